Source: an optimization exercise on an open RTL-to-GDS flow (aim: small area and few clock cycles per item). Production flows keep margins and buffers that such runs may drop.
Only simulation tests tie the RTL to the original design; equivalence was not proved.
The runs stand in the order in which they began. Some may have run side by side, so a run need not build on the results above it, and the first need not be the original design.
The series may have gaps, and a smaller design here may also do less where the tests do not look.
Power and IR drop assume default switching activity.

==> flow/design.v <==
`default_nettype none
package rlsi_pkg;
	typedef enum logic [1:0] {
		CMD_LOAD  = 2'd0,
		CMD_TAKE  = 2'd1,
		CMD_CLEAR = 2'd2
	} rlsi_cmd_t;
	localparam logic [7:0] CHAR_SPACE   = 8'd32;
	localparam logic [7:0] CHAR_ZERO    = 8'd48;
	localparam logic [7:0] CHAR_NINE    = 8'd57;
	localparam logic [7:0] CHAR_UPPER_A = 8'd65;
	localparam logic [7:0] CHAR_UPPER_Z = 8'd90;
	localparam logic [7:0] CHAR_LOWER_A = 8'd97;
	localparam logic [7:0] CHAR_LOWER_Z = 8'd122;
	localparam int         DECIMAL_BASE = 10;
	typedef struct packed {
		logic [7:0] out_char;
		logic       has_more;
		logic       table_full;
	} rlsi_result_t;
endpackage
`default_nettype wire
`default_nettype none
module rlsi_run_mem #(
	parameter int DEPTH  = 64,
	parameter int ADDR_W = 6,
	parameter int DATA_W = 40
) (
	input  wire logic              clk,
	input  wire logic              we,
	input  wire logic [ADDR_W-1:0] waddr,
	input  wire logic [DATA_W-1:0] wdata,
	input  wire logic [ADDR_W-1:0] raddr,
	output logic      [DATA_W-1:0] rdata
);
	logic [DATA_W-1:0] mem [DEPTH];
	always_ff @(posedge clk) begin
		if (we) begin
			mem[waddr] <= wdata;
		end
		if (we && (waddr == raddr)) begin
			rdata <= wdata;
		end else begin
			rdata <= mem[raddr];
		end
	end
endmodule
`default_nettype wire
`default_nettype none
import rlsi_pkg::*;
module rlsi_engine #(
	parameter int RUN_SLOTS  = 64,
	parameter int COUNT_BITS = 32
) (
	input  wire logic                clk,
	input  wire logic                arst_n,
	input  wire logic                go,
	input  wire rlsi_pkg::rlsi_cmd_t cmd,
	input  wire logic [7:0]          byte_value,
	output rlsi_pkg::rlsi_result_t   result
);
	localparam int IDX_W  = $clog2(RUN_SLOTS);
	localparam int RUNS_W = $clog2(RUN_SLOTS + 1);
	localparam int REM_W  = COUNT_BITS + IDX_W;
	localparam int MUL_W  = COUNT_BITS + 4;
	localparam int ENT_W  = 8 + COUNT_BITS;
	localparam logic [MUL_W-1:0] COUNT_MAX_W = {{4{1'b0}}, {COUNT_BITS{1'b1}}};
	logic [RUNS_W-1:0]     runs_q, runs_d;
	logic [IDX_W-1:0]      rslot_q, rslot_d;
	logic [COUNT_BITS-1:0] used_q, used_d;
	logic [REM_W-1:0]      remain_q, remain_d;
	logic                  skip_q, skip_d;
	logic [7:0]            tail_letter_q, tail_letter_d;
	logic [COUNT_BITS-1:0] tail_count_q, tail_count_d;
	logic [7:0]            cur_letter_q, cur_letter_d;
	logic [COUNT_BITS-1:0] cur_count_q, cur_count_d;
	logic [RUNS_W-1:0]     tail_full;
	logic [IDX_W-1:0]      tail_idx;
	logic                  has_tail;
	logic                  rs_is_tail;
	logic [IDX_W:0]        nxt_full;
	logic                  nxt_is_tail;
	logic [IDX_W:0]        rd_full;
	logic [IDX_W-1:0]      raddr;
	logic [ENT_W-1:0]      rdata;
	logic [7:0]            eff_cur_letter, eff_nxt_letter;
	logic [COUNT_BITS-1:0] eff_cur_count, eff_nxt_count;
	logic [MUL_W-1:0]      prod;
	logic [COUNT_BITS-1:0] new_count;
	logic [COUNT_BITS-1:0] delta;
	logic                  byte_is_letter;
	logic                  byte_is_digit;
	logic                  we;
	logic [IDX_W-1:0]      waddr;
	logic [ENT_W-1:0]      wdata;
	assign tail_full   = runs_q - RUNS_W'(1);
	assign tail_idx    = tail_full[IDX_W-1:0];
	assign has_tail    = (runs_q != '0);
	assign rs_is_tail  = has_tail && (rslot_q == tail_idx);
	assign nxt_full    = {1'b0, rslot_q} + (IDX_W + 1)'(1);
	assign nxt_is_tail = has_tail && (nxt_full == {1'b0, tail_idx});
	assign rd_full = {1'b0, rslot_d} + (IDX_W + 1)'(1);
	assign raddr   = (rd_full >= (IDX_W + 1)'(RUN_SLOTS)) ? '0 : rd_full[IDX_W-1:0];
	assign eff_cur_letter = rs_is_tail ? tail_letter_q : cur_letter_q;
	assign eff_cur_count  = rs_is_tail ? tail_count_q  : cur_count_q;
	assign eff_nxt_letter = nxt_is_tail ? tail_letter_q : rdata[ENT_W-1:COUNT_BITS];
	assign eff_nxt_count  = nxt_is_tail ? tail_count_q  : rdata[COUNT_BITS-1:0];
	assign byte_is_letter = ((byte_value >= CHAR_LOWER_A) && (byte_value <= CHAR_LOWER_Z)) ||
		((byte_value >= CHAR_UPPER_A) && (byte_value <= CHAR_UPPER_Z));
	assign byte_is_digit  = (byte_value >= CHAR_ZERO) && (byte_value <= CHAR_NINE);
	assign prod = (MUL_W'(tail_count_q) << 3) + (MUL_W'(tail_count_q) << 1) +
		MUL_W'(byte_value[3:0]);
	assign new_count = (prod > COUNT_MAX_W) ? {COUNT_BITS{1'b1}} : prod[COUNT_BITS-1:0];
	assign delta     = new_count - tail_count_q;
	always_comb begin
		runs_d        = runs_q;
		rslot_d       = rslot_q;
		used_d        = used_q;
		remain_d      = remain_q;
		skip_d        = skip_q;
		tail_letter_d = tail_letter_q;
		tail_count_d  = tail_count_q;
		cur_letter_d  = eff_cur_letter;
		cur_count_d   = eff_cur_count;
		we            = 1'b0;
		waddr         = tail_idx;
		wdata         = {byte_value, {COUNT_BITS{1'b0}}};
		result.out_char   = CHAR_SPACE;
		result.has_more   = 1'b0;
		result.table_full = 1'b0;
		if (go) begin
			unique case (cmd)
				CMD_LOAD: begin
					if (byte_is_letter) begin
						if (has_tail && (tail_count_q == '0)) begin
							tail_letter_d = byte_value;
							skip_d        = 1'b0;
							we            = 1'b1;
						end else if (runs_q >= RUNS_W'(RUN_SLOTS)) begin
							skip_d            = 1'b1;
							result.table_full = 1'b1;
						end else begin
							tail_letter_d = byte_value;
							tail_count_d  = '0;
							runs_d        = runs_q + RUNS_W'(1);
							skip_d        = 1'b0;
							we            = 1'b1;
							waddr         = runs_q[IDX_W-1:0];
						end
					end else if (byte_is_digit && !skip_q && has_tail) begin
						tail_count_d = new_count;
						remain_d     = remain_q + REM_W'(delta);
						we           = 1'b1;
						wdata        = {tail_letter_q, new_count};
					end
				end
				CMD_TAKE: begin
					if (remain_q != '0) begin
						remain_d = remain_q - REM_W'(1);
						if (used_q >= eff_cur_count) begin
							rslot_d         = nxt_full[IDX_W-1:0];
							used_d          = COUNT_BITS'(1);
							cur_letter_d    = eff_nxt_letter;
							cur_count_d     = eff_nxt_count;
							result.out_char = eff_nxt_letter;
						end else begin
							used_d          = used_q + COUNT_BITS'(1);
							result.out_char = eff_cur_letter;
						end
					end
				end
				CMD_CLEAR: begin
					runs_d   = '0;
					rslot_d  = '0;
					used_d   = '0;
					remain_d = '0;
					skip_d   = 1'b0;
				end
				default: begin
				end
			endcase
			result.has_more = (remain_d != '0);
		end
	end
	always_ff @(posedge clk or negedge arst_n) begin
		if (!arst_n) begin
			runs_q   <= '0;
			rslot_q  <= '0;
			used_q   <= '0;
			remain_q <= '0;
			skip_q   <= 1'b0;
		end else begin
			runs_q   <= runs_d;
			rslot_q  <= rslot_d;
			used_q   <= used_d;
			remain_q <= remain_d;
			skip_q   <= skip_d;
		end
	end
	always_ff @(posedge clk) begin
		if (go) begin
			tail_letter_q <= tail_letter_d;
			tail_count_q  <= tail_count_d;
			cur_letter_q  <= cur_letter_d;
			cur_count_q   <= cur_count_d;
		end
	end
	rlsi_run_mem #(
		.DEPTH  (RUN_SLOTS),
		.ADDR_W (IDX_W),
		.DATA_W (ENT_W)
	) u_mem (
		.clk   (clk),
		.we    (we),
		.waddr (waddr),
		.wdata (wdata),
		.raddr (raddr),
		.rdata (rdata)
	);
endmodule
`default_nettype wire
`default_nettype none
import rlsi_pkg::*;
module run_length_string_iterator #(
	parameter int RUN_SLOTS  = 64,
	parameter int COUNT_BITS = 32
) (
	input  wire logic        clk,
	input  wire logic        arst_n,
	input  wire logic        s_tvalid,
	output logic             s_tready,
	input  wire logic [7:0]  s_tdata,    
	input  wire logic [1:0]  s_tuser,    
	output logic             m_tvalid,
	input  wire logic        m_tready,
	output logic      [15:0] m_tdata     
);
	logic         v_s1;
	rlsi_pkg::rlsi_cmd_t    cmd_s1;
	logic [7:0]   byte_s1;
	logic         go;
	rlsi_pkg::rlsi_result_t res;
	rlsi_pkg::rlsi_result_t res_q;
	assign go       = v_s1 && (!m_tvalid || m_tready);
	assign s_tready = !v_s1 || go;
	assign m_tdata  = {6'b0, res_q.table_full, res_q.has_more, res_q.out_char};
	always_ff @(posedge clk or negedge arst_n) begin
		if (!arst_n) begin
			v_s1     <= 1'b0;
			m_tvalid <= 1'b0;
		end else begin
			if (s_tready) begin
				v_s1 <= s_tvalid;
			end
			if (go) begin
				m_tvalid <= 1'b1;
			end else if (m_tready) begin
				m_tvalid <= 1'b0;
			end
		end
	end
	always_ff @(posedge clk) begin
		if (s_tvalid && s_tready) begin
			cmd_s1  <= rlsi_pkg::rlsi_cmd_t'(s_tuser);
			byte_s1 <= s_tdata;
		end
		if (go) begin
			res_q <= res;
		end
	end
	rlsi_engine #(
		.RUN_SLOTS  (RUN_SLOTS),
		.COUNT_BITS (COUNT_BITS)
	) u_engine (
		.clk        (clk),
		.arst_n     (arst_n),
		.go         (go),
		.cmd        (cmd_s1),
		.byte_value (byte_s1),
		.result     (res)
	);
endmodule
`default_nettype wire
==> flow/run.sh <==
#!/bin/bash
# synth_recipe.tcl (not shown) runs the flow's synth.tcl, then flattens the netlist and writes it again
# the make line also repeats each setting of config.mk as NAME=value (left out here)
make -C /OpenROAD-flow-scripts/flow DESIGN_CONFIG=/design/flow/config.mk WORK_HOME=/design/flow/orfs CLKGATE_MAP_FILE= SYNTH_SCRIPT=/design/flow/synth_recipe.tcl finish
==> flow/config.mk <==
export PLATFORM = sky130hd
export DESIGN_NAME = run_length_string_iterator
export DESIGN_NICKNAME = run_length_string_iterator
export VERILOG_FILES = /design/flow/design.v
export SDC_FILE = /design/flow/constraint.sdc
export NUM_CORES = 4
export LEC_CHECK = 0
export CAP_MARGIN = 20
export CORE_MARGIN = 2
export CORE_UTILIZATION = 40
export SLEW_MARGIN = 20
==> flow/constraint.sdc <==
create_clock -name core_clock -period 10.0 [get_ports {clk}]
set_input_delay 2.0000 -clock core_clock [delete_from_list [all_inputs] [get_ports {clk}]]
set_output_delay 2.0000 -clock core_clock [all_outputs]
set_load 0.01 [all_outputs]
==> flow_summary_export.csv, run 1 <==
group,metric,value,unit
clock_network,numCtsBuffers,290,
critical_path,critical_path.max_stage_delay,510,ps
clock_network,cts_hold_buf,0,
timing,relSlewSlack,16.7,%
die,die_area,291000,um^2
clock_network,cts_buffer_depth,4,
die,fp-row-count,196,
placement,place_congestion,0.882,
timing,setup_viol,0,
detailed_routing,vias,60300,
timing,period_needed,9510,ps
power,leakage,43.5,nW
placement,dp_slack,-349,ps
timing,fin_crit_sh,95.1,%
critical_path,critPathSlowestCell,"fa_1",
hold_path,hold_depth,2,
critical_path,critPathRequiredTime,10600,ps
critical_path,critPathKind,"register to register",
run_status,status,"finished clean",
placement,place_hpwl,175000,um
clock_network,cts_tree,"built",
critical_path,r2r-start,"u_engine.tail_count_q[0]",
synth,ys.flop_type,"edfxtp_1",
final_layout,fin_nets,6480,
synth,synth_edf_count,2660,
die,start_util,40.2,%
final_layout,area_growth,14.3,%
global_routing,antenna_found_initial,18,
synth,yosysWarnings,3,
die,boundaryPins,32,
hold_path,min_to,"u_engine.used_q[4]",
power,p_per_area,192,nW/um^2
power,p_seq_share,50.8,%
clock_network,clk_pin_slew,60,ps
hold_path,min_from,"u_engine.used_q[4]",
detailed_routing,drt_pass1_iterations,8,
critical_path,path_max_fanout,7,
final_layout,final_core_util,46.0,%
timing,hold_viol,0,
global_routing,grt_first_pass_wirelength,439000,um
global_routing,grt_pass1_vias,60600,
timing,worst_pin_slew,1250,ps
hold_path,hp-class,"register to register",
final_layout,layout-drive-gt1-share,26.9,%
power,switching_power,6.04,mW
global_routing,grt_remaining_overflow,0,
clock_network,htree_levels,5,
timing,setup_slack,491,ps
global_routing,grt_max_degree,129,
power,peakVddDrop,0.151,mV
detailed_routing,drc_errors,0,
synth,syn-cell-area,115000,um^2
clock_network,cts-root-buf,"clkbuf_16",
critical_path,arrival,10110,ps
critical_path,crit_path_end_kind,"register",
synth,syn_area_per_cell,19.5,um^2
clock_network,cts.sinks,2752,
power,internal_power,19.1,mW
synth,syn_inst,5900,
global_routing,grtUsageTotal,20.7,%
timing,fmax,0.105,GHz
power,comb_power_share,9.5,%
timing,finalMaxSlewViolations,0,
die,dieHeight,540,um
critical_path,reg2reg_depth,39,
die,fp.dieW,540,um
synth,async_flop_share,3.13,%
critical_path,reg2reg_to,"res_q[1]",
placement,io_buffers,25,
synth,ys_ff_latch,2752,
power,swShare,24.0,%
timing,finClkSkew,56.4,ps
detailed_routing,wirelength,305000,um
detailed_routing,drt_iter0_drc,6920,
flow_run,maxCapViolations,0,
final_layout,fill_cells,23800,
critical_path,startpoint_type,"register",
final_layout,final_common_cell,"edfxtp_1",
synth,yosysUniqueCellTypes,95,
detailed_routing,drt.antenna.violating_nets,0,
detailed_routing,vias_per_cell,5.87,
die,coreArea,285000,um^2
critical_path,r2r_slack,490,ps
power,clkPwrFrac,39.7,%
clock_network,insertion_delay,880,ps
synth,seq_area_frac_synth,71.5,%
final_layout,mostFrequentLayoutCells,"edfxtp_1, mux4_2, buf_4, clkbuf_16, nor2_1",
detailed_routing,detail_route.wl_per_cell,29.7,um
## synthesized netlist by cell type (19+ instances only)
library cell | n | area, um^2
a211oi_1 | 75 | 563
a21o_1 | 54 | 405
a21oi_1 | 148 | 741
a31oi_1 | 29 | 181
and3_1 | 28 | 175
buf_1 | 81 | 304
clkbuf_1 | 194 | 728
dfrtp_1 | 86 | 2150
edfxtp_1 | 2660 | 79900
ha_1 | 172 | 2150
inv_1 | 107 | 402
mux2i_1 | 68 | 681
mux4_2 | 827 | 18600
nand2_1 | 206 | 773
nand2b_1 | 35 | 219
nand3_1 | 67 | 335
nand4_1 | 43 | 269
nor2_1 | 316 | 1190
nor2b_1 | 46 | 288
nor3_1 | 62 | 310
nor4_1 | 21 | 131
o211ai_1 | 19 | 143
o21a_1 | 22 | 165
o21ai_0 | 152 | 761
o31ai_1 | 19 | 143
or3_1 | 25 | 156
xnor2_1 | 55 | 482
xor2_1 | 47 | 412
## routing by layer
layer | track usage [%] | wire length (um) | vias to the layer above | part of all wire [%]
met5 | 0 | 0 | - | 0
met4 | 4.92 | 6480 | 0 | 2.1
met3 | 3.09 | 20800 | 430 | 6.8
met2 | 34.6 | 152000 | 2258 | 50
met1 | 28.5 | 126000 | 32300 | 41
li1 | - | - | 25300 | -
## sequential cells by signal (all words and copies together) (netlist names), named ones only
name / flops
u_engine.remain_q: 38
u_engine.cur_letter_q: 8
u_engine.rslot_q: 6
v_s1: 1
u_engine.cur_count_q: 32
byte_s1: 8
u_engine.u_mem.mem: 2560
res_q: 10
m_tvalid: 1
cmd_s1: 2
u_engine.tail_letter_q: 8
u_engine.skip_q: 1
u_engine.runs_q: 7
u_engine.used_q: 32
u_engine.tail_count_q: 32
## kinds of logic (layout without fill, tap and decap cells)
family	after synthesis	after routing	synth area share [%]
flops	2752	2752	71.5
fa+ha+maj	176	176	1.94
buf+inv	399	1002	1.36
simple gates	924	924	3.88
other cells	1	10	0.00326
xor+xnor	102	102	0.778
compound gates	644	644	3.65
mux	902	902	16.9
## critical path, delay by kind of cell (launching register included)
family | cells | cell delay (ps)
compound gates | 20 | 4430
simple gates | 9 | 1890
fa+ha+maj | 5 | 1840
flops | 1 | 450
buf+inv | 3 | 380
mux | 1 | 140
xor+xnor | 1 | 100
## how the worst max path moves through the flow
stage / to / cells past startpoint / from
global placement: res_q[1] / 40 / u_engine.tail_count_q[0]
floorplan: res_q[1] / 41 / u_engine.tail_count_q[1]
finish: res_q[1] / 39 / u_engine.tail_count_q[0]
global route: res_q[1] / 43 / byte_s1[3]
CTS: res_q[1] / 41 / u_engine.tail_count_q[0]
detailed placement: res_q[1] / 42 / byte_s1[2]
## per-stage QoR
stage	hold slack (ps)	TNS, ps	total power, mW	std cells	area (um^2)
2_1_floorplan	441	0	14.3	5905	115000
3_3_place_gp	511	-751	15.4	9740	122000
3_5_place_dp	536	-432	15.4	9744	122000
4_1_cts	553	0	25.3	10300	131000
5_1_grt	574	-42.6	25.9	10300	131000
6_report	553	0	25.2	10300	131000
## repair_timing
action                                  4_1_cts  5_1_grt
hold endpoints to repair                      0        0
pin swaps                                     0       23
resized for setup                             5       44
setup buffers                                 0        9
endpoints found under the setup margin        2        6
## power by group through the flow
| stage | clock network [mW] | logic [mW] | registers [mW] |
|---|---|---|---|
| floorplan | 0 | 1.41 | 12.9 |
| global placement | 0 | 2.34 | 13.0 |
| detailed placement | 0 | 2.35 | 13.0 |
| CTS | 10.2 | 2.36 | 12.8 |
| global route | 10.6 | 2.54 | 12.8 |
| finish | 9.99 | 2.39 | 12.8 |
## area by class of cell
cell class	instances	area [um^2]	share of cell area [%]
sequential	2752	82200	62.6
timing repair buffer	383	3230	2.46
multi-input combinational	2754	32200	24.5
inverter	109	409	0.312
clock buffer	368	7770	5.92
tap	3762	4710	3.58
antenna	4	10.0	0.00762
clock inverter	142	846	0.644
Testbench counts, summed over its fixed seeds: cycles 48,369, items 48,353.
==> inputs of run 2 (changes only) <==
==> flow/design.v (replaced) <==
`default_nettype none
package rlsi_pkg;
	localparam logic [1:0] CMD_LOAD  = 2'd0;
	localparam logic [1:0] CMD_TAKE  = 2'd1;
	localparam logic [1:0] CMD_CLEAR = 2'd2;
	localparam logic [7:0] CHAR_SPACE   = 8'd32;
	localparam logic [7:0] CHAR_ZERO    = 8'd48;
	localparam logic [7:0] CHAR_NINE    = 8'd57;
	localparam logic [7:0] CHAR_UPPER_A = 8'd65;
	localparam logic [7:0] CHAR_UPPER_Z = 8'd90;
	localparam logic [7:0] CHAR_LOWER_A = 8'd97;
	localparam logic [7:0] CHAR_LOWER_Z = 8'd122;
endpackage
`default_nettype wire
`default_nettype none
module rlsi_run_mem #(
	parameter int ADDR_W = 6,
	parameter int DATA_W = 38,
	parameter int RING_L = 4,
	parameter int BUF_N  = 2
) (
	input  wire logic              clk,
	input  wire logic              active,     
	input  wire logic              restart,    
	input  wire logic              push,       
	input  wire logic [ADDR_W-1:0] tidx,       
	input  wire logic [DATA_W-1:0] tail_data,
	input  wire logic [ADDR_W-1:0] raddr,
	input  wire logic              tail_sel,   
	output logic      [DATA_W-1:0] rdata
);
	localparam int PH_W   = $clog2(RING_L);
	localparam int RINGS  = (1 << ADDR_W) / RING_L;
	localparam int BSEL_W = $clog2(BUF_N);
	logic [PH_W-1:0]   phase_q;                    
	logic [ADDR_W-1:0] kw_q;                       
	logic [DATA_W-1:0] buf_q  [BUF_N];
	logic [DATA_W-1:0] ring_q [RINGS][RING_L];
	logic [ADDR_W-1:0] waiting;
	logic [ADDR_W-1:0] roff;
	logic              wr;
	logic [DATA_W-1:0] wdata;
	logic              in_buf;
	logic [PH_W-1:0]   rpos;
	assign waiting = tidx - kw_q;
	assign wr      = active && (waiting != '0) && (kw_q[PH_W-1:0] == phase_q);
	assign wdata   = buf_q[kw_q[BSEL_W-1:0]];
	always_ff @(posedge clk) begin
		phase_q <= phase_q + PH_W'(1);
		if (restart) begin
			kw_q <= '0;
		end else if (wr) begin
			kw_q <= kw_q + ADDR_W'(1);
		end
		if (push) begin
			buf_q[tidx[BSEL_W-1:0]] <= tail_data;
		end
	end
	genvar gj, gp;
	generate
		for (gj = 0; gj < RINGS; gj++) begin : g_ring
			always_ff @(posedge clk) begin
				if (wr && (kw_q[ADDR_W-1:PH_W] == (ADDR_W - PH_W)'(gj))) begin
					ring_q[gj][0] <= wdata;
				end else begin
					ring_q[gj][0] <= ring_q[gj][RING_L-1];
				end
			end
			for (gp = 1; gp < RING_L; gp++) begin : g_pos
				always_ff @(posedge clk) begin
					ring_q[gj][gp] <= ring_q[gj][gp-1];
				end
			end
		end
	endgenerate
	assign roff   = raddr - kw_q;
	assign in_buf = !tail_sel && (roff < waiting);
	assign rpos   = phase_q - raddr[PH_W-1:0] - PH_W'(1);
	always_comb begin
		rdata = '0;
		if (tail_sel) begin
			rdata = tail_data;
		end
		for (int b = 0; b < BUF_N; b++) begin
			if (in_buf && (raddr[BSEL_W-1:0] == BSEL_W'(b))) begin
				rdata = rdata | buf_q[b];
			end
		end
		for (int j = 0; j < RINGS; j++) begin
			for (int p = 0; p < RING_L; p++) begin
				if (!tail_sel && !in_buf && (raddr[ADDR_W-1:PH_W] == (ADDR_W - PH_W)'(j)) &&
						(rpos == PH_W'(p))) begin
					rdata = rdata | ring_q[j][p];
				end
			end
		end
	end
endmodule
`default_nettype wire
`default_nettype none
import rlsi_pkg::*;
module rlsi_engine #(
	parameter int RUN_SLOTS  = 64,
	parameter int COUNT_BITS = 32
) (
	input  wire logic             clk,
	input  wire logic             arst_n,
	input  wire logic             go,
	input  wire logic [1:0]       cmd,
	input  wire logic [7:0]       byte_value,
	output logic                  has_more,
	output logic [5:0]            cur_letter,
	output logic                  take_letter,
	output logic                  table_full
);
	localparam int IDX_W = $clog2(RUN_SLOTS);
	localparam int MUL_W = COUNT_BITS + 4;
	localparam int ENT_W = 6 + COUNT_BITS;
	logic                  nonempty_q;    
	logic                  drop_q;        
	logic [IDX_W-1:0]      tidx_q;        
	logic [IDX_W-1:0]      rslot_q;       
	logic [COUNT_BITS-1:0] used_q;        
	logic [5:0]            tail_letter_q;
	logic [COUNT_BITS-1:0] tail_count_q;
	logic                  tail_nz_q;     
	logic                  byte_is_letter;
	logic                  byte_is_digit;
	logic                  is_full;
	logic                  cur_is_tail;
	logic                  nxt_is_tail;
	logic [IDX_W-1:0]      rslot_inc;
	logic [ENT_W-1:0]      cur;
	logic [COUNT_BITS-1:0] cur_count;
	logic                  cur_left;
	logic [MUL_W-1:0]      prod;
	logic [COUNT_BITS-1:0] new_count;
	logic                  do_replace;
	logic                  do_append;
	logic                  do_drop;
	logic                  do_digit;
	logic                  do_take;
	logic                  do_clear;
	assign byte_is_letter = ((byte_value >= CHAR_LOWER_A) && (byte_value <= CHAR_LOWER_Z)) ||
		((byte_value >= CHAR_UPPER_A) && (byte_value <= CHAR_UPPER_Z));
	assign byte_is_digit  = (byte_value >= CHAR_ZERO) && (byte_value <= CHAR_NINE);
	assign is_full     = nonempty_q && (tidx_q == IDX_W'(RUN_SLOTS - 1));
	assign rslot_inc   = rslot_q + IDX_W'(1);
	assign cur_is_tail = (rslot_q == tidx_q);
	assign nxt_is_tail = (rslot_inc == tidx_q);
	assign cur_letter = cur[ENT_W-1:COUNT_BITS];
	assign cur_count  = cur[COUNT_BITS-1:0];
	assign cur_left   = (used_q != cur_count);
	assign has_more   = nonempty_q && (cur_left || (!cur_is_tail && (!nxt_is_tail || tail_nz_q)));
	assign prod = (MUL_W'(tail_count_q) << 3) + (MUL_W'(tail_count_q) << 1) +
		MUL_W'(byte_value[3:0]);
	assign new_count = (prod[MUL_W-1:COUNT_BITS] != '0) ? {COUNT_BITS{1'b1}} : prod[COUNT_BITS-1:0];
	assign do_replace = (cmd == CMD_LOAD) && byte_is_letter && nonempty_q && !tail_nz_q;
	assign do_drop    = (cmd == CMD_LOAD) && byte_is_letter && tail_nz_q && is_full;
	assign do_append  = (cmd == CMD_LOAD) && byte_is_letter && !do_replace && !is_full;
	assign do_digit   = (cmd == CMD_LOAD) && byte_is_digit && !drop_q && nonempty_q;
	assign do_take    = (cmd == CMD_TAKE) && has_more;
	assign do_clear   = (cmd == CMD_CLEAR);
	assign take_letter = do_take;
	assign table_full  = do_drop;
	always_ff @(posedge clk or negedge arst_n) begin
		if (!arst_n) begin
			nonempty_q <= 1'b0;
			drop_q     <= 1'b0;
		end else if (go) begin
			if (do_clear) begin
				nonempty_q <= 1'b0;
				drop_q     <= 1'b0;
			end else if (do_append) begin
				nonempty_q <= 1'b1;
				drop_q     <= 1'b0;
			end else if (do_replace) begin
				drop_q     <= 1'b0;
			end else if (do_drop) begin
				drop_q     <= 1'b1;
			end
		end
	end
	always_ff @(posedge clk) begin
		if (go) begin
			if (do_append) begin
				tidx_q        <= nonempty_q ? (tidx_q + IDX_W'(1)) : '0;
				tail_letter_q <= byte_value[5:0];
				tail_count_q  <= '0;
				tail_nz_q     <= 1'b0;
			end else if (do_replace) begin
				tail_letter_q <= byte_value[5:0];
			end else if (do_digit) begin
				tail_count_q  <= new_count;
				tail_nz_q     <= tail_nz_q || (byte_value[3:0] != 4'd0);
			end
			if (do_append && !nonempty_q) begin
				rslot_q <= '0;
				used_q  <= '0;
			end else if (do_take) begin
				if (cur_left) begin
					used_q  <= used_q + COUNT_BITS'(1);
				end else begin
					rslot_q <= rslot_inc;
					used_q  <= COUNT_BITS'(1);
				end
			end
		end
	end
	rlsi_run_mem #(
		.ADDR_W (IDX_W),
		.DATA_W (ENT_W)
	) u_mem (
		.clk       (clk),
		.active    (nonempty_q),
		.restart   (go && do_append && !nonempty_q),
		.push      (go && do_append && nonempty_q),
		.tidx      (tidx_q),
		.tail_data ({tail_letter_q, tail_count_q}),
		.raddr     (rslot_q),
		.tail_sel  (cur_is_tail),
		.rdata     (cur)
	);
endmodule
`default_nettype wire
`default_nettype none
import rlsi_pkg::*;
module run_length_string_iterator #(
	parameter int RUN_SLOTS  = 64,
	parameter int COUNT_BITS = 32
) (
	input  wire logic        clk,
	input  wire logic        arst_n,
	input  wire logic        s_tvalid,
	output logic             s_tready,
	input  wire logic [7:0]  s_tdata,    
	input  wire logic [1:0]  s_tuser,    
	output logic             m_tvalid,
	input  wire logic        m_tready,
	output logic      [15:0] m_tdata     
);
	logic       go;
	logic       has_more;
	logic [5:0] cur_letter;
	logic       take_letter;
	logic       table_full;
	logic       took_q;
	logic       full_q;
	assign s_tready = !m_tvalid || m_tready;
	assign go       = s_tvalid && s_tready;
	assign m_tdata  = {6'b0, full_q, has_more, took_q ? {2'b01, cur_letter} : CHAR_SPACE};
	always_ff @(posedge clk or negedge arst_n) begin
		if (!arst_n) begin
			m_tvalid <= 1'b0;
		end else if (s_tready) begin
			m_tvalid <= s_tvalid;
		end
	end
	always_ff @(posedge clk) begin
		if (go) begin
			took_q <= take_letter;
			full_q <= table_full;
		end
	end
	rlsi_engine #(
		.RUN_SLOTS  (RUN_SLOTS),
		.COUNT_BITS (COUNT_BITS)
	) u_engine (
		.clk         (clk),
		.arst_n      (arst_n),
		.go          (go),
		.cmd         (s_tuser),
		.byte_value  (s_tdata),
		.has_more    (has_more),
		.cur_letter  (cur_letter),
		.take_letter (take_letter),
		.table_full  (table_full)
	);
endmodule
`default_nettype wire
==> run 2 against run 1 <==
Net effect: the layout now fails its checks (setup timing); via count increased by 19%; largest power group unchanged; global-route usage increased by 16 points; synthesized area decreased by 27%; hold slack got worse by 270 ps; register-to-register slack improved by 1500 ps; critical endpoint is now m_tdata[8].
==> flow_summary_export.csv, run 2 <==
group,metric,value,unit
clock_network,clk_pin_slew,60,ps
critical_path,r2r-start,"u_engine.rslot_q[0]",
timing,relSlewSlack,15.2,%
synth,synth_common_cells,"dfxtp_1, nand2_1, a22oi_1, o21ai_0, a21oi_1",
synth,syn_inst,7629,
critical_path,cp_top_family,"simple AND/OR/NAND/NOR gates",
detailed_routing,detail_route.wl_per_cell,37.6,um
synth,seq_area_frac_synth,64.0,%
die,coreArea,209000,um^2
global_routing,grtUsageTotal,36.9,%
timing,grt_setup_unrepaired,"false",
critical_path,critPathKind,"register to output pin",
clock_network,insertion_delay,990,ps
timing,fin_crit_sh,102,%
global_routing,grt-busiest-layer,"met2",
placement,dp_cells,10200,
final_layout,stdcell_area,98900,um^2
critical_path,path_max_fanout,18,
final_layout,area_growth,17.8,%
hold_path,hp-class,"register to register",
timing,whs,285,ps
critical_path,cp_common_cell,"buf_4",
die,boundaryPins,32,
die,fp.dieW,462,um
detailed_routing,vias_per_cell,6.63,
synth,synth_edf_count,161,
synth,yosysMostFrequentCell,"dfxtp_1",
die,fp-row-count,168,
clock_network,cts_buffer_depth,4,
power,leakage,35.6,nW
synth,yosysWarnings,4,
final_layout,largest_reg_flops,2432,
synth,synth_top_area_share,58.2,%
clock_network,cts_hold_buf,0,
final_layout,fin_nets,7844,
final_layout,fin_cells,10800,
timing,fmax,0.0982,GHz
power,peakVddDrop,0.341,mV
detailed_routing,drt.antenna.violating_nets,0,
timing,setup_slack,-179,ps
detailed_routing,vias,71400,
detailed_routing,drc_errors,0,
placement,placed_area,89300,um^2
timing,finClkSkew,72.4,ps
critical_path,startpoint_type,"register",
global_routing,antenna_found_initial,42,
critical_path,critical_path.max_stage_delay,790,ps
run_status,status,"finished with violations",
synth,syn-cell-area,84000,um^2
final_layout,seqCellArea,53800,um^2
synth,yosys-top-cells-area,"dfxtp_1, edfxtp_1, a22oi_1",
timing,setup_viol,1,
die,dieHeight,462,um
synth,ys.flop_type,"dfxtp_1",
run_status,violations,"setup timing",
critical_path,path_buf_inv,5,
critical_path,path_cells,"buf_4 -> xnor2_4 -> nand4b_4 -> buf_4 -> o21ai_4 -> nor3_2 -> buf_4 -> a222oi_1 -> nor4bb_1 -> nand4_1 -> xor2_1 -> a2111oi_2 -> nand4_1 -> nor4_4 -> buf_4 -> a21boi_1 -> clkdlybuf4s50_1",
global_routing,met1_usage,45.5,%
placement,place_hpwl,258000,um
clock_network,numCtsBuffers,280,
flow_run,maxCapViolations,0,
timing,finalMaxSlewViolations,0,
final_layout,multi_input_area,28700,um^2
synth,async_flop_share,0.115,%
clock_network,cts_tree,"built",
timing,period_needed,10180,ps
power,p_per_area,294,nW/um^2
critical_path,critPathSlowestCell,"nand4b_4",
final_layout,layout-drive-gt1-share,13.0,%
clock_network,cts.sinks,2605,
synth,ys_ff_latch,2605,
die,start_util,40.1,%
global_routing,use_met2,52.2,%
final_layout,regMostFlops,"u_engine.u_mem.ring_q",
timing,worst_pin_slew,1270,ps
placement,io_buffers,24,
final_layout,mostFrequentLayoutCells,"dfxtp_1, nand2_1, a22oi_1, o21ai_0, a21oi_1",
placement,place_congestion,1.05,
critical_path,crit_path_end_kind,"output pin",
clock_network,cts-root-buf,"clkbuf_16",
clock_network,htree_levels,5,
global_routing,grt_first_pass_wirelength,548000,um
critical_path,arrival,8180,ps
critical_path,r2r_slack,2040,ps
global_routing,grt_max_degree,98,
global_routing,grt_pass1_vias,67300,
die,die_area,214000,um^2
synth,yosysUniqueCellTypes,95,
synth,yosysTopAreaCell,"dfxtp_1",
critical_path,critical_path.startpoint,"u_engine.rslot_q[0]",
global_routing,grt_remaining_overflow,0,
global_routing,use_met3,13.0,%
detailed_routing,drt_pass1_iterations,13,
detailed_routing,drt_iter0_drc,12600,
critical_path,critPathRequiredTime,8000,ps
timing,hold_viol,0,
detailed_routing,wirelength,406000,um
final_layout,fill_cells,18900,
synth,syn_area_per_cell,11.0,um^2
hold_path,min_from,"u_engine.u_mem.ring_q[16][32]",
final_layout,final_common_cell,"dfxtp_1",
-- run 2: cell count changes after synthesis, moves of 73 or more --
cell      previous run  this run
a21oi_1            148       445
a22o_1               5       148
a22oi_1              2       624
buf_2                4        89
clkbuf_1           194       376
dfrtp_1             86         3
dfxtp_1              6      2441
edfxtp_1          2660       161
ha_1               172        83
inv_1              107        34
mux4_2             827         3
nand2_1            206       803
nand4_1             43       153
o21ai_0            152       505
-- run 2: area by class of cell --
type	instances	area share, %
inverters	34	0.129
clock inverters	69	0.683
flip-flops and latches	2605	54.4
diodes	31	0.0784
clock buffers	414	8.56
multi-input cells	4415	29.0
repair buffers	407	3.62
well taps	2805	3.55
-- run 2: timing repair --
item | 4_1_cts | 5_1_grt
cloned | 4 | 0
endpoints found under the setup margin | 1 | 1
gates resized for setup | 11 | 9
pin swaps | 7 | 4
setup buffers | 15 | 4
-- run 2: metrics by stage --
step                      utilization [%]  TNS, ps  setup WS, ps  total power, mW
after floorplan                         -        0          1210             14.5
after CTS                            47.2        0          14.4             28.5
after global placement               42.7        0           134             17.8
after global routing                 47.3        0          34.1             29.4
after detailed placement             42.7        0           218             17.9
final                                47.3     -179          -179             29.1
-- run 2: routing by layer --
layer  up-vias  wire length (um)
li1      28400                 -
met1     34800            148000
met2      6395            164000
met3      1855             56300
met4        32             37500
met5         -               284
-- run 2: kinds of logic after synthesis --
group / count (synthesis) / synth area share, %
XOR/XNOR: 110 / 1.24
flip-flops: 2605 / 64.0
buffers and inverters: 619 / 3.09
multiplexers: 110 / 1.39
AO/OA/AOI/OAI: 2376 / 19.2
other: 1 / 0.00447
AND/OR/NAND/NOR: 1721 / 9.70
adder cells (fa/ha/maj): 87 / 1.33
-- run 2: power by group --
group          internal (mW)  total [mW]  switching, mW  leakage, nW
logic                   1.68        6.61           4.93         9.85
registers               11.4        12.0          0.666         21.2
clock network           6.12        10.5           4.34         4.53
-- run 2: final timing paths --
kind / to / cells after the start
min in group asynchronous: m_tvalid / 1
setup reg to reg: u_engine.used_q[14] / 18
hold reg to reg: u_engine.u_mem.ring_q[17][32] / 0
max in group asynchronous: u_engine.drop_q / 1
hold / removal: u_engine.u_mem.ring_q[17][32] / 0
setup / recovery: m_tdata[8] / 17
Testbench counts for the RTL of run 2, summed over its fixed seeds: cycles 48,361, items 48,353.
==> inputs of run 3 (changes only) <==
--- a/flow/design.v
+++ b/flow/design.v
@@ -17,23 +17,26 @@
 	parameter int ADDR_W = 6,
 	parameter int DATA_W = 38,
 	parameter int RING_L = 4,
-	parameter int BUF_N  = 2
+	parameter int RINGS  = 15,
+	parameter int BUF_N  = 3
 ) (
 	input  wire logic              clk,
 	input  wire logic              active,     
 	input  wire logic              restart,    
 	input  wire logic              push,       
 	input  wire logic [ADDR_W-1:0] tidx,       
+	input  wire logic [1:0]        tslot,      
 	input  wire logic [DATA_W-1:0] tail_data,
 	input  wire logic [ADDR_W-1:0] raddr,
+	input  wire logic [1:0]        rslot,      
 	input  wire logic              tail_sel,   
 	output logic      [DATA_W-1:0] rdata
 );
-	localparam int PH_W   = $clog2(RING_L);
-	localparam int RINGS  = (1 << ADDR_W) / RING_L;
-	localparam int BSEL_W = $clog2(BUF_N);
+	localparam int PH_W  = $clog2(RING_L);
+	localparam int RID_W = ADDR_W - PH_W;
 	logic [PH_W-1:0]   phase_q;                    
 	logic [ADDR_W-1:0] kw_q;                       
+	logic [1:0]        kslot_q;                    
 	logic [DATA_W-1:0] buf_q  [BUF_N];
 	logic [DATA_W-1:0] ring_q [RINGS][RING_L];
 	logic [ADDR_W-1:0] waiting;
@@ -43,24 +46,38 @@
 	logic              in_buf;
 	logic [PH_W-1:0]   rpos;
 	assign waiting = tidx - kw_q;
-	assign wr      = active && (waiting != '0) && (kw_q[PH_W-1:0] == phase_q);
-	assign wdata   = buf_q[kw_q[BSEL_W-1:0]];
+	assign wr      = active && (waiting != '0) && (kw_q[ADDR_W-1:PH_W] != RID_W'(RINGS)) &&
+		(kw_q[PH_W-1:0] == phase_q);
+	always_comb begin
+		wdata = '0;
+		for (int b = 0; b < BUF_N; b++) begin
+			if (kslot_q == 2'(b)) begin
+				wdata = buf_q[b];
+			end
+		end
+	end
 	always_ff @(posedge clk) begin
 		phase_q <= phase_q + PH_W'(1);
 		if (restart) begin
-			kw_q <= '0;
+			kw_q    <= '0;
+			kslot_q <= '0;
 		end else if (wr) begin
-			kw_q <= kw_q + ADDR_W'(1);
-		end
-		if (push) begin
-			buf_q[tidx[BSEL_W-1:0]] <= tail_data;
+			kw_q    <= kw_q + ADDR_W'(1);
+			kslot_q <= (kslot_q == 2'(BUF_N - 1)) ? 2'd0 : (kslot_q + 2'd1);
 		end
 	end
-	genvar gj, gp;
+	genvar gb, gj, gp;
 	generate
+		for (gb = 0; gb < BUF_N; gb++) begin : g_buf
+			always_ff @(posedge clk) begin
+				if (push && (tslot == 2'(gb))) begin
+					buf_q[gb] <= tail_data;
+				end
+			end
+		end
 		for (gj = 0; gj < RINGS; gj++) begin : g_ring
 			always_ff @(posedge clk) begin
-				if (wr && (kw_q[ADDR_W-1:PH_W] == (ADDR_W - PH_W)'(gj))) begin
+				if (wr && (kw_q[ADDR_W-1:PH_W] == RID_W'(gj))) begin
 					ring_q[gj][0] <= wdata;
 				end else begin
 					ring_q[gj][0] <= ring_q[gj][RING_L-1];
@@ -82,13 +99,13 @@
 			rdata = tail_data;
 		end
 		for (int b = 0; b < BUF_N; b++) begin
-			if (in_buf && (raddr[BSEL_W-1:0] == BSEL_W'(b))) begin
+			if (in_buf && (rslot == 2'(b))) begin
 				rdata = rdata | buf_q[b];
 			end
 		end
 		for (int j = 0; j < RINGS; j++) begin
 			for (int p = 0; p < RING_L; p++) begin
-				if (!tail_sel && !in_buf && (raddr[ADDR_W-1:PH_W] == (ADDR_W - PH_W)'(j)) &&
+				if (!tail_sel && !in_buf && (raddr[ADDR_W-1:PH_W] == RID_W'(j)) &&
 						(rpos == PH_W'(p))) begin
 					rdata = rdata | ring_q[j][p];
 				end
@@ -120,6 +137,8 @@
 	logic                  drop_q;        
 	logic [IDX_W-1:0]      tidx_q;        
 	logic [IDX_W-1:0]      rslot_q;       
+	logic [1:0]            tmod_q;        
+	logic [1:0]            rmod_q;        
 	logic [COUNT_BITS-1:0] used_q;        
 	logic [5:0]            tail_letter_q;
 	logic [COUNT_BITS-1:0] tail_count_q;
@@ -185,6 +204,7 @@
 		if (go) begin
 			if (do_append) begin
 				tidx_q        <= nonempty_q ? (tidx_q + IDX_W'(1)) : '0;
+				tmod_q        <= (nonempty_q && (tmod_q != 2'd2)) ? (tmod_q + 2'd1) : 2'd0;
 				tail_letter_q <= byte_value[5:0];
 				tail_count_q  <= '0;
 				tail_nz_q     <= 1'b0;
@@ -196,12 +216,14 @@
 			end
 			if (do_append && !nonempty_q) begin
 				rslot_q <= '0;
+				rmod_q  <= 2'd0;
 				used_q  <= '0;
 			end else if (do_take) begin
 				if (cur_left) begin
 					used_q  <= used_q + COUNT_BITS'(1);
 				end else begin
 					rslot_q <= rslot_inc;
+					rmod_q  <= (rmod_q == 2'd2) ? 2'd0 : (rmod_q + 2'd1);
 					used_q  <= COUNT_BITS'(1);
 				end
 			end
@@ -216,8 +238,10 @@
 		.restart   (go && do_append && !nonempty_q),
 		.push      (go && do_append && nonempty_q),
 		.tidx      (tidx_q),
+		.tslot     (tmod_q),
 		.tail_data ({tail_letter_q, tail_count_q}),
 		.raddr     (rslot_q),
+		.rslot     (rmod_q),
 		.tail_sel  (cur_is_tail),
 		.rdata     (cur)
 	);
@@ -240,26 +264,47 @@
 	output logic      [15:0] m_tdata     
 );
 	logic       go;
+	logic       res_go;
 	logic       has_more;
 	logic [5:0] cur_letter;
 	logic       take_letter;
 	logic       table_full;
-	logic       took_q;
-	logic       full_q;
-	assign s_tready = !m_tvalid || m_tready;
+	logic       p_valid;     
+	logic       p_took;
+	logic       p_full;
+	logic       r_took;
+	logic [5:0] r_letter;
+	logic       r_more;
+	logic       r_full;
+	assign res_go   = p_valid && (!m_tvalid || m_tready);
+	assign s_tready = !p_valid || res_go;
 	assign go       = s_tvalid && s_tready;
-	assign m_tdata  = {6'b0, full_q, has_more, took_q ? {2'b01, cur_letter} : CHAR_SPACE};
+	assign m_tdata  = {6'b0, r_full, r_more, r_took ? {2'b01, r_letter} : CHAR_SPACE};
 	always_ff @(posedge clk or negedge arst_n) begin
 		if (!arst_n) begin
+			p_valid  <= 1'b0;
 			m_tvalid <= 1'b0;
-		end else if (s_tready) begin
-			m_tvalid <= s_tvalid;
+		end else begin
+			if (s_tready) begin
+				p_valid <= s_tvalid;
+			end
+			if (res_go) begin
+				m_tvalid <= 1'b1;
+			end else if (m_tready) begin
+				m_tvalid <= 1'b0;
+			end
 		end
 	end
 	always_ff @(posedge clk) begin
 		if (go) begin
-			took_q <= take_letter;
-			full_q <= table_full;
+			p_took <= take_letter;
+			p_full <= table_full;
+		end
+		if (res_go) begin
+			r_took   <= p_took;
+			r_letter <= cur_letter;
+			r_more   <= has_more;
+			r_full   <= p_full;
 		end
 	end
 	rlsi_engine #(
==> run 3 against run 2 <==
Net effect: the run now finishes clean; die area is 2.6% lower; setup slack better by 1900 ps; clock skew is 18 ps higher; sequential power hardly changed; global-route usage is 2.4 points lower; synthesized area is 2.7% lower; fmax is 22% higher; hold slack better by 5.2 ps; critical path depth is 5 higher; design area is 4.5% lower; synthesized cell count is 3.1% lower; sequential cell count is 99 lower; critical endpoint is now u_engine.used_q[14].
==> flow_summary_export.csv, run 3 <==
group,metric,value,unit
run_status,status,"finished clean",
clock_network,cts-root-buf,"clkbuf_16",
clock_network,cts_tree,"built",
synth,yosysUniqueCellTypes,96,
global_routing,grt_remaining_overflow,0,
clock_network,insertion_delay,940,ps
die,coreArea,203000,um^2
clock_network,cts.sinks,2506,
synth,yosys-top-cells-area,"dfxtp_1, edfxtp_1, a22oi_1",
global_routing,grt_first_pass_wirelength,508000,um
die,die_area,208000,um^2
synth,async_flop_share,0.160,%
critical_path,cp_common_cell,"buf_4",
synth,syn_area_per_cell,11.1,um^2
detailed_routing,vias_per_cell,6.62,
detailed_routing,drc_errors,0,
clock_network,numCtsBuffers,237,
timing,grt_setup_unrepaired,"false",
global_routing,grt_max_degree,106,
global_routing,grt_pass1_vias,64100,
detailed_routing,vias,68100,
final_layout,regMostFlops,"u_engine.u_mem.ring_q",
final_layout,fill_cells,18500,
critical_path,cp_top_family,"simple AND/OR/NAND/NOR gates",
die,fp-row-count,165,
die,boundaryPins,32,
placement,io_buffers,24,
timing,fin_tns_setup,0,ps
power,p_per_area,270,nW/um^2
global_routing,grtUsageTotal,34.5,%
final_layout,layout-drive-gt1-share,11.3,%
critical_path,critPathSlowestCell,"a211oi_1",
final_layout,area_growth,15.5,%
timing,setup_viol,0,
placement,place_hpwl,238000,um
critical_path,critPathRequiredTime,10680,ps
detailed_routing,wirelength,373000,um
clock_network,cts_buffer_depth,3,
critical_path,startpoint_type,"register",
critical_path,arrival,9000,ps
clock_network,htree_levels,4,
critical_path,path_buf_inv,5,
detailed_routing,drt_iter0_drc,12900,
critical_path,path_cells,"inv_1 -> ha_1 -> a21o_1 -> a21o_1 -> a21oi_1 -> xnor2_1 -> ha_1 -> a21oi_1 -> o21ai_4 -> buf_12 -> nand2_4 -> buf_4 -> buf_4 -> a31oi_1 -> or4_1 -> nor4_1 -> xnor2_1 -> a211oi_1 -> nand3_1 -> nor4_1 -> a211oi_4 -> buf_4",
final_layout,final_common_cell,"dfxtp_1",
clock_network,cts-resized-gates,0,
hold_path,hp-class,"register to register",
synth,synth_top_area_share,56.1,%
synth,ys_ff_latch,2506,
synth,seq_area_frac_synth,64.0,%
die,dieHeight,456,um
global_routing,antenna_found_initial,31,
detailed_routing,detail_route.wl_per_cell,36.3,um
synth,synth_edf_count,212,
critical_path,critPathKind,"register to register",
clock_network,post-cts-setup-buffers,0,
timing,fin_crit_sh,83.3,%
timing,finClkSkew,90.2,ps
synth,yosysWarnings,5,
final_layout,largest_reg_flops,2280,
timing,worst_pin_slew,1240,ps
final_layout,mostFrequentLayoutCells,"dfxtp_1, a22oi_1, nand2_1, a21oi_1, nor2_1",
timing,setup_slack,1670,ps
detailed_routing,drt_pass1_iterations,9,
synth,yosysMostFrequentCell,"dfxtp_1",
synth,synth_common_cells,"dfxtp_1, a22oi_1, nand2_1, a21oi_1, nor2_1",
final_layout,fin_nets,7483,
timing,relSlewSlack,17.2,%
die,fp.dieW,456,um
flow_run,maxCapViolations,0,
timing,fmax,0.120,GHz
placement,dp_slack,1860,ps
critical_path,crit_path_end_kind,"register",
synth,yosysTopAreaCell,"dfxtp_1",
die,start_util,40.3,%
timing,hold_viol,0,
clock_network,cts_hold_buf,0,
synth,ys.flop_type,"dfxtp_1",
timing,period_needed,8330,ps
power,peakVddDrop,0.641,mV
placement,place_congestion,1.02,
synth,syn-cell-area,81700,um^2
synth,syn_inst,7395,
detailed_routing,drt.antenna.violating_nets,0,
timing,finalMaxSlewViolations,0,
clock_network,clk_pin_slew,70,ps
critical_path,path_max_fanout,105,
critical_path,critical_path.max_stage_delay,900,ps
power,leakage,34.0,nW
[run 3: changes by cell type after synthesis, sizes merged, moves of 58 or more]
cell,before,now
nand2,804,555
nand4,153,95
dfxtp,2441,2290
a21oi,445,532
clkbuf,376,307
o21ai,523,423
nor2,264,434
[run 3: through the flow]
| step | total power, mW | instances | area (um^2) | hold WS (ps) | util [%] |
|---|---|---|---|---|---|
| detailed placement | 16.0 | 9809 | 86100 | 332 | 42.5 |
| global route | 25.9 | 10300 | 94400 | 297 | 46.5 |
| finish | 25.5 | 10300 | 94400 | 291 | 46.6 |
| CTS | 25.2 | 10300 | 94300 | 295 | 46.5 |
| global placement | 16.0 | 9808 | 86100 | 326 | 42.5 |
| floorplan | 13.7 | 7401 | 81800 | 323 | - |
[run 3: worst paths after layout]
kind | startpoint | end | slack (ps) | depth (start not counted)
max | u_engine.u_mem.kw_q[2] | u_engine.used_q[14] | 1670 | 22
min | u_engine.u_mem.ring_q[50][12] | u_engine.u_mem.ring_q[51][12] | 290 | 0
max reg2reg | u_engine.u_mem.kw_q[2] | u_engine.used_q[14] | 1670 | 22
min reg2reg | u_engine.u_mem.ring_q[50][12] | u_engine.u_mem.ring_q[51][12] | 290 | 0
max in group asynchronous | arst_n | u_engine.nonempty_q | 8530 | 1
min in group asynchronous | arst_n | u_engine.drop_q | 1300 | 1
[run 3: power by group]
| part | internal (mW) | switching, mW | total, mW |
|---|---|---|---|
| clock network | 5.22 | 4.14 | 9.36 |
| registers | 11.0 | 0.659 | 11.7 |
| logic | 1.01 | 3.46 | 4.47 |
[run 3: layout make-up]
class	count	area [um^2]	area share [%]
antenna	26	65.1	0.0689
clock buffer	345	7010	7.42
clock inverter	103	1170	1.24
inverter	67	251	0.266
multi-input combinational	4257	27600	29.3
sequential	2506	52300	55.4
tap	2672	3340	3.54
timing repair buffer	307	2630	2.78
[run 3: worst reg2reg max path: cells and delay by family, from the launching register on]
kind                     cells  cell delay (ps)
XOR/XNOR                     2              290
buffers and inverters        5             1510
adder cells (fa/ha/maj)      2              680
AO/OA/AOI/OAI                8             2340
AND/OR/NAND/NOR              5             2680
flip-flops                   1              620
[run 3: per-layer routing]
layer	GRT usage (%)	share of wire (%)
met1	44.7	38
met4	22.3	7.7
met2	49.1	40
met5	0.138	0.052
met3	11.3	14
[run 3: cell families after synthesis]
family / after synthesis / synth area share (%)
buffers and inverters: 638 / 3.23
DFF: 2506 / 64.0
and+or+nand+nor: 1586 / 9.09
AOI/OAI and AO/OA: 2357 / 19.7
muxes: 97 / 1.24
xor gates and xnor gates: 117 / 1.30
adders and majority gates: 93 / 1.46
other: 1 / 0.00459
Testbench counts for the RTL of run 3, summed over its fixed seeds: cycles 48,369, items 48,353.
==> inputs of run 4 (changes only) <==
==> flow/flow/run.sh (new file) <==
#!/bin/bash
set -o pipefail
export CTS_ARGS="-sink_clustering_enable -repair_clock_nets -buf_list sky130_fd_sc_hd__clkbuf_16 -sink_clustering_size 24 -sink_clustering_max_diameter 60 -dont_use_dummy_load"
bash standard.sh > standard.log 2>&1
==> flow/standard.sh (new file) <==
#!/bin/bash
# synth_recipe.tcl (not shown) runs the flow's synth.tcl, then flattens the netlist and writes it again
# the make line also repeats each setting of config.mk as NAME=value (left out here)
make -C /OpenROAD-flow-scripts/flow DESIGN_CONFIG=/design/flow/config.mk WORK_HOME=/design/flow/orfs CLKGATE_MAP_FILE= SYNTH_SCRIPT=/design/flow/synth_recipe.tcl "${@:-finish}"
--- a/flow/config.mk
+++ b/flow/config.mk
@@ -8,4 +8,7 @@
 export CAP_MARGIN = 20
 export CORE_MARGIN = 2
 export CORE_UTILIZATION = 40
+export CTS_BUF_LIST = sky130_fd_sc_hd__clkbuf_16
+export CTS_CLUSTER_DIAMETER = 60
+export CTS_CLUSTER_SIZE = 24
 export SLEW_MARGIN = 20
removed: flow/run.sh
==> run 4 against run 3 <==
Net effect: synthesized cell count is the same; register-to-register slack gained 40 ps; clock power shrank 37%; combinational power is essentially flat; hold slack lost 35 ps; setup slack gained 37 ps; final cell count shrank 2.9%; clock skew grew 6.0 ps; first-iteration DRC count shrank 1.4%; global-route usage shrank 0.31 points; synthesized area is the same; non-clock buffer count grew 1.
==> flow_summary_export.csv, run 4 <==
group,metric,value,unit
run_status,status,"finished clean",
critical_path,critPathRequiredTime,10560,ps
flow_run,maxCapViolations,0,
timing,finClkSkew,96.2,ps
timing,fin_crit_sh,82.9,%
clock_network,cts-resized-gates,0,
final_layout,fin_cells,9982,
hold_path,hp-class,"register to register",
timing,worst_pin_slew,1250,ps
critical_path,cp_common_cell,"buf_4",
timing,finalMaxSlewViolations,0,
die,dieHeight,456,um
power,p_seq_share,52.9,%
clock_network,cts.sinks,2506,
placement,dp_cells,9809,
timing,grt_setup_unrepaired,"false",
die,coreArea,203000,um^2
placement,place_hpwl,238000,um
power,clkPwrFrac,26.8,%
global_routing,grt_first_pass_wirelength,503000,um
synth,yosysTopAreaCell,"dfxtp_1",
clock_network,numCtsBuffers,149,
power,comb_power_share,20.3,%
power,swShare,33.5,%
clock_network,clk_pin_slew,90,ps
clock_network,post-cts-setup-buffers,0,
clock_network,cts_buffer_depth,3,
critical_path,r2r-start,"u_engine.u_mem.kw_q[2]",
clock_network,insertion_delay,880,ps
critical_path,critical_path.max_stage_delay,890,ps
timing,hold_viol,0,
global_routing,grt_pass1_vias,62800,
final_layout,fin_nets,7396,
clock_network,cts-root-buf,"clkbuf_16",
detailed_routing,vias,67000,
synth,yosysMostFrequentCell,"dfxtp_1",
synth,seq_area_frac_synth,64.0,%
synth,synth_edf_count,212,
detailed_routing,drt.antenna.violating_nets,0,
clock_network,cts_hold_buf,0,
die,boundaryPins,32,
synth,synth_top_area_share,56.1,%
clock_network,cts_tree,"built",
final_layout,layout-drive-gt1-share,8.40,%
final_layout,largest_reg_flops,2280,
detailed_routing,detail_route.wl_per_cell,37.0,um
clock_network,htree_levels,4,
detailed_routing,drt_iter0_drc,12700,
synth,syn_inst,7395,
critical_path,critPathKind,"register to register",
global_routing,antenna_found_initial,29,
final_layout,regMostFlops,"u_engine.u_mem.ring_q",
timing,period_needed,8290,ps
critical_path,arrival,8850,ps
synth,async_flop_share,0.160,%
hold_path,min_from,"u_engine.u_mem.ring_q[58][7]",
die,fp.dieW,456,um
die,fp-row-count,165,
detailed_routing,vias_per_cell,6.71,
synth,synth_common_cells,"dfxtp_1, a22oi_1, nand2_1, a21oi_1, nor2_1",
final_layout,fill_cells,18800,
critical_path,path_cells,"inv_1 -> ha_1 -> a21o_1 -> a21o_1 -> a21oi_1 -> xnor2_1 -> ha_1 -> a21oi_1 -> o21a_4 -> buf_4 -> buf_4 -> and3_1 -> buf_4 -> a221o_1 -> nor4_1 -> and4_1 -> nor4_1 -> or4b_4 -> nor4_1 -> a211oi_4 -> buf_4",
timing,fmax,0.121,GHz
critical_path,startpoint_type,"register",
detailed_routing,drt_pass1_iterations,9,
synth,yosysWarnings,5,
timing,relSlewSlack,16.2,%
placement,place_congestion,1.02,
placement,io_buffers,24,
timing,setup_viol,0,
global_routing,grtUsageTotal,34.2,%
timing,fin_tns_setup,0,ps
detailed_routing,drc_errors,0,
synth,ys_ff_latch,2506,
final_layout,mostFrequentLayoutCells,"dfxtp_1, a22oi_1, nand2_1, a21oi_1, nor2_1",
final_layout,area_growth,10.1,%
power,peakVddDrop,0.637,mV
synth,syn-cell-area,81700,um^2
synth,yosysUniqueCellTypes,96,
critical_path,critPathSlowestCell,"nor4_1",
final_layout,multi_input_area,27600,um^2
die,die_area,208000,um^2
detailed_routing,wirelength,370000,um
synth,ys.flop_type,"dfxtp_1",
final_layout,final_common_cell,"dfxtp_1",
power,switching_power,7.40,mW
power,leakage,31.8,nW
power,p_per_area,246,nW/um^2
die,start_util,40.3,%
critical_path,critical_path.startpoint,"u_engine.u_mem.kw_q[2]",
final_layout,seqCellArea,52300,um^2
synth,yosys-top-cells-area,"dfxtp_1, edfxtp_1, a22oi_1",
critical_path,crit_path_end_kind,"register",
synth,syn_area_per_cell,11.1,um^2
global_routing,grt_remaining_overflow,0,
power,internal_power,14.7,mW
critical_path,path_max_fanout,26,
global_routing,grt_max_degree,106,
## run 4: cell counts after synthesis
No cell type changed its count.
## run 4: path summary, 6_finish.rpt
check,to,depth (start not counted),slack [ps]
max,u_engine.used_q[18],21,1710
min,u_engine.u_mem.ring_q[59][7],0,260
max reg2reg,u_engine.used_q[18],21,1710
min reg2reg,u_engine.u_mem.ring_q[59][7],0,260
max in group asynchronous,m_tvalid,1,8440
min in group asynchronous,u_engine.nonempty_q,1,1390
## run 4: critical path: cells and delay by family (launching register included)
family          cells  cell delay, ps
buf+inv             5            1890
xor+xnor            1             180
flops               1             610
compound gates      7            2080
simple gates        6            2550
fa+ha+maj           2             680
## run 4: cells by family (layout without fill, tap and decap cells)
| group | Yosys count | after routing | synth area share (%) |
|---|---|---|---|
| other | 1 | 30 | 0.00459 |
| adder cells (fa/ha/maj) | 93 | 93 | 1.46 |
| XOR/XNOR | 117 | 117 | 1.30 |
| AO/OA/AOI/OAI | 2357 | 2357 | 19.7 |
| flip-flops | 2506 | 2506 | 64.0 |
| buffers and inverters | 638 | 524 | 3.23 |
| multiplexers | 97 | 97 | 1.24 |
| AND/OR/NAND/NOR | 1586 | 1586 | 9.09 |
## run 4: layer usage
| layer | vias up | share of wire (%) | GRT usage [%] |
|---|---|---|---|
| met5 | - | 0.031 | 0 |
| met4 | 14 | 7.5 | 21.5 |
| met3 | 1356 | 14 | 11.2 |
| met2 | 5709 | 41 | 48.9 |
| met1 | 33000 | 38 | 44.3 |
| li1 | 26900 | - | - |
## run 4: per-stage QoR
stage / cell area (um^2) / setup WS, ps / hold WS, ps / total power, mW / utilization, %
finish: 90000 / 1710 / 256 / 22.1 / 44.4
global route: 89900 / 1580 / 254 / 22.4 / 44.4
CTS: 89900 / 1860 / 254 / 21.7 / 44.3
detailed placement: 86100 / 1860 / 332 / 16.0 / 42.5
global placement: 86100 / 1940 / 326 / 16.0 / 42.5
floorplan: 81800 / 2250 / 323 / 13.7 / -
## run 4: area by class of cell
cell class	count	share of cell area (%)
sequential	2506	58.2
multi-input combinational	4257	30.7
clock buffer	149	4.14
tap	2672	3.72
timing repair buffer	308	2.93
inverter	67	0.280
antenna	23	0.0640
## run 4: power groups by stage
stage | sequential (mW) | clock [mW] | combinational [mW]
2_1_floorplan | 11.5 | 0 | 2.15
3_3_place_gp | 11.8 | 0 | 4.13
3_5_place_dp | 11.8 | 0 | 4.19
4_1_cts | 11.6 | 5.90 | 4.20
5_1_grt | 11.7 | 6.24 | 4.45
6_report | 11.7 | 5.93 | 4.48
==> inputs of run 5 (changes only) <==
==> flow/run.sh (new file) <==
#!/bin/bash
# synth_recipe.tcl (not shown) runs the flow's synth.tcl, then flattens the netlist and writes it again
# the make line also repeats each setting of config.mk as NAME=value (left out here)
make -C /OpenROAD-flow-scripts/flow DESIGN_CONFIG=/design/flow/config.mk WORK_HOME=/design/flow/orfs CLKGATE_MAP_FILE= SYNTH_SCRIPT=/design/flow/synth_recipe.tcl finish
removed: flow/flow/run.sh
removed: flow/standard.sh
==> run 5 against run 4 <==
Net effect: final cell count rose by 1.1%; power rose by 4.1%; first-iteration DRC count fell by 1.5%; hold slack improved by 67 ps; global-route usage rose by 0.061 points; critical path type unchanged; clock skew fell by 46 ps; die area did not move; fmax fell by 0.28%; setup slack got worse by 24 ps; critical path depth did not move; register-to-register slack got worse by 20 ps.
==> flow_summary_export.csv, run 5 <==
group,metric,value,unit
clock_network,post-cts-setup-buffers,0,
synth,ys_ff_latch,2506,
detailed_routing,drt.antenna.violating_nets,0,
synth,synth_common_cells,"dfxtp_1, a22oi_1, nand2_1, a21oi_1, nor2_1",
clock_network,cts-resized-gates,0,
clock_network,htree_levels,4,
synth,yosysTopAreaCell,"dfxtp_1",
clock_network,cts_tree,"built",
synth,syn_area_per_cell,11.1,um^2
detailed_routing,drc_errors,0,
synth,yosysMostFrequentCell,"dfxtp_1",
placement,io_buffers,24,
timing,fmax,0.120,GHz
synth,ys.flop_type,"dfxtp_1",
detailed_routing,drt_iter0_drc,12500,
critical_path,critPathSlowestCell,"nor4_1",
timing,finalMaxSlewViolations,0,
critical_path,critPathKind,"register to register",
global_routing,grt_first_pass_wirelength,504000,um
final_layout,mostFrequentLayoutCells,"dfxtp_1, a22oi_1, nand2_1, a21oi_1, nor2_1",
critical_path,path_cells,"inv_1 -> ha_1 -> a21o_1 -> a21o_1 -> a21oi_1 -> xnor2_1 -> ha_1 -> a21oi_1 -> o21a_4 -> buf_4 -> buf_4 -> and3_1 -> buf_4 -> a221o_1 -> nor4_1 -> and4_1 -> nor4_1 -> or4b_4 -> nor4_1 -> a211oi_4 -> buf_4",
power,internal_power,15.1,mW
critical_path,arrival,8920,ps
final_layout,stdcell_area,91200,um^2
global_routing,grt_pass1_vias,63000,
hold_path,min_from,"u_engine.u_mem.ring_q[37][7]",
timing,worst_pin_slew,1270,ps
flow_run,maxCapViolations,0,
synth,synth_edf_count,212,
critical_path,path_max_fanout,26,
final_layout,area_growth,11.6,%
clock_network,cts-root-buf,"clkbuf_16",
timing,finClkSkew,50.5,ps
synth,syn_inst,7395,
power,p_total,23.0,mW
clock_network,cts_buffer_depth,3,
die,start_util,40.3,%
timing,fin_crit_sh,83.1,%
global_routing,grt_remaining_overflow,0,
power,clkPwrFrac,29.7,%
global_routing,grt-busiest-layer,"met2",
clock_network,insertion_delay,870,ps
power,leakage,32.4,nW
detailed_routing,wirelength,371000,um
power,swShare,34.4,%
synth,yosysWarnings,5,
power,comb_power_share,19.5,%
global_routing,grtUsageTotal,34.3,%
global_routing,grt_max_degree,106,
timing,whs,322,ps
clock_network,clk_pin_slew,90,ps
critical_path,critical_path.max_stage_delay,910,ps
critical_path,crit_path_end_kind,"register",
placement,place_congestion,1.02,
critical_path,cp_common_cell,"buf_4",
placement,placed_area,86100,um^2
synth,yosysUniqueCellTypes,96,
die,fp-row-count,165,
timing,grt_setup_unrepaired,"false",
final_layout,fin_nets,7396,
critical_path,startpoint_type,"register",
synth,synth_top_area_share,56.1,%
run_status,status,"finished clean",
die,dieHeight,456,um
clock_network,numCtsBuffers,149,
timing,relSlewSlack,14.2,%
final_layout,largest_reg_flops,2280,
detailed_routing,vias,67000,
critical_path,r2r-start,"u_engine.u_mem.kw_q[2]",
power,switching_power,7.91,mW
timing,fin_tns_setup,0,ps
die,fp.dieW,456,um
global_routing,use_met3,11.5,%
final_layout,fill_cells,18700,
critical_path,critPathRequiredTime,10610,ps
timing,setup_viol,0,
power,p_per_area,252,nW/um^2
global_routing,antenna_found_initial,32,
detailed_routing,drt_pass1_iterations,10,
die,coreArea,203000,um^2
synth,seq_area_frac_synth,64.0,%
detailed_routing,vias_per_cell,6.64,
final_layout,final_core_util,45.0,%
hold_path,hp-class,"register to register",
global_routing,met1_usage,44.4,%
placement,place_hpwl,238000,um
detailed_routing,detail_route.wl_per_cell,36.7,um
global_routing,use_met2,48.9,%
clock_network,cts.sinks,2506,
die,boundaryPins,32,
power,p_seq_share,50.8,%
critical_path,critical_path.startpoint,"u_engine.u_mem.kw_q[2]",
final_layout,regMostFlops,"u_engine.u_mem.ring_q",
clock_network,cts_hold_buf,0,
final_layout,final_common_cell,"dfxtp_1",
die,die_area,208000,um^2
timing,hold_viol,0,
timing,period_needed,8310,ps
power,peakVddDrop,0.638,mV
final_layout,layout-drive-gt1-share,9.38,%
synth,yosys-top-cells-area,"dfxtp_1, edfxtp_1, a22oi_1",
synth,async_flop_share,0.160,%
synth,syn-cell-area,81700,um^2
-- run 5: final timing paths --
check	cells after the start	slack (ps)	to
worst max-delay path	21	1690	u_engine.used_q[18]
worst min-delay path	0	320	u_engine.u_mem.ring_q[38][7]
worst max register to register	21	1690	u_engine.used_q[18]
worst min register to register	0	320	u_engine.u_mem.ring_q[38][7]
max in group asynchronous	1	8490	m_tvalid
min in group asynchronous	1	1340	u_engine.nonempty_q
-- run 5: layout make-up --
type | count | area (um^2) | share of cell area, %
repair buffers | 308 | 2640 | 2.89
well taps | 2672 | 3340 | 3.66
flip-flops and latches | 2506 | 52300 | 57.3
clock inverters | 105 | 1150 | 1.26
multi-input cells | 4257 | 27600 | 30.3
diodes | 19 | 47.5 | 0.0521
inverters | 67 | 251 | 0.276
clock buffers | 154 | 3850 | 4.22
-- run 5: worst max-delay path: cells and delay by family (launching register included) --
family | cells | cell delay, ps
AOI/OAI and AO/OA | 7 | 2050
xor gates and xnor gates | 1 | 180
adders and majority gates | 2 | 680
buffers and inverters | 5 | 1890
DFF | 1 | 630
and+or+nand+nor | 6 | 2580
-- run 5: metal layers --
metal / vias to the layer above / routed length [um]
met2: 5644 / 151000
met3: 1347 / 53000
li1: 27000 / -
met5: - / 158
met4: 24 / 27000
met1: 33000 / 139000
-- run 5: power by group through the flow --
stage          Sequential [mW]  Clock, mW  Combinational, mW
2_1_floorplan             11.5          0               2.15
3_3_place_gp              11.8          0               4.13
3_5_place_dp              11.8          0               4.19
4_1_cts                   11.6       6.83               4.20
5_1_grt                   11.7       7.18               4.45
6_report                  11.7       6.84               4.48
-- run 5: cells by family (layout without fill, tap and decap cells) --
family	count (synthesis)	in the layout	share of synthesized area, %
flip-flops	2506	2506	64.0
AO/OA/AOI/OAI	2357	2357	19.7
AND/OR/NAND/NOR	1586	1586	9.09
XOR/XNOR	117	117	1.30
other	1	26	0.00459
multiplexers	97	97	1.24
buffers and inverters	638	634	3.23
adder cells (fa/ha/maj)	93	93	1.46
-- run 5: metrics by stage --
step	instances	worst slack [ps]
after floorplan	7401	2250
after global placement	9808	1940
after detailed placement	9809	1860
after CTS	10100	1840
after global routing	10100	1570
final	10100	1690
==> inputs of run 6 (changes only) <==
==> flow/flow/run.sh (new file) <==
#!/bin/bash
set -o pipefail
export CTS_ARGS="-sink_clustering_enable -repair_clock_nets -buf_list sky130_fd_sc_hd__clkbuf_16 -sink_clustering_size 24 -sink_clustering_max_diameter 60 -dont_use_dummy_load"
bash standard.sh > standard.log 2>&1
==> flow/standard.sh (new file) <==
#!/bin/bash
# synth_recipe.tcl (not shown) runs the flow's synth.tcl, then flattens the netlist and writes it again
# the make line also repeats each setting of config.mk as NAME=value (left out here)
make -C /OpenROAD-flow-scripts/flow DESIGN_CONFIG=/design/flow/config.mk WORK_HOME=/design/flow/orfs CLKGATE_MAP_FILE= SYNTH_SCRIPT=/design/flow/synth_recipe.tcl "${@:-finish}"
--- a/flow/config.mk
+++ b/flow/config.mk
@@ -5,10 +5,10 @@
 export SDC_FILE = /design/flow/constraint.sdc
 export NUM_CORES = 4
 export LEC_CHECK = 0
-export CAP_MARGIN = 20
+export CAP_MARGIN = 5
 export CORE_MARGIN = 2
 export CORE_UTILIZATION = 40
 export CTS_BUF_LIST = sky130_fd_sc_hd__clkbuf_16
 export CTS_CLUSTER_DIAMETER = 60
 export CTS_CLUSTER_SIZE = 24
-export SLEW_MARGIN = 20
+export SLEW_MARGIN = 5
removed: flow/run.sh
==> run 6 against run 5 <==
Net effect: now fails the layout checks on capacitance limit, slew limit; clock-buffer cell count fell by 2; clock power down 12%; synthesized area stayed put; first-iteration DRC count grew 2.9%; via count shrank 0.27%; design area down 1.4%; sequential share of layout area grew 0.81 points; final cell count is 1.1% lower; non-clock buffer count decreased by 2; register-to-register slack worse by 130 ps; largest cell class unchanged; largest power group unchanged; highest routed layer unchanged.
==> flow_summary_export.csv, run 6 <==
group,metric,value,unit
run_status,status,"finished with violations",
run_status,violations,"capacitance limit, slew limit",
final_layout,layout-drive-gt1-share,8.26,%
detailed_routing,drt.antenna.violating_nets,0,
placement,placed_area,86100,um^2
synth,yosysUniqueCellTypes,96,
power,leakage,31.8,nW
hold_path,min_from,"u_engine.u_mem.ring_q[45][11]",
synth,synth_top_area_share,56.1,%
synth,syn_area_per_cell,11.1,um^2
synth,yosysMostFrequentCell,"dfxtp_1",
detailed_routing,vias,66800,
die,fp.dieW,456,um
clock_network,cts_tree,"built",
synth,yosysTopAreaCell,"dfxtp_1",
timing,relSlewSlack,-6.62,%
global_routing,grt_pass1_vias,62600,
detailed_routing,detail_route.wl_per_cell,37.1,um
final_layout,stdcell_area,90000,um^2
final_layout,largest_reg_flops,2280,
timing,fin_crit_sh,84.4,%
synth,synth_common_cells,"dfxtp_1, a22oi_1, nand2_1, a21oi_1, nor2_1",
global_routing,antenna_found_initial,28,
detailed_routing,drc_errors,0,
timing,period_needed,8440,ps
detailed_routing,drt_pass1_iterations,7,
synth,ys.flop_type,"dfxtp_1",
critical_path,arrival,9010,ps
die,coreArea,203000,um^2
synth,syn-cell-area,81700,um^2
clock_network,post-cts-setup-buffers,0,
final_layout,mostFrequentLayoutCells,"dfxtp_1, a22oi_1, nand2_1, a21oi_1, nor2_1",
clock_network,cts-resized-gates,0,
placement,place_hpwl,238000,um
global_routing,grt_remaining_overflow,0,
critical_path,crit_path_end_kind,"register",
final_layout,fin_nets,7397,
detailed_routing,vias_per_cell,6.70,
detailed_routing,wirelength,370000,um
timing,finClkSkew,103,ps
clock_network,cts-root-buf,"clkbuf_16",
critical_path,reg2reg_depth,22,
flow_run,maxCapViolations,2,
clock_network,htree_levels,4,
critical_path,reg2reg_to,"u_engine.used_q[18]",
hold_path,hp-class,"register to register",
clock_network,cts_hold_buf,0,
global_routing,grt_max_degree,106,
die,dieHeight,456,um
die,boundaryPins,32,
power,p_per_area,246,nW/um^2
die,fp-row-count,165,
hold_path,hold_depth,0,
critical_path,critPathKind,"register to register",
clock_network,cts_buffer_depth,3,
final_layout,regMostFlops,"u_engine.u_mem.ring_q",
placement,io_buffers,24,
die,die_area,208000,um^2
synth,seq_area_frac_synth,64.0,%
timing,setup_slack,1560,ps
final_layout,area_growth,10.1,%
timing,finalMaxSlewViolations,8,
critical_path,startpoint_type,"register",
synth,async_flop_share,0.160,%
timing,fmax,0.118,GHz
synth,yosys-top-cells-area,"dfxtp_1, edfxtp_1, a22oi_1",
placement,dp_slack,1840,ps
placement,place_congestion,1.02,
synth,yosysWarnings,5,
critical_path,path_max_fanout,23,
timing,hold_viol,0,
clock_network,numCtsBuffers,152,
global_routing,grtUsageTotal,34.1,%
synth,syn_inst,7395,
critical_path,r2r_slack,1560,ps
clock_network,cts.sinks,2506,
placement,dp_cells,9808,
critical_path,critPathRequiredTime,10570,ps
final_layout,fin_cells,9975,
synth,synth_edf_count,212,
critical_path,r2r-start,"u_engine.u_mem.kw_q[2]",
die,start_util,40.3,%
timing,setup_viol,0,
global_routing,grt_first_pass_wirelength,501000,um
final_layout,fill_cells,18800,
clock_network,clk_pin_slew,90,ps
timing,fin_tns_setup,0,ps
hold_path,min_to,"u_engine.u_mem.ring_q[46][11]",
timing,grt_setup_unrepaired,"false",
detailed_routing,drt_iter0_drc,12900,
final_layout,final_common_cell,"dfxtp_1",
clock_network,insertion_delay,850,ps
power,peakVddDrop,0.860,mV
synth,ys_ff_latch,2506,
timing,worst_pin_slew,1600,ps
==> run 6: layout make-up <==
class	count	area [um^2]	area share [%]
clock buffers	152	3800	4.23
flip-flops and latches	2506	52300	58.2
well taps	2672	3340	3.72
multi-input cells	4257	27600	30.7
diodes	15	37.5	0.0417
repair buffers	306	2620	2.91
inverters	67	251	0.280
==> run 6: worst max-delay path, cell delays in order, from the launching register on <==
cell and delay, ps:
dfxtp_1 630, inv_1 250, ha_1 390, a21o_1 200, a21o_1 190, a21oi_1 180, xnor2_1 180, ha_1 290
a21oi_1 440, o21a_4 570, buf_4 480, nor2_2 260, buf_4 300, o21ai_0 110, o2111ai_1 130, nor4bb_1 1160
xnor2_1 130, a2111oi_1 730, buf_4 220, nand4_1 190, nor4_1 600, a211oi_4 230, buf_4 300
==> run 6: how the worst max path moves through the flow <==
| stage | start | end | cells after the start | slack (ps) |
|---|---|---|---|---|
| floorplan | u_engine.rslot_q[5] | u_engine.used_q[0] | 25 | 2250 |
| global placement | u_engine.u_mem.kw_q[2] | u_engine.used_q[26] | 22 | 1940 |
| detailed placement | u_engine.u_mem.kw_q[2] | u_engine.used_q[15] | 22 | 1840 |
| CTS | u_engine.u_mem.kw_q[2] | u_engine.used_q[18] | 22 | 1840 |
| global route | u_engine.u_mem.kw_q[2] | u_engine.used_q[14] | 22 | 1410 |
| finish | u_engine.u_mem.kw_q[2] | u_engine.used_q[18] | 22 | 1560 |
==> run 6: logic make-up after synthesis <==
kind of cell	synth area share, %
and+or+nand+nor	9.09
xor gates and xnor gates	1.30
DFF	64.0
AOI/OAI and AO/OA	19.7
muxes	1.24
buffers and inverters	3.23
adders and majority gates	1.46
other	0.00459
==> run 6: metrics by stage <==
step	utilization [%]	hold slack, ps	total power [mW]
global route	44.4	288	22.4
detailed placement	42.5	330	16.0
CTS	44.4	281	21.8
finish	44.4	281	22.1
floorplan	-	323	13.7
global placement	42.5	326	16.0
==> run 6: power breakdown <==
part,switching (mW),leakage (nW),internal [mW]
clock network,3.29,1.87,2.70
registers,0.658,20.4,11.0
logic,3.45,9.51,1.01
total,7.40,31.8,14.7
==> run 6: routing by layer <==
metal  GRT usage (%)  up-vias  wire length (um)
li1                -    26900                 -
met1            44.0    33000            139000
met2            49.0     5633            151000
met3            11.6     1345             52800
met4            20.8       24             26800
met5           0.321        -               236

[what the ideal ports hide]
No port has a modelled driver above. Below, the same layouts with a new extraction and two added sets of constraints.
Step 1 assumes that a clkbuf_16 drives the clock port and a buf_2 every other input.
Step 2 moves the port delays by t, midway between the first and last clock arrival at a register: inputs arrive t later, outputs are due t later. That takes back most of the time a late clock gives input paths.
Slacks: ideal / step 1 / step 2; pairs: ideal / step 1.
| run | t (ns) | setup WS [ns] | worst setup path after step 2 | worst slew at a driven data input, ns |
|---|---|---|---|---|
| run 1 | 0.949 | 0.491 / 0.491 / 0.491 | register to register | 0.07 |
| run 2 | 1.036 | -0.179 / -0.278 / 0.758 | register to output | 0.03 |
| run 3 | 0.980 | 1.672 / 1.672 / 1.672 | register to register | 0.04 |
| run 4 | 0.902 | 1.709 / 1.709 / 1.709 | register to register | 0.04 |
| run 5 | 0.940 | 1.686 / 1.686 / 1.686 | register to register | 0.04 |
| run 6 | 0.906 | 1.558 / 1.558 / 1.558 | register to register | 0.04 |
